This design comes from an exercise in tuning for small area, a short achievable clock period and few clock cycles per item on the open sky130 flow, not from production work.
RTL that was checked went through simulation tests only; none was proved equivalent to the original.
Runs are listed by start time; runs that overlapped did not see each other's results, and the first one shown may already differ from the original design.
Some runs may be left out. An edit can pass the tests and still lose a function that they never use.
Function not checked in runs 2 to 4: the RTL went through the layout flow alone.
Power and IR drop assume default switching activity.

--- flow/run.sh ---
#!/bin/bash
# synth_recipe.tcl (not shown) runs the flow's synth.tcl, then flattens the netlist and writes it again
# the make line also repeats each setting of config.mk as NAME=value (left out here)
make -C /OpenROAD-flow-scripts/flow DESIGN_CONFIG=/design/flow/config.mk WORK_HOME=/design/flow/orfs CLKGATE_MAP_FILE= SYNTH_SCRIPT=/design/flow/synth_recipe.tcl finish
--- flow/config.mk ---
export PLATFORM = sky130hd
export DESIGN_NAME = rv_core
export DESIGN_NICKNAME = rv_core
export VERILOG_FILES = /design/flow/design.v
export SDC_FILE = /design/flow/constraint.sdc
export NUM_CORES = 8
export LEC_CHECK = 0
export CAP_MARGIN = 20
export CORE_MARGIN = 2
export CORE_UTILIZATION = 40
export SLEW_MARGIN = 20
--- flow/constraint.sdc ---
create_clock -name core_clock -period 10.0 [get_ports {clk}]
set_input_delay 2.0000 -clock core_clock [delete_from_list [all_inputs] [get_ports {clk}]]
set_output_delay 2.0000 -clock core_clock [all_outputs]
set_load 0.01 [all_outputs]
--- flow/design.v ---
package rv_pkg;
    localparam int XLEN       = 32;
    localparam int REG_ADDR_W = 5;
    localparam int BP_ENTRIES = 64;
    localparam int BP_IDX_W   = 6;
    localparam logic [XLEN-1:0] RESET_PC = '0;
    localparam logic [6:0] OPC_OP     = 7'b0110011;
    localparam logic [6:0] OPC_OP_IMM = 7'b0010011;
    localparam logic [6:0] OPC_LUI    = 7'b0110111;
    localparam logic [6:0] OPC_JAL    = 7'b1101111;
    localparam logic [6:0] OPC_BRANCH = 7'b1100011;
    typedef enum logic [1:0] {
        BHT_SNT = 2'b00,
        BHT_WNT = 2'b01,
        BHT_WT  = 2'b10,
        BHT_ST  = 2'b11
    } bht_state_e;
    typedef enum logic [3:0] {
        ALU_ADD,
        ALU_SUB,
        ALU_AND,
        ALU_OR,
        ALU_XOR,
        ALU_SLL,
        ALU_SRL,
        ALU_SRA,
        ALU_SLT,
        ALU_SLTU,
        ALU_PASS_B
    } alu_op_e;
    typedef struct packed {
        logic    reg_write;
        logic    use_imm;
        logic    is_branch;
        logic    is_jal;
        alu_op_e alu_op;
    } dec_ctrl_t;
endpackage
module branch_predictor (
    input  logic                    clk,
    input  logic                    rst_n,
    input  logic [rv_pkg::XLEN-1:0] lookup_pc_i,
    output logic                    pred_taken_o,
    output logic [rv_pkg::XLEN-1:0] pred_target_o,
    input  logic                    upd_valid_i,
    input  logic [rv_pkg::XLEN-1:0] upd_pc_i,
    input  logic                    upd_taken_i,
    input  logic [rv_pkg::XLEN-1:0] upd_target_i,
    input  logic                    upd_jal_i
);
    rv_pkg::bht_state_e      bht_q [rv_pkg::BP_ENTRIES];
    logic [rv_pkg::XLEN-1:0] btb_q [rv_pkg::BP_ENTRIES];
    logic [rv_pkg::BP_IDX_W-1:0] lk_idx;
    logic [rv_pkg::BP_IDX_W-1:0] up_idx;
    logic [1:0]                  lk_state;
    assign lk_idx = lookup_pc_i[rv_pkg::BP_IDX_W+1:2];
    assign up_idx = upd_pc_i[rv_pkg::BP_IDX_W+1:2];
    assign lk_state      = bht_q[lk_idx];
    assign pred_taken_o  = lk_state[1];
    assign pred_target_o = btb_q[lk_idx];
    always_ff @(posedge clk or negedge rst_n) begin
        if (!rst_n) begin
            for (int i = 0; i < rv_pkg::BP_ENTRIES; i++) begin
                bht_q[i] <= rv_pkg::BHT_WNT;
                btb_q[i] <= '0;
            end
        end else if (upd_valid_i) begin
            btb_q[up_idx] <= upd_target_i;
            if (upd_jal_i) begin
                bht_q[up_idx] <= rv_pkg::BHT_ST;
            end else if (upd_taken_i && bht_q[up_idx] != rv_pkg::BHT_ST) begin
                bht_q[up_idx] <= rv_pkg::bht_state_e'(bht_q[up_idx] + 2'd1);
            end else if (!upd_taken_i && bht_q[up_idx] != rv_pkg::BHT_SNT) begin
                bht_q[up_idx] <= rv_pkg::bht_state_e'(bht_q[up_idx] - 2'd1);
            end
        end
    end
endmodule
module fetch_stage (
    input  logic                    clk,
    input  logic                    rst_n,
    output logic [rv_pkg::XLEN-1:0] imem_addr_o,
    input  logic [rv_pkg::XLEN-1:0] imem_data_i,
    output logic                    fd_valid_o,
    output logic [rv_pkg::XLEN-1:0] fd_pc_o,
    output logic [rv_pkg::XLEN-1:0] fd_instr_o,
    output logic                    fd_pred_taken_o,
    output logic [rv_pkg::XLEN-1:0] fd_pred_target_o,
    input  logic                    redirect_i,
    input  logic [rv_pkg::XLEN-1:0] redirect_pc_i,
    input  logic                    upd_valid_i,
    input  logic [rv_pkg::XLEN-1:0] upd_pc_i,
    input  logic                    upd_taken_i,
    input  logic [rv_pkg::XLEN-1:0] upd_target_i,
    input  logic                    upd_jal_i
);
    logic [rv_pkg::XLEN-1:0] pc_q;
    logic [rv_pkg::XLEN-1:0] pc_next;
    logic [rv_pkg::XLEN-1:0] pred_target;
    logic                    pred_taken;
    branch_predictor u_bp (
        .clk          (clk),
        .rst_n        (rst_n),
        .lookup_pc_i  (pc_q),
        .pred_taken_o (pred_taken),
        .pred_target_o(pred_target),
        .upd_valid_i  (upd_valid_i),
        .upd_pc_i     (upd_pc_i),
        .upd_taken_i  (upd_taken_i),
        .upd_target_i (upd_target_i),
        .upd_jal_i    (upd_jal_i)
    );
    assign imem_addr_o = pc_q;
    always_comb begin
        if (redirect_i) begin
            pc_next = redirect_pc_i;
        end else if (pred_taken) begin
            pc_next = pred_target;
        end else begin
            pc_next = pc_q + 32'd4;
        end
    end
    always_ff @(posedge clk or negedge rst_n) begin
        if (!rst_n) begin
            pc_q       <= rv_pkg::RESET_PC;
            fd_valid_o <= 1'b0;
        end else begin
            pc_q       <= pc_next;
            fd_valid_o <= !redirect_i;
        end
    end
    always_ff @(posedge clk) begin
        fd_pc_o          <= pc_q;
        fd_instr_o       <= imem_data_i;
        fd_pred_taken_o  <= pred_taken;
        fd_pred_target_o <= pred_target;
    end
endmodule
module regfile (
    input  logic                          clk,
    input  logic                          rst_n,
    input  logic [rv_pkg::REG_ADDR_W-1:0] rs1_i,
    input  logic [rv_pkg::REG_ADDR_W-1:0] rs2_i,
    output logic [rv_pkg::XLEN-1:0]       rs1_data_o,
    output logic [rv_pkg::XLEN-1:0]       rs2_data_o,
    input  logic                          we_i,
    input  logic [rv_pkg::REG_ADDR_W-1:0] rd_i,
    input  logic [rv_pkg::XLEN-1:0]       wdata_i
);
    logic [rv_pkg::XLEN-1:0] regs_q [32];
    assign rs1_data_o = regs_q[rs1_i];
    assign rs2_data_o = regs_q[rs2_i];
    always_ff @(posedge clk or negedge rst_n) begin
        if (!rst_n) begin
            for (int i = 0; i < 32; i++) begin
                regs_q[i] <= '0;
            end
        end else if (we_i && rd_i != '0) begin
            regs_q[rd_i] <= wdata_i;
        end
    end
endmodule
module decode_stage (
    input  logic                          clk,
    input  logic                          rst_n,
    input  logic                          fd_valid_i,
    input  logic [rv_pkg::XLEN-1:0]       fd_pc_i,
    input  logic [rv_pkg::XLEN-1:0]       fd_instr_i,
    input  logic                          fd_pred_taken_i,
    input  logic [rv_pkg::XLEN-1:0]       fd_pred_target_i,
    output logic                          dx_valid_o,
    output logic [rv_pkg::XLEN-1:0]       dx_pc_o,
    output logic [rv_pkg::REG_ADDR_W-1:0] dx_rs1_o,
    output logic [rv_pkg::REG_ADDR_W-1:0] dx_rs2_o,
    output logic [rv_pkg::REG_ADDR_W-1:0] dx_rd_o,
    output logic [2:0]                    dx_funct3_o,
    output logic [rv_pkg::XLEN-1:0]       dx_imm_o,
    output logic [rv_pkg::XLEN-1:0]       dx_rs1_data_o,
    output logic [rv_pkg::XLEN-1:0]       dx_rs2_data_o,
    output rv_pkg::dec_ctrl_t             dx_ctrl_o,
    output logic                          dx_pred_taken_o,
    output logic [rv_pkg::XLEN-1:0]       dx_pred_target_o,
    input  logic                          wb_valid_i,
    input  logic [rv_pkg::REG_ADDR_W-1:0] wb_rd_i,
    input  logic                          wb_reg_write_i,
    input  logic [rv_pkg::XLEN-1:0]       wb_result_i,
    input  logic                          flush_i
);
    logic [6:0]                    opcode;
    logic [2:0]                    funct3;
    logic [rv_pkg::REG_ADDR_W-1:0] rs1;
    logic [rv_pkg::REG_ADDR_W-1:0] rs2;
    logic [rv_pkg::REG_ADDR_W-1:0] rd;
    logic [rv_pkg::XLEN-1:0]       imm;
    logic [rv_pkg::XLEN-1:0]       rf_rs1;
    logic [rv_pkg::XLEN-1:0]       rf_rs2;
    logic                          wb_wr;
    logic                          alt;
    rv_pkg::dec_ctrl_t             ctrl;
    rv_pkg::alu_op_e               sel_op;
    always_comb begin
        case (funct3)
            3'b000:  sel_op = alt ? rv_pkg::ALU_SUB : rv_pkg::ALU_ADD;
            3'b001:  sel_op = rv_pkg::ALU_SLL;
            3'b010:  sel_op = rv_pkg::ALU_SLT;
            3'b011:  sel_op = rv_pkg::ALU_SLTU;
            3'b100:  sel_op = rv_pkg::ALU_XOR;
            3'b101:  sel_op = alt ? rv_pkg::ALU_SRA : rv_pkg::ALU_SRL;
            3'b110:  sel_op = rv_pkg::ALU_OR;
            default: sel_op = rv_pkg::ALU_AND;
        endcase
    end
    assign opcode = fd_instr_i[6:0];
    assign rd     = fd_instr_i[11:7];
    assign funct3 = fd_instr_i[14:12];
    assign rs1    = fd_instr_i[19:15];
    assign rs2    = fd_instr_i[24:20];
    assign alt = fd_instr_i[30] && (opcode == rv_pkg::OPC_OP || funct3 == 3'b101);
    always_comb begin
        case (opcode)
            rv_pkg::OPC_OP_IMM: imm = {{20{fd_instr_i[31]}}, fd_instr_i[31:20]};
            rv_pkg::OPC_BRANCH: imm = {{19{fd_instr_i[31]}}, fd_instr_i[31], fd_instr_i[7],
                                       fd_instr_i[30:25], fd_instr_i[11:8], 1'b0};
            rv_pkg::OPC_LUI:    imm = {fd_instr_i[31:12], 12'b0};
            rv_pkg::OPC_JAL:    imm = {{11{fd_instr_i[31]}}, fd_instr_i[31], fd_instr_i[19:12],
                                       fd_instr_i[20], fd_instr_i[30:21], 1'b0};
            default:            imm = '0;
        endcase
    end
    always_comb begin
        ctrl        = '0;
        ctrl.alu_op = sel_op;
        case (opcode)
            rv_pkg::OPC_OP: begin
                ctrl.reg_write = 1'b1;
            end
            rv_pkg::OPC_OP_IMM: begin
                ctrl.reg_write = 1'b1;
                ctrl.use_imm   = 1'b1;
            end
            rv_pkg::OPC_LUI: begin
                ctrl.reg_write = 1'b1;
                ctrl.use_imm   = 1'b1;
                ctrl.alu_op    = rv_pkg::ALU_PASS_B;
            end
            rv_pkg::OPC_JAL: begin
                ctrl.reg_write = 1'b1;
                ctrl.is_jal    = 1'b1;
            end
            rv_pkg::OPC_BRANCH: begin
                ctrl.is_branch = 1'b1;
            end
            default: begin
                ctrl.alu_op = rv_pkg::ALU_ADD;
            end
        endcase
    end
    regfile u_regfile (
        .clk       (clk),
        .rst_n     (rst_n),
        .rs1_i     (rs1),
        .rs2_i     (rs2),
        .rs1_data_o(rf_rs1),
        .rs2_data_o(rf_rs2),
        .we_i      (wb_valid_i && wb_reg_write_i),
        .rd_i      (wb_rd_i),
        .wdata_i   (wb_result_i)
    );
    assign wb_wr = wb_valid_i && wb_reg_write_i && (wb_rd_i != '0);
    always_ff @(posedge clk or negedge rst_n) begin
        if (!rst_n) begin
            dx_valid_o <= 1'b0;
        end else begin
            dx_valid_o <= fd_valid_i && !flush_i;
        end
    end
    always_ff @(posedge clk) begin
        dx_pc_o          <= fd_pc_i;
        dx_rs1_o         <= rs1;
        dx_rs2_o         <= rs2;
        dx_rd_o          <= ctrl.reg_write ? rd : '0;
        dx_funct3_o      <= funct3;
        dx_imm_o         <= imm;
        dx_rs1_data_o    <= (wb_wr && wb_rd_i == rs1) ? wb_result_i : rf_rs1;
        dx_rs2_data_o    <= (wb_wr && wb_rd_i == rs2) ? wb_result_i : rf_rs2;
        dx_ctrl_o        <= ctrl;
        dx_pred_taken_o  <= fd_pred_taken_i;
        dx_pred_target_o <= fd_pred_target_i;
    end
endmodule
module alu (
    input  logic [rv_pkg::XLEN-1:0] a_i,
    input  logic [rv_pkg::XLEN-1:0] b_i,
    input  rv_pkg::alu_op_e         op_i,
    output logic [rv_pkg::XLEN-1:0] y_o
);
    logic [4:0] shamt;
    logic       lt_s;
    logic       lt_u;
    assign shamt = b_i[4:0];
    assign lt_s  = $signed(a_i) < $signed(b_i);
    assign lt_u  = a_i < b_i;
    always_comb begin
        case (op_i)
            rv_pkg::ALU_ADD:  y_o = a_i + b_i;
            rv_pkg::ALU_SUB:  y_o = a_i - b_i;
            rv_pkg::ALU_AND:  y_o = a_i & b_i;
            rv_pkg::ALU_OR:   y_o = a_i | b_i;
            rv_pkg::ALU_XOR:  y_o = a_i ^ b_i;
            rv_pkg::ALU_SLL:  y_o = a_i << shamt;
            rv_pkg::ALU_SRL:  y_o = a_i >> shamt;
            rv_pkg::ALU_SRA:  y_o = $signed(a_i) >>> shamt;
            rv_pkg::ALU_SLT:  y_o = {{(rv_pkg::XLEN-1){1'b0}}, lt_s};
            rv_pkg::ALU_SLTU: y_o = {{(rv_pkg::XLEN-1){1'b0}}, lt_u};
            default:          y_o = b_i;
        endcase
    end
endmodule
module execute_stage (
    input  logic                          clk,
    input  logic                          rst_n,
    input  logic                          dx_valid_i,
    input  logic [rv_pkg::XLEN-1:0]       dx_pc_i,
    input  logic [rv_pkg::REG_ADDR_W-1:0] dx_rs1_i,
    input  logic [rv_pkg::REG_ADDR_W-1:0] dx_rs2_i,
    input  logic [rv_pkg::REG_ADDR_W-1:0] dx_rd_i,
    input  logic [2:0]                    dx_funct3_i,
    input  logic [rv_pkg::XLEN-1:0]       dx_imm_i,
    input  logic [rv_pkg::XLEN-1:0]       dx_rs1_data_i,
    input  logic [rv_pkg::XLEN-1:0]       dx_rs2_data_i,
    input  rv_pkg::dec_ctrl_t             dx_ctrl_i,
    input  logic                          dx_pred_taken_i,
    input  logic [rv_pkg::XLEN-1:0]       dx_pred_target_i,
    output logic                          xw_valid_o,
    output logic [rv_pkg::XLEN-1:0]       xw_pc_o,
    output logic [rv_pkg::REG_ADDR_W-1:0] xw_rd_o,
    output logic                          xw_reg_write_o,
    output logic [rv_pkg::XLEN-1:0]       xw_result_o,
    output logic                          redirect_o,
    output logic [rv_pkg::XLEN-1:0]       redirect_pc_o,
    output logic                          upd_valid_o,
    output logic [rv_pkg::XLEN-1:0]       upd_pc_o,
    output logic                          upd_taken_o,
    output logic [rv_pkg::XLEN-1:0]       upd_target_o,
    output logic                          upd_jal_o
);
    logic [rv_pkg::XLEN-1:0] op_a;
    logic [rv_pkg::XLEN-1:0] op_b;
    logic [rv_pkg::XLEN-1:0] alu_b;
    logic [rv_pkg::XLEN-1:0] alu_y;
    logic [rv_pkg::XLEN-1:0] pc_plus4;
    logic [rv_pkg::XLEN-1:0] target;
    logic [rv_pkg::XLEN-1:0] actual_next;
    logic [rv_pkg::XLEN-1:0] pred_next;
    logic [rv_pkg::XLEN-1:0] result;
    logic                    xw_wr;
    logic                    cond;
    logic                    taken;
    assign xw_wr = xw_valid_o && xw_reg_write_o && (xw_rd_o != '0);
    assign op_a  = (xw_wr && xw_rd_o == dx_rs1_i) ? xw_result_o : dx_rs1_data_i;
    assign op_b  = (xw_wr && xw_rd_o == dx_rs2_i) ? xw_result_o : dx_rs2_data_i;
    assign alu_b = dx_ctrl_i.use_imm ? dx_imm_i : op_b;
    alu u_alu (
        .a_i (op_a),
        .b_i (alu_b),
        .op_i(dx_ctrl_i.alu_op),
        .y_o (alu_y)
    );
    always_comb begin
        case (dx_funct3_i)
            3'b000:  cond = op_a == op_b;
            3'b001:  cond = op_a != op_b;
            3'b100:  cond = $signed(op_a) < $signed(op_b);
            3'b101:  cond = $signed(op_a) >= $signed(op_b);
            3'b110:  cond = op_a < op_b;
            3'b111:  cond = op_a >= op_b;
            default: cond = 1'b0;
        endcase
    end
    assign pc_plus4    = dx_pc_i + 32'd4;
    assign target      = dx_pc_i + dx_imm_i;
    assign taken       = dx_ctrl_i.is_jal || (dx_ctrl_i.is_branch && cond);
    assign actual_next = taken ? target : pc_plus4;
    assign pred_next   = dx_pred_taken_i ? dx_pred_target_i : pc_plus4;
    assign redirect_o    = dx_valid_i && (actual_next != pred_next);
    assign redirect_pc_o = actual_next;
    assign upd_valid_o   = dx_valid_i && (dx_ctrl_i.is_branch || dx_ctrl_i.is_jal);
    assign upd_pc_o      = dx_pc_i;
    assign upd_taken_o   = taken;
    assign upd_target_o  = target;
    assign upd_jal_o     = dx_ctrl_i.is_jal;
    always_comb begin
        if (dx_rd_i == '0) begin
            result = '0;
        end else if (dx_ctrl_i.is_jal) begin
            result = pc_plus4;
        end else begin
            result = alu_y;
        end
    end
    always_ff @(posedge clk or negedge rst_n) begin
        if (!rst_n) begin
            xw_valid_o <= 1'b0;
        end else begin
            xw_valid_o <= dx_valid_i;
        end
    end
    always_ff @(posedge clk) begin
        xw_pc_o        <= dx_pc_i;
        xw_rd_o        <= dx_rd_i;
        xw_reg_write_o <= dx_ctrl_i.reg_write;
        xw_result_o    <= result;
    end
endmodule
module rv_core (
    input  logic                          clk,
    input  logic                          rst_n,
    output logic [rv_pkg::XLEN-1:0]       imem_addr_o,
    input  logic [rv_pkg::XLEN-1:0]       imem_data_i,
    output logic                          retire_valid_o,
    output logic [rv_pkg::XLEN-1:0]       retire_pc_o,
    output logic [rv_pkg::REG_ADDR_W-1:0] retire_rd_o,
    output logic [rv_pkg::XLEN-1:0]       retire_data_o
);
    logic                          fd_valid;
    logic [rv_pkg::XLEN-1:0]       fd_pc;
    logic [rv_pkg::XLEN-1:0]       fd_instr;
    logic                          fd_pred_taken;
    logic [rv_pkg::XLEN-1:0]       fd_pred_target;
    logic                          dx_valid;
    logic [rv_pkg::XLEN-1:0]       dx_pc;
    logic [rv_pkg::REG_ADDR_W-1:0] dx_rs1;
    logic [rv_pkg::REG_ADDR_W-1:0] dx_rs2;
    logic [rv_pkg::REG_ADDR_W-1:0] dx_rd;
    logic [2:0]                    dx_funct3;
    logic [rv_pkg::XLEN-1:0]       dx_imm;
    logic [rv_pkg::XLEN-1:0]       dx_rs1_data;
    logic [rv_pkg::XLEN-1:0]       dx_rs2_data;
    rv_pkg::dec_ctrl_t             dx_ctrl;
    logic                          dx_pred_taken;
    logic [rv_pkg::XLEN-1:0]       dx_pred_target;
    logic                          xw_valid;
    logic [rv_pkg::XLEN-1:0]       xw_pc;
    logic [rv_pkg::REG_ADDR_W-1:0] xw_rd;
    logic                          xw_reg_write;
    logic [rv_pkg::XLEN-1:0]       xw_result;
    logic                          redirect;
    logic [rv_pkg::XLEN-1:0]       redirect_pc;
    logic                          upd_valid;
    logic [rv_pkg::XLEN-1:0]       upd_pc;
    logic                          upd_taken;
    logic [rv_pkg::XLEN-1:0]       upd_target;
    logic                          upd_jal;
    fetch_stage u_fetch (
        .clk             (clk),
        .rst_n           (rst_n),
        .imem_addr_o     (imem_addr_o),
        .imem_data_i     (imem_data_i),
        .fd_valid_o      (fd_valid),
        .fd_pc_o         (fd_pc),
        .fd_instr_o      (fd_instr),
        .fd_pred_taken_o (fd_pred_taken),
        .fd_pred_target_o(fd_pred_target),
        .redirect_i      (redirect),
        .redirect_pc_i   (redirect_pc),
        .upd_valid_i     (upd_valid),
        .upd_pc_i        (upd_pc),
        .upd_taken_i     (upd_taken),
        .upd_target_i    (upd_target),
        .upd_jal_i       (upd_jal)
    );
    decode_stage u_decode (
        .clk             (clk),
        .rst_n           (rst_n),
        .fd_valid_i      (fd_valid),
        .fd_pc_i         (fd_pc),
        .fd_instr_i      (fd_instr),
        .fd_pred_taken_i (fd_pred_taken),
        .fd_pred_target_i(fd_pred_target),
        .dx_valid_o      (dx_valid),
        .dx_pc_o         (dx_pc),
        .dx_rs1_o        (dx_rs1),
        .dx_rs2_o        (dx_rs2),
        .dx_rd_o         (dx_rd),
        .dx_funct3_o     (dx_funct3),
        .dx_imm_o        (dx_imm),
        .dx_rs1_data_o   (dx_rs1_data),
        .dx_rs2_data_o   (dx_rs2_data),
        .dx_ctrl_o       (dx_ctrl),
        .dx_pred_taken_o (dx_pred_taken),
        .dx_pred_target_o(dx_pred_target),
        .wb_valid_i      (xw_valid),
        .wb_rd_i         (xw_rd),
        .wb_reg_write_i  (xw_reg_write),
        .wb_result_i     (xw_result),
        .flush_i         (redirect)
    );
    execute_stage u_execute (
        .clk             (clk),
        .rst_n           (rst_n),
        .dx_valid_i      (dx_valid),
        .dx_pc_i         (dx_pc),
        .dx_rs1_i        (dx_rs1),
        .dx_rs2_i        (dx_rs2),
        .dx_rd_i         (dx_rd),
        .dx_funct3_i     (dx_funct3),
        .dx_imm_i        (dx_imm),
        .dx_rs1_data_i   (dx_rs1_data),
        .dx_rs2_data_i   (dx_rs2_data),
        .dx_ctrl_i       (dx_ctrl),
        .dx_pred_taken_i (dx_pred_taken),
        .dx_pred_target_i(dx_pred_target),
        .xw_valid_o      (xw_valid),
        .xw_pc_o         (xw_pc),
        .xw_rd_o         (xw_rd),
        .xw_reg_write_o  (xw_reg_write),
        .xw_result_o     (xw_result),
        .redirect_o      (redirect),
        .redirect_pc_o   (redirect_pc),
        .upd_valid_o     (upd_valid),
        .upd_pc_o        (upd_pc),
        .upd_taken_o     (upd_taken),
        .upd_target_o    (upd_target),
        .upd_jal_o       (upd_jal)
    );
    assign retire_valid_o = xw_valid;
    assign retire_pc_o    = xw_pc;
    assign retire_rd_o    = xw_rd;
    assign retire_data_o  = xw_result;
endmodule
==> results.txt, run 1 <==
status=complete, no violations; Mapped Area=164000 um^2; Leak Pwr=0.0831 uW; number of port buffers=135; Slew @ Worst Pin=1.27 ns; Syn Nets=15983; WP data arrival=9.68 ns; Initial Utilization=40.2%; final hold violations=0; number of flops mapped to enable cells by yosys=0; Die ar.=416000 um^2; Peak VDD IR=0.282 mV; Pwr Density=185 nW/um^2; # IOs=136; drt wl/cell=38.2 um; total power=34300 uW; Setup-failing EPs final=0; GRT Resource Usage Total=37.6%; Worst Path Max Fanout=32; Core ar.=410000 um^2; Async SR Flop Fraction=90.1%; clock latency (worst-skew pair)=1.04 ns; most numerous cell in the Yosys netlist=dfrtp_1; Post-synth top flop=dfrtp_1; Critical Setup Path Class=reg -> reg; CTS root buf=clkbuf_16; DP Wirelength=459 mm; Die X=645 um; Rel. slew slack=15.2%; Comb power frac=13.5%; Num Clock Sinks=3589; vias per cell=6.82; share of cells above drive strength 1=18.0%; number of global-route vias before repair=133966; clock skew=0.0951 ns; Inst Count DP=20348; ANT nets after route=0; H-tree depth=5; Nets=15480; area share of the largest cell type after synthesis=48.2%; non-filler cells, final=21092; Fmax=0.114 GHz; RSZ-0062 raised after global routing=no; CTS Buf Count=376; hold crit path type=reg -> reg; Synth area leader=dfrtp_1; clk buf depth=4; die height=645 um; Layout area overhead=13.1%; yosys warns=9; Critical Path End Type=flip-flop; DRT iter0 DRCs=23725; Initial DRT Pass Iterations=9; startpoint types=flip-flop; WL final=806 mm; initial antenna violation count=68; Tmin final=8.80 ns; fin crit share=88.0%; synthesized flop and latch total=3589; postcts setup bufs=0; Synth top cells by count=dfrtp_1 (3171), nand2_1 (2315), o21ai_0 (2136); DRC=0; sequential fraction of design power=43.5%; clock share of power=43.0%; row cnt=235; CTS tree=built; largest net degree at the start of global routing=176; TNS Setup=0 ns; Max Slew Vio Count=0; post_cts resized=0; internal power=24000 uW; Worst-path clk slew=0.06 ns; Worst EP required=10.89 ns; global-route wire length before repair=1110 mm; routability cong.=1.00; P_sw=10300 uW; synth unique cells=90; Syn Inst Count=15778; Post-CTS Hold Buffers=0; DR vias=143752; leading post-synthesis cells by cell area=dfrtp_1 (48%), mux2_2 (9.4%), o21ai_0 (6.5%), nand2_1 (5.3%), dfxtp_1 (4.3%); Switching Share=30.0%; syn_area_per_cell=10.4 um^2; MaxCap Viol Count=0; register area share after synthesis=53.6%; total gr overflow=0
## flip-flops by register name, summed over array words and instances, names as in the netlist, 5 cells and up
name,flops
u_decode.dx_rd_o,5
u_execute.xw_rd_o,5
u_decode.dx_ctrl_o,8
u_fetch.fd_instr_o,32
u_decode.dx_rs1_data_o,32
u_decode.dx_pred_target_o,32
u_execute.xw_result_o,32
u_fetch.fd_pred_target_o,32
u_decode.dx_pc_o,32
u_decode.dx_rs2_o,5
u_decode.u_regfile.regs_q,1024
u_decode.dx_imm_o,32
u_fetch.u_bp.bht_q,128
u_fetch.pc_q,32
u_fetch.fd_pc_o,32
u_fetch.u_bp.btb_q,2048
u_decode.dx_rs1_o,5
u_execute.xw_pc_o,32
u_decode.dx_rs2_data_o,32
## metrics by stage
step                      hold WS, ns  cell area [um^2]  utilization [%]  setup WS, ns
after floorplan                 0.310            164000                -          4.02
after global placement          0.310            173000             42.2          1.44
after detailed placement        0.312            173000             42.2          1.31
after CTS                       0.292            186000             45.4          1.28
after global routing            0.298            186000             45.4         0.783
final                           0.310            186000             45.4          1.20
## metal layers
metal  vias to the layer above  wire [um]  global-route usage [%]  part of all wire, %
met2                     11638     338000                    54.4                   42
met1                     71562     289000                    46.4                   36
met3                      3635     105000                    12.6                   13
li1                      56863          -                       -                    -
met4                        54      74200                    28.6                  9.2
met5                         -        505                  0.0694                0.063
## cells by family (layout without fill, tap and decap cells)
family / Yosys count / after routing / synth area share (%)
and+or+nand+nor: 3657 / 3657 / 9.48
muxes: 1556 / 1556 / 10.6
xor gates and xnor gates: 179 / 179 / 0.979
other: 0 / 66 / 0
DFF: 3589 / 3589 / 53.6
adders and majority gates: 171 / 171 / 1.31
buffers and inverters: 1611 / 1408 / 3.70
AOI/OAI and AO/OA: 5015 / 5015 / 20.4
## cell type report
cell class | instances | area, um^2
Multi-Input combinational cell | 10578 | 72500
Timing Repair Buffer | 595 | 5140
Sequential cell | 3589 | 88100
Fill cell | 38491 | 224000
Inverter | 135 | 507
Tap cell | 5451 | 6820
Clock inverter | 116 | 1650
Antenna cell | 66 | 165
Clock buffer | 562 | 11100
## power by group through the flow
stage | combinational [uW] | clock, uW | sequential (uW)
5_1_grt | 4650 | 15300 | 14900
2_1_floorplan | 1970 | 0 | 15100
4_1_cts | 4410 | 14700 | 14900
3_5_place_dp | 4400 | 0 | 15200
6_report | 4640 | 14800 | 14900
3_3_place_gp | 4410 | 0 | 15200
## path summary, 6_finish.rpt
kind	from	to	slack, ns	cells past startpoint
max in group asynchronous	rst_n	u_fetch.u_bp.btb_q[44][30]$_DFFE_PN0P_	6.70	3
worst max-delay path	u_execute.xw_rd_o[3]$_DFF_P_	u_fetch.pc_q[27]$_DFF_PN0_	1.20	21
worst min register to register	u_fetch.fd_pred_target_o[6]$_DFF_P_	u_decode.dx_pred_target_o[6]$_DFF_P_	0.31	0
min in group asynchronous	rst_n	u_fetch.u_bp.btb_q[14][14]$_DFFE_PN0P_	0.99	1
worst max register to register	u_execute.xw_rd_o[3]$_DFF_P_	u_fetch.pc_q[27]$_DFF_PN0_	1.20	21
worst min-delay path	u_fetch.fd_pred_target_o[6]$_DFF_P_	u_decode.dx_pred_target_o[6]$_DFF_P_	0.31	0
## cell usage in the layout, fill, tap and decap left out, drive strengths merged, types with 66 or more instances in the layout
master and instances:
inv 146, buf 461, nor2 495, xor2 75, clkbuf 562, clkdlybuf4s50 134
xnor2 101, nand4 316, diode 66, nor3 76, mux2 1370, a22oi 792
dfrtp 3171, nand2 2315, clkinv 68, nand3 204, a221oi 640, mux2i 177
o21ai 2138, dfxtp 354, a21oi 324, a22o 616, ha 168
## critical path: stages, from the launching register on
cell and delay, ns:
dfxtp_1 0.76, nor2_1 0.24, a21oi_1 0.49, nand4_1 0.22, buf_4 0.40, mux2i_1 0.50
inv_1 0.26, ha_1 0.36, nand3_1 0.13, nor4_1 0.77, a21boi_0 0.64, o31ai_2 0.21
a311o_1 0.35, a21o_1 0.26, a21oi_4 0.61, buf_4 0.41, o21ai_0 0.14, a221oi_1 0.28
o2111ai_1 0.21, o31ai_4 0.60, buf_4 0.39, mux2_2 0.37
Testbench counts, summed over its fixed seeds: cycles 81,812, instrs 80,000.
==> inputs of run 2 (changes only) <==
==> flow/design.v (replaced) <==
package rv_pkg;
    localparam int XLEN       = 32;
    localparam int REG_ADDR_W = 5;
    localparam logic [XLEN-1:0] RESET_PC = '0;
    localparam logic [6:0] OPC_OP     = 7'b0110011;
    localparam logic [6:0] OPC_OP_IMM = 7'b0010011;
    localparam logic [6:0] OPC_LUI    = 7'b0110111;
    localparam logic [6:0] OPC_JAL    = 7'b1101111;
    localparam logic [6:0] OPC_BRANCH = 7'b1100011;
endpackage
module rv_core (
    input  logic                          clk,
    input  logic                          rst_n,
    output logic [rv_pkg::XLEN-1:0]       imem_addr_o,
    input  logic [rv_pkg::XLEN-1:0]       imem_data_i,
    output logic                          retire_valid_o,
    output logic [rv_pkg::XLEN-1:0]       retire_pc_o,
    output logic [rv_pkg::REG_ADDR_W-1:0] retire_rd_o,
    output logic [rv_pkg::XLEN-1:0]       retire_data_o
);
    localparam int BHT_W = 4;
    localparam int BHT_N = 1 << BHT_W;
    logic [31:0] pc_q;
    logic [31:0] regs_q [1:31];
    logic [31:1] rvalid_q;
    logic [1:0]  bht_q [BHT_N];
    logic        x_valid_q;
    logic [31:0] x_pc_q;
    logic [31:0] x_alt_q;       
    logic [31:0] x_a_q;
    logic [31:0] x_b_q;
    logic        x_fwd_a_q;
    logic        x_fwd_b_q;
    logic [4:0]  x_rd_q;        
    logic        x_wen_q;
    logic [2:0]  x_f3_q;
    logic        x_alu_q;       
    logic        x_lui_q;
    logic        x_jal_q;
    logic        x_br_q;
    logic        x_sub_q;
    logic        x_arith_q;
    logic        x_pred_q;
    logic        r_valid_q;
    logic [31:0] r_pc_q;
    logic [4:0]  r_rd_q;
    logic [31:0] r_data_q;
    logic [31:0] ins;
    logic [6:0]  opc;
    logic [2:0]  f3;
    logic [4:0]  rs1, rs2, rd;
    logic        is_op, is_opi, is_lui, is_jal, is_br, br_cond;
    logic        writes, alt, use_imm;
    logic [31:0] imm_i, imm_u, imm_bj;
    logic [31:0] target, pc_plus4, pc_next, f_alt;
    logic        bht_taken, pred;
    logic        mispredict;
    assign ins = imem_data_i;
    assign opc = ins[6:0];
    assign rd  = ins[11:7];
    assign f3  = ins[14:12];
    assign rs1 = ins[19:15];
    assign rs2 = ins[24:20];
    assign is_op   = opc == rv_pkg::OPC_OP;
    assign is_opi  = opc == rv_pkg::OPC_OP_IMM;
    assign is_lui  = opc == rv_pkg::OPC_LUI;
    assign is_jal  = opc == rv_pkg::OPC_JAL;
    assign is_br   = opc == rv_pkg::OPC_BRANCH;
    assign br_cond = is_br && f3[2:1] != 2'b01;
    assign writes  = is_op || is_opi || is_lui || is_jal;
    assign use_imm = is_opi || is_lui;
    assign alt     = ins[30] && (is_op || f3 == 3'b101);
    assign imm_i  = {{20{ins[31]}}, ins[31:20]};
    assign imm_u  = {ins[31:12], 12'b0};
    assign imm_bj = is_jal ? {{11{ins[31]}}, ins[31], ins[19:12], ins[20], ins[30:21], 1'b0}
                           : {{19{ins[31]}}, ins[31], ins[7], ins[30:25], ins[11:8], 1'b0};
    assign bht_taken = bht_q[pc_q[BHT_W+1:2]][1];
    assign pred      = is_jal || (br_cond && bht_taken);
    assign target   = pc_q + imm_bj;
    assign pc_plus4 = {pc_q[31:2] + 30'd1, pc_q[1:0]};
    assign f_alt    = pred ? pc_plus4 : target;
    always_comb begin
        if (mispredict) begin
            pc_next = x_alt_q;
        end else if (pred) begin
            pc_next = target;
        end else begin
            pc_next = pc_plus4;
        end
    end
    assign imem_addr_o = pc_q;
    logic [31:0] rd1, rd2;
    always_comb begin
        rd1 = '0;
        rd2 = '0;
        for (int i = 1; i < 32; i++) begin
            rd1 = rd1 | ({32{rs1 == 5'(i) && rvalid_q[i]}} & regs_q[i]);
            rd2 = rd2 | ({32{rs2 == 5'(i) && rvalid_q[i]}} & regs_q[i]);
        end
    end
    logic [31:0] op_a, op_b, sum, shl, shr, logic_y, result;
    logic        eq, lt_s, lt_u, cond, taken;
    assign op_a = x_fwd_a_q ? r_data_q : x_a_q;
    assign op_b = x_fwd_b_q ? r_data_q : x_b_q;
    assign sum  = op_a + (op_b ^ {32{x_sub_q}}) + {31'b0, x_sub_q};
    assign eq   = op_a == op_b;
    assign lt_s = (op_a[31] ^ op_b[31]) ? op_a[31] : sum[31];
    assign lt_u = (op_a[31] ^ op_b[31]) ? op_b[31] : sum[31];
    assign shl  = op_a << op_b[4:0];
    assign shr  = 32'($signed({x_arith_q && op_a[31], op_a}) >>> op_b[4:0]);
    always_comb begin
        case (x_f3_q)
            3'b000:  logic_y = sum;
            3'b001:  logic_y = shl;
            3'b010:  logic_y = {31'b0, lt_s};
            3'b011:  logic_y = {31'b0, lt_u};
            3'b100:  logic_y = op_a ^ op_b;
            3'b101:  logic_y = shr;
            3'b110:  logic_y = op_a | op_b;
            default: logic_y = op_a & op_b;
        endcase
    end
    always_comb begin
        if (!x_wen_q) begin
            result = '0;
        end else if (x_jal_q) begin
            result = x_alt_q;
        end else if (x_lui_q) begin
            result = x_b_q;
        end else begin
            result = logic_y;
        end
    end
    always_comb begin
        case (x_f3_q)
            3'b000:  cond = eq;
            3'b001:  cond = !eq;
            3'b100:  cond = lt_s;
            3'b101:  cond = !lt_s;
            3'b110:  cond = lt_u;
            3'b111:  cond = !lt_u;
            default: cond = 1'b0;
        endcase
    end
    assign taken      = x_br_q && cond;
    assign mispredict = x_valid_q && x_br_q && (taken != x_pred_q);
    always_ff @(posedge clk or negedge rst_n) begin
        if (!rst_n) begin
            pc_q      <= rv_pkg::RESET_PC;
            x_valid_q <= 1'b0;
            r_valid_q <= 1'b0;
        end else begin
            pc_q      <= pc_next;
            x_valid_q <= !mispredict;
            r_valid_q <= x_valid_q;
        end
    end
    always_ff @(posedge clk) begin
        x_pc_q    <= pc_q;
        x_alt_q   <= f_alt;
        x_a_q     <= rd1;
        x_b_q     <= is_lui ? imm_u : is_opi ? imm_i : rd2;
        x_fwd_a_q <= x_valid_q && x_wen_q && x_rd_q == rs1;
        x_fwd_b_q <= x_valid_q && x_wen_q && x_rd_q == rs2 && !use_imm;
        x_rd_q    <= writes ? rd : 5'd0;
        x_wen_q   <= writes && rd != 5'd0;
        x_f3_q    <= f3;
        x_alu_q   <= is_op || is_opi;
        x_lui_q   <= is_lui;
        x_jal_q   <= is_jal;
        x_br_q    <= br_cond;
        x_sub_q   <= is_br || ((is_op || is_opi) && (f3[2:1] == 2'b01 || (f3 == 3'b000 && alt)));
        x_arith_q <= alt;
        x_pred_q  <= pred;
        r_pc_q    <= x_pc_q;
        r_rd_q    <= x_rd_q;
        r_data_q  <= result;
    end
    always_ff @(posedge clk) begin
        for (int i = 1; i < 32; i++) begin
            if (x_valid_q && x_wen_q && x_rd_q == 5'(i)) begin
                regs_q[i] <= result;
            end
        end
    end
    always_ff @(posedge clk or negedge rst_n) begin
        if (!rst_n) begin
            rvalid_q <= '0;
        end else begin
            for (int i = 1; i < 32; i++) begin
                if (x_valid_q && x_wen_q && x_rd_q == 5'(i)) begin
                    rvalid_q[i] <= 1'b1;
                end
            end
        end
    end
    logic [BHT_W-1:0] up_idx;
    logic [1:0]       up_ctr;
    assign up_idx = x_pc_q[BHT_W+1:2];
    assign up_ctr = bht_q[up_idx];
    always_ff @(posedge clk or negedge rst_n) begin
        if (!rst_n) begin
            for (int i = 0; i < BHT_N; i++) begin
                bht_q[i] <= 2'b01;
            end
        end else if (x_valid_q && x_br_q) begin
            if (taken && up_ctr != 2'b11) begin
                bht_q[up_idx] <= up_ctr + 2'd1;
            end else if (!taken && up_ctr != 2'b00) begin
                bht_q[up_idx] <= up_ctr - 2'd1;
            end
        end
    end
    assign retire_valid_o = r_valid_q;
    assign retire_pc_o    = r_pc_q;
    assign retire_rd_o    = r_rd_q;
    assign retire_data_o  = r_data_q;
endmodule
==> run 2 against run 1 <==
Sequential power shrank 58%; non-clock buffer count shrank 290; first-iteration DRC count shrank 50%; global-route usage shrank 0.88 points; via count shrank 63%; worst setup slack gained 2.5 ns; critical endpoint is now regs_q[25][30]$_DFFE_PP_; die area shrank 62%; core utilization grew 0.69 points; critical path type unchanged; clock-buffer cell count shrank 386; area after synthesis shrank 62%; register-to-register slack gained 2.5 ns; routed wire length shrank 63%.
==> results.txt, run 2 <==
crit-path max cell delay=0.60 ns; clock skew=0.0456 ns; H-tree depth=4; Slew @ Worst Pin=1.28 ns; CTS Buf Count=136; CTS tree=built; crit path cell chain=buf_4 -> mux2i_4 -> buf_4 -> xnor2_1 -> inv_1 -> fa_1 -> nor2b_1 -> o2111ai_1 -> a21oi_1 -> o211ai_1 -> a31oi_1 -> nor2_1 -> o21ai_0 -> nand2b_1 -> a221oi_1 -> o31ai_4 -> buf_4; Worst-path clk slew=0.06 ns; number of port buffers=135; most numerous cell in the Yosys netlist=edfxtp_1; clock share of power=42.0%; simple-gate share of the synthesized area=9.12%; TNS Setup=0 ns; mux share of post-synthesis cell area=5.32%; max FFs per register=992; Leak Pwr=0.0280 uW; Synth top cells by count=edfxtp_1 (992), a22oi_1 (566), clkbuf_1 (348); vias per cell=7.36; WL final=300 mm; DRT iter0 DRCs=11762; initial antenna violation count=16; syn_area_per_cell=12.2 um^2; global-route wire length before repair=405 mm; post-placement cell area=66100 um^2; status=complete, no violations; synthesized flop and latch total=1302; Num Clock Sinks=1302; MaxCap Viol Count=0; Switching Share=25.4%; Largest Register=regs_q; yosys warns=3; # IOs=136; DRC=0; ANT nets after route=0; CTS root buf=clkbuf_16; Max Slew Vio Count=0; row cnt=144; hold crit path type=reg -> reg; P_sw=3250 uW; clk buf depth=3; Storage cell area=36500 um^2; most common cell after layout, fill and taps aside=edfxtp_1; Tmin final=6.34 ns; Post-synth top flop=edfxtp_1; Layout area overhead=14.5%; number of flops mapped to enable cells by yosys=992; Fmax=0.158 GHz; GRT Resource Usage Total=36.7%; area share of fa/ha/maj cells after synthesis=2.67%; final instance area=70900 um^2; Critical Setup Path Class=reg -> reg; Nets=5287; DP Wirelength=171 mm; WP data arrival=6.83 ns; Pwr Density=180 nW/um^2; internal power=9540 uW; Critical Path Most Common Cell=buf_4; total gr overflow=0; die height=398 um; Peak VDD IR=0.182 mV; sequential fraction of design power=48.9%; routability cong.=0.997; Die X=398 um; synth unique cells=81; number of global-route vias before repair=49905; Initial DRT Pass Iterations=14; post_cts resized=0; RSZ-0062 raised after global routing=no; Worst path slowest cell=buf_4; Syn Inst Count=5089; share of cells above drive strength 1=12.8%; Critical Path End Type=flip-flop; Setup-failing EPs final=0; Worst Path Max Fanout=49; Syn Nets=5254; fin crit share=63.4%; startpoint types=flip-flop; DR vias=53720; Post-CTS Hold Buffers=0; drt wl/cell=41.2 um; Worst EP required=10.49 ns; Rel. slew slack=13.8%; leading post-synthesis cells by cell area=edfxtp_1 (48%), dfxtp_1 (6.9%), a22oi_1 (6.9%), mux2i_1 (3.4%), dfrtp_1 (3.3%); Core ar.=154000 um^2; Synth area leader=edfxtp_1; Fillers=13872; Die ar.=158000 um^2; Initial Utilization=40.3%; post-synthesis xor/xnor area fraction=1.76%; commonest cells after routing, fill and taps aside=edfxtp_1 (992), a22oi_1 (566), nand3_1 (213); clock latency (worst-skew pair)=0.82 ns; Compound-Gate Fraction of Synth Area=19.1%; Comb power frac=9.1%; Async SR Flop Fraction=7.45%; area of the multi-input gates=24100 um^2; postcts setup bufs=0; register area share after synthesis=58.9%; largest net degree at the start of global routing=62; area share of the largest cell type after synthesis=48.1%; final hold violations=0; Mapped Area=61900 um^2; largest family of logic cells by synthesized area=compound AO/OA/AOI/OAI gates
run 2: changes by cell type after synthesis, sizes merged, moves of 141 or more:
cell    change
nand2    -2107
a22oi     -226
nand4     -218
mux2     -1284
nor2      -252
edfxtp    +992
o21ai    -2021
dfrtp    -3090
dfxtp     -141
a22o      -417
clkbuf    -994
a221oi    -437
run 2: logic make-up after synthesis:
family | count (synthesis)
AOI/OAI and AO/OA | 1595
muxes | 307
xor gates and xnor gates | 123
and+or+nand+nor | 1128
adders and majority gates | 131
DFF | 1302
buffers and inverters | 503
run 2: worst paths after layout:
kind / depth (start not counted) / end / startpoint / slack [ns]
hold / removal: 0 / r_pc_q[1]$_DFF_P_ / x_pc_q[1]$_DFF_P_ / 0.32
hold reg to reg: 0 / r_pc_q[1]$_DFF_P_ / x_pc_q[1]$_DFF_P_ / 0.32
min in group asynchronous: 1 / r_valid_q$_DFF_PN0_ / rst_n / 1.16
setup reg to reg: 17 / regs_q[25][30]$_DFFE_PP_ / x_fwd_b_q$_DFF_P_ / 3.66
setup / recovery: 17 / regs_q[25][30]$_DFFE_PP_ / x_fwd_b_q$_DFF_P_ / 3.66
max in group asynchronous: 2 / rvalid_q[20]$_DFFE_PN0P_ / rst_n / 7.55
run 2: per-stage QoR:
stage / util [%] / worst slack, ns / hold slack [ns] / std cells / total power, uW
final: 46.1 / 3.66 / 0.323 / 7299 / 12800
after global routing: 46.1 / 3.44 / 0.327 / 7286 / 13100
after CTS: 46.0 / 3.53 / 0.322 / 7277 / 12800
after detailed placement: 43.0 / 3.38 / 0.312 / 7027 / 7500
after global placement: 43.0 / 3.33 / 0.310 / 7026 / 7490
after floorplan: - / 3.90 / 0.310 / 5089 / 6940
run 2: per-layer routing:
layer / track usage (%) / wire, um / vias up
li1: - / - / 20398
met1: 44.1 / 101000 / 25949
met2: 52.5 / 123000 / 5626
met3: 16.5 / 49600 / 1725
met4: 25.1 / 27000 / 22
met5: 1.60 / 415 / -
run 2: final cells by class:
type                       count  share of cell area (%)
timing repair buffer         305                    3.71
clock buffer                 176                    5.23
antenna                       21                  0.0741
tap                         2044                    3.61
inverter                      93                   0.492
clock inverter                74                    1.40
sequential                  1302                    51.5
multi-input combinational   3284                    34.0
run 2: power groups by stage:
stage          Clock (uW)  Combinational (uW)  Sequential [uW]
6_report             5370                1160             6250
5_1_grt              5570                1270             6260
4_1_cts              5370                1150             6250
3_5_place_dp            0                1140             6360
3_3_place_gp            0                1130             6360
2_1_floorplan           0                 729             6220
run 2: worst max-delay path, delay by kind of cell, from the launching register on:
family	cells	cell delay (ns)
multiplexers	1	0.33
AND/OR/NAND/NOR	3	0.44
AO/OA/AOI/OAI	7	2.65
adder cells (fa/ha/maj)	1	0.44
XOR/XNOR	1	0.22
flip-flops	1	0.31
buffers and inverters	4	1.55
==> inputs of run 3 (changes only) <==
--- a/flow/design.v
+++ b/flow/design.v
@@ -29,15 +29,12 @@
     logic [31:0] x_alt_q;       
     logic [31:0] x_a_q;
     logic [31:0] x_b_q;
-    logic        x_fwd_a_q;
-    logic        x_fwd_b_q;
     logic [4:0]  x_rd_q;        
     logic        x_wen_q;
     logic [2:0]  x_f3_q;
-    logic        x_alu_q;       
-    logic        x_lui_q;
-    logic        x_jal_q;
     logic        x_br_q;
+    logic        x_s_add_q, x_s_sll_q, x_s_slt_q, x_s_sltu_q, x_s_xor_q;
+    logic        x_s_shr_q, x_s_or_q, x_s_and_q, x_s_lui_q, x_s_jal_q;
     logic        x_sub_q;
     logic        x_arith_q;
     logic        x_pred_q;
@@ -72,7 +69,7 @@
     assign alt     = ins[30] && (is_op || f3 == 3'b101);
     assign imm_i  = {{20{ins[31]}}, ins[31:20]};
     assign imm_u  = {ins[31:12], 12'b0};
-    assign imm_bj = is_jal ? {{11{ins[31]}}, ins[31], ins[19:12], ins[20], ins[30:21], 1'b0}
+    assign imm_bj = ins[3] ? {{11{ins[31]}}, ins[31], ins[19:12], ins[20], ins[30:21], 1'b0}
                            : {{19{ins[31]}}, ins[31], ins[7], ins[30:25], ins[11:8], 1'b0};
     assign bht_taken = bht_q[pc_q[BHT_W+1:2]][1];
     assign pred      = is_jal || (br_cond && bht_taken);
@@ -98,52 +95,32 @@
             rd2 = rd2 | ({32{rs2 == 5'(i) && rvalid_q[i]}} & regs_q[i]);
         end
     end
-    logic [31:0] op_a, op_b, sum, shl, shr, logic_y, result;
-    logic        eq, lt_s, lt_u, cond, taken;
-    assign op_a = x_fwd_a_q ? r_data_q : x_a_q;
-    assign op_b = x_fwd_b_q ? r_data_q : x_b_q;
-    assign sum  = op_a + (op_b ^ {32{x_sub_q}}) + {31'b0, x_sub_q};
-    assign eq   = op_a == op_b;
-    assign lt_s = (op_a[31] ^ op_b[31]) ? op_a[31] : sum[31];
-    assign lt_u = (op_a[31] ^ op_b[31]) ? op_b[31] : sum[31];
-    assign shl  = op_a << op_b[4:0];
-    assign shr  = 32'($signed({x_arith_q && op_a[31], op_a}) >>> op_b[4:0]);
-    always_comb begin
-        case (x_f3_q)
-            3'b000:  logic_y = sum;
-            3'b001:  logic_y = shl;
-            3'b010:  logic_y = {31'b0, lt_s};
-            3'b011:  logic_y = {31'b0, lt_u};
-            3'b100:  logic_y = op_a ^ op_b;
-            3'b101:  logic_y = shr;
-            3'b110:  logic_y = op_a | op_b;
-            default: logic_y = op_a & op_b;
-        endcase
-    end
-    always_comb begin
-        if (!x_wen_q) begin
-            result = '0;
-        end else if (x_jal_q) begin
-            result = x_alt_q;
-        end else if (x_lui_q) begin
-            result = x_b_q;
-        end else begin
-            result = logic_y;
-        end
-    end
-    always_comb begin
-        case (x_f3_q)
-            3'b000:  cond = eq;
-            3'b001:  cond = !eq;
-            3'b100:  cond = lt_s;
-            3'b101:  cond = !lt_s;
-            3'b110:  cond = lt_u;
-            3'b111:  cond = !lt_u;
-            default: cond = 1'b0;
-        endcase
-    end
-    assign taken      = x_br_q && cond;
-    assign mispredict = x_valid_q && x_br_q && (taken != x_pred_q);
+    logic [31:0] sum, shl, shr, result;
+    logic        eq, lt_s, lt_u, cond;
+    assign sum  = x_a_q + x_b_q + {31'b0, x_sub_q};
+    assign eq   = &(x_a_q ^ x_b_q);
+    assign lt_s = (x_a_q[31] == x_b_q[31]) ? x_a_q[31] : sum[31];
+    assign lt_u = (x_a_q[31] == x_b_q[31]) ? !x_b_q[31] : sum[31];
+    assign shl  = x_a_q << x_b_q[4:0];
+    assign shr  = 32'($signed({x_arith_q && x_a_q[31], x_a_q}) >>> x_b_q[4:0]);
+    assign result = ({32{x_s_add_q}} & sum)
+                  | ({32{x_s_sll_q}} & shl)
+                  | ({32{x_s_shr_q}} & shr)
+                  | ({32{x_s_xor_q}} & (x_a_q ^ x_b_q))
+                  | ({32{x_s_or_q}}  & (x_a_q | x_b_q))
+                  | ({32{x_s_and_q}} & (x_a_q & x_b_q))
+                  | ({32{x_s_lui_q}} & x_b_q)
+                  | ({32{x_s_jal_q}} & x_alt_q)
+                  | {31'b0, (x_s_slt_q && lt_s) || (x_s_sltu_q && lt_u)};
+    assign cond       = x_f3_q[2] ? ((x_f3_q[1] ? lt_u : lt_s) ^ x_f3_q[0]) : (eq ^ x_f3_q[0]);
+    assign mispredict = x_valid_q && x_br_q && (cond != x_pred_q);
+    logic        fwd_a, fwd_b, sub, wen;
+    logic [31:0] b_val;
+    assign fwd_a = x_valid_q && x_wen_q && x_rd_q == rs1;
+    assign fwd_b = x_valid_q && x_wen_q && x_rd_q == rs2;
+    assign sub   = is_br || ((is_op || is_opi) && (f3[2:1] == 2'b01 || (f3 == 3'b000 && alt)));
+    assign wen   = writes && rd != 5'd0;
+    assign b_val = is_lui ? imm_u : is_opi ? imm_i : fwd_b ? result : rd2;
     always_ff @(posedge clk or negedge rst_n) begin
         if (!rst_n) begin
             pc_q      <= rv_pkg::RESET_PC;
@@ -156,25 +133,30 @@
         end
     end
     always_ff @(posedge clk) begin
-        x_pc_q    <= pc_q;
-        x_alt_q   <= f_alt;
-        x_a_q     <= rd1;
-        x_b_q     <= is_lui ? imm_u : is_opi ? imm_i : rd2;
-        x_fwd_a_q <= x_valid_q && x_wen_q && x_rd_q == rs1;
-        x_fwd_b_q <= x_valid_q && x_wen_q && x_rd_q == rs2 && !use_imm;
-        x_rd_q    <= writes ? rd : 5'd0;
-        x_wen_q   <= writes && rd != 5'd0;
-        x_f3_q    <= f3;
-        x_alu_q   <= is_op || is_opi;
-        x_lui_q   <= is_lui;
-        x_jal_q   <= is_jal;
-        x_br_q    <= br_cond;
-        x_sub_q   <= is_br || ((is_op || is_opi) && (f3[2:1] == 2'b01 || (f3 == 3'b000 && alt)));
-        x_arith_q <= alt;
-        x_pred_q  <= pred;
-        r_pc_q    <= x_pc_q;
-        r_rd_q    <= x_rd_q;
-        r_data_q  <= result;
+        x_pc_q     <= pc_q;
+        x_alt_q    <= f_alt;
+        x_a_q      <= fwd_a ? result : rd1;
+        x_b_q      <= b_val ^ {32{sub}};
+        x_rd_q     <= wen ? rd : 5'd0;
+        x_wen_q    <= wen;
+        x_f3_q     <= f3;
+        x_br_q     <= br_cond;
+        x_sub_q    <= sub;
+        x_arith_q  <= alt;
+        x_pred_q   <= pred;
+        x_s_add_q  <= wen && (is_op || is_opi) && f3 == 3'b000;
+        x_s_sll_q  <= wen && (is_op || is_opi) && f3 == 3'b001;
+        x_s_slt_q  <= wen && (is_op || is_opi) && f3 == 3'b010;
+        x_s_sltu_q <= wen && (is_op || is_opi) && f3 == 3'b011;
+        x_s_xor_q  <= wen && (is_op || is_opi) && f3 == 3'b100;
+        x_s_shr_q  <= wen && (is_op || is_opi) && f3 == 3'b101;
+        x_s_or_q   <= wen && (is_op || is_opi) && f3 == 3'b110;
+        x_s_and_q  <= wen && (is_op || is_opi) && f3 == 3'b111;
+        x_s_lui_q  <= wen && is_lui;
+        x_s_jal_q  <= wen && is_jal;
+        r_pc_q     <= x_pc_q;
+        r_rd_q     <= x_rd_q;
+        r_data_q   <= result;
     end
     always_ff @(posedge clk) begin
         for (int i = 1; i < 32; i++) begin
@@ -204,9 +186,9 @@
                 bht_q[i] <= 2'b01;
             end
         end else if (x_valid_q && x_br_q) begin
-            if (taken && up_ctr != 2'b11) begin
+            if (cond && up_ctr != 2'b11) begin
                 bht_q[up_idx] <= up_ctr + 2'd1;
-            end else if (!taken && up_ctr != 2'b00) begin
+            end else if (!cond && up_ctr != 2'b00) begin
                 bht_q[up_idx] <= up_ctr - 2'd1;
             end
         end
--- a/flow/config.mk
+++ b/flow/config.mk
@@ -8,4 +8,5 @@
 export CAP_MARGIN = 20
 export CORE_MARGIN = 2
 export CORE_UTILIZATION = 40
+export SETUP_SLACK_MARGIN = 5
 export SLEW_MARGIN = 20
==> run 3 against run 2 <==
Combinational power rose by 21%; routed wire length fell by 1.1%; register-to-register slack improved by 1.4 ns; critical path depth fell by 8; die area fell by 1.2%; sequential share of layout area rose by 0.56 points; global-route usage fell by 0.23 points; worst hold slack got worse by 0.0031 ns; largest cell class unchanged; largest power group unchanged.
==> results.txt, run 3 <==
largest net degree at the start of global routing=85; Nets=5158; Die ar.=156000 um^2; beginning of the critical path=imem_data_i[16]; Switching Share=25.8%; P_sw=3430 uW; Critical Setup Path Class=in -> reg; Layout area overhead=15.0%; crit-path max cell delay=0.84 ns; CTS root buf=clkbuf_16; crit path to=x_a_q[15]$_DFF_P_; total power=13300 uW; crit path cell chain=clkdlybuf4s50_1 -> nor2b_1 -> and3_2 -> buf_4 -> a22o_1 -> a221oi_1 -> nand4_1 -> nor3_2 -> a21oi_1; clk buf depth=3; Fillers=13431; Worst Path Max Fanout=23; Mapped Area=61200 um^2; row cnt=143; number of flops mapped to enable cells by yosys=992; Async SR Flop Fraction=7.42%; vias per cell=7.47; Pwr Density=189 nW/um^2; TNS Setup=0 ns; routability cong.=1.00; Synth area leader=edfxtp_1; leading post-synthesis cells by cell area=edfxtp_1 (49%), dfxtp_1 (7.2%), a22oi_1 (4.7%), a221oi_1 (4.2%), a22o_1 (3.9%); H-tree depth=4; synth unique cells=92; Num Clock Sinks=1308; Worst EP required=10.62 ns; Syn Nets=5085; Rel. slew slack=23.1%; Critical Path End Type=flip-flop; clock share of power=41.5%; final instance area=70400 um^2; syn_area_per_cell=12.4 um^2; DRT iter0 DRCs=12959; Initial Utilization=40.3%; share of cells above drive strength 1=13.8%; Post-synth top flop=edfxtp_1; startpoint types=primary input; WL final=297 mm; Setup-failing EPs final=0; Worst path slowest cell=clkdlybuf4s50_1; area share of the largest cell type after synthesis=48.7%; sequential fraction of design power=48.0%; WP data arrival=5.87 ns; final hold violations=0; Place WS=3.87 ns; Comb power frac=10.6%; GRT Resource Usage Total=36.5%; DP Wirelength=175 mm; Leak Pwr=0.0243 uW; register area share after synthesis=59.8%; worst reg2reg path depth=14; hold crit path type=reg -> reg; MaxCap Viol Count=0; DRC=0; total gr overflow=0; Initial DRT Pass Iterations=14; non-filler cells, final=7182; status=complete, no violations; most common cell after layout, fill and taps aside=edfxtp_1; most numerous cell in the Yosys netlist=edfxtp_1; Inst Count DP=6898; Synth top cells by count=edfxtp_1 (992), a22oi_1 (383), clkbuf_1 (300); CTS tree=built; synthesized flop and latch total=1308; fin crit share=52.5%; internal power=9850 uW; WP buf/inv=2; Worst-path clk slew=0.06 ns; Crit path depth=9; RSZ-0062 raised after global routing=yes; DR vias=53670; clock latency (worst-skew pair)=0.81 ns; die height=395 um; ANT nets after route=0; Largest Register=regs_q; Core ar.=152000 um^2; # IOs=136; number of global-route vias before repair=49066; global-route wire length before repair=399 mm; Die X=395 um; CP top delay family=simple AND/OR/NAND/NOR gates; initial antenna violation count=18; final worst slack=4.75 ns; drt wl/cell=41.4 um; number of port buffers=135; Syn Inst Count=4949; clock skew=0.0423 ns; Max Slew Vio Count=0; commonest cells after routing, fill and taps aside=edfxtp_1 (992), a22oi_1 (383), a221oi_1 (295); worst r2r dst=x_a_q[14]$_DFF_P_; Slew @ Worst Pin=1.15 ns; RR Startpoint=x_b_q[4]$_DFF_P_; Peak VDD IR=0.148 mV; max FFs per register=992; Fmax=0.190 GHz; CTS Buf Count=140; yosys warns=3; Tmin final=5.25 ns; reg2reg setup slack=5.06 ns; post-placement cell area=65300 um^2
-- run 3: cell count changes in the layout (fill, tap and decap cells not counted), sizes merged, moves of 47 or more --
cell,previous run,this run
mux2,86,29
a221oi,203,297
mux2i,215,74
o21ai,117,166
a22o,199,271
nand3,213,146
a22oi,566,383
mux4,6,53
-- run 3: layout make-up --
cell class | count | area, um^2 | area share [%]
sequential | 1308 | 36600 | 52.0
tap | 2030 | 2540 | 3.61
clock inverter | 95 | 1100 | 1.57
inverter | 117 | 458 | 0.650
multi-input combinational | 3126 | 23100 | 32.8
timing repair buffer | 324 | 2810 | 4.00
antenna | 15 | 37.5 | 0.0533
timing repair inverter | 5 | 35.0 | 0.0498
clock buffer | 162 | 3690 | 5.24
-- run 3: worst min path at each step --
stage	cells after the start	endpoint	startpoint
after floorplan	0	r_pc_q[10]$_DFF_P_	x_pc_q[10]$_DFF_P_
after global placement	0	r_pc_q[11]$_DFF_P_	x_pc_q[11]$_DFF_P_
after detailed placement	0	r_pc_q[20]$_DFF_P_	x_pc_q[20]$_DFF_P_
after CTS	0	r_pc_q[25]$_DFF_P_	x_pc_q[25]$_DFF_P_
after global routing	0	r_pc_q[11]$_DFF_P_	x_pc_q[11]$_DFF_P_
final	0	r_pc_q[11]$_DFF_P_	x_pc_q[11]$_DFF_P_
-- run 3: worst reg2reg max path: cells and delay by family (launching register included) --
| family | cells | cell delay (ns) |
|---|---|---|
| AO/OA/AOI/OAI | 6 | 1.71 |
| XOR/XNOR | 1 | 0.33 |
| adder cells (fa/ha/maj) | 1 | 0.51 |
| buffers and inverters | 5 | 1.67 |
| flip-flops | 1 | 0.44 |
| AND/OR/NAND/NOR | 1 | 0.11 |
-- run 3: cells by family (layout without fill, tap and decap cells) --
family / Yosys count / after routing / share of synthesized area, %
compound gates: 1679 / 1679 / 20.7
flops: 1308 / 1308 / 59.8
simple gates: 1080 / 1080 / 8.75
buf+inv: 515 / 703 / 3.31
mux: 156 / 156 / 3.71
xor+xnor: 109 / 109 / 1.56
fa+ha+maj: 102 / 102 / 2.12
other cells: 0 / 15 / 0
-- run 3: routing by layer --
metal,global-route usage (%),routed length (um)
met1,44.5,100000
met2,51.3,119000
met3,17.3,50600
met4,23.8,27100
met5,1.20,383
-- run 3: per-stage QoR --
step	hold slack, ns	utilization (%)
after CTS	0.322	46.2
after detailed placement	0.312	43.0
final	0.320	46.3
after global placement	0.310	43.0
after floorplan	0.310	-
after global routing	0.328	46.3
-- run 3: power by group through the flow --
stage | sequential (uW) | combinational, uW | clock (uW)
3_5_place_dp | 6490 | 1380 | 0
2_1_floorplan | 6340 | 875 | 0
4_1_cts | 6370 | 1390 | 5520
3_3_place_gp | 6490 | 1360 | 0
5_1_grt | 6390 | 1540 | 5720
6_report | 6370 | 1400 | 5510
-- run 3: what timing repair did --
action | in CTS | in global routing
gates cloned | 1 | 4
pin swaps | 1 | 2
setup buffers | 2 | 5
hold buffers | 0 | 0
resized for setup | 16 | 41
setup endpoints to repair | 214 | 227
==> inputs of run 4 (changes only) <==
--- a/flow/config.mk
+++ b/flow/config.mk
@@ -8,5 +8,4 @@
 export CAP_MARGIN = 20
 export CORE_MARGIN = 2
 export CORE_UTILIZATION = 40
-export SETUP_SLACK_MARGIN = 5
 export SLEW_MARGIN = 20
==> run 4 against run 3 <==
Global-route usage about the same; sequential share of layout area increased by 0.19 points; largest power group unchanged; clock skew down 0.0022 ns; critical path depth up 3; combinational power hardly changed.
==> results.txt, run 4 <==
clock latency (worst-skew pair)=0.81 ns; syn_area_per_cell=12.4 um^2; clock skew=0.0401 ns; global-route wire length before repair=398 mm; share of cells above drive strength 1=13.2%; post_cts resized=0; yosys warns=3; initial antenna violation count=18; Peak VDD IR=0.149 mV; Syn Inst Count=4949; die height=395 um; Synth top cells by count=edfxtp_1 (992), a22oi_1 (383), clkbuf_1 (300); Core ar.=152000 um^2; RSZ-0062 raised after global routing=no; total power=13300 uW; area of the multi-input gates=23000 um^2; Worst EP required=10.33 ns; startpoint types=flip-flop; number of flops mapped to enable cells by yosys=992; Num Clock Sinks=1308; synthesized flop and latch total=1308; hold crit path type=reg -> reg; Async SR Flop Fraction=7.42%; Leak Pwr=0.0243 uW; clk buf depth=3; Storage cell area=36600 um^2; ANT nets after route=0; Inst Count DP=6898; largest net degree at the start of global routing=85; Post-CTS Hold Buffers=0; Critical Path End Type=flip-flop; Fmax=0.176 GHz; register area share after synthesis=59.8%; synth unique cells=92; non-filler cells, final=7169; Worst-path clk slew=0.06 ns; DRT iter0 DRCs=13286; most numerous cell in the Yosys netlist=edfxtp_1; Synth area leader=edfxtp_1; status=complete, no violations; commonest cells after routing, fill and taps aside=edfxtp_1 (992), a22oi_1 (383), a221oi_1 (295); Die ar.=156000 um^2; DRC=0; Initial Utilization=40.3%; Critical Setup Path Class=reg -> reg; DP Wirelength=175 mm; fin util=46.2%; TNS Setup=0 ns; fin crit share=56.8%; Worst path slowest cell=a21oi_1; Worst Path Max Fanout=53; Die X=395 um; MaxCap Viol Count=0; most common cell after layout, fill and taps aside=edfxtp_1; Initial DRT Pass Iterations=17; Critical Path Most Common Cell=a21oi_1; Rel. slew slack=21.5%; CTS root buf=clkbuf_16; post-placement cell area=65300 um^2; GRT Resource Usage Total=36.5%; Setup-failing EPs final=0; postcts setup bufs=0; leading post-synthesis cells by cell area=edfxtp_1 (49%), dfxtp_1 (7.2%), a22oi_1 (4.7%), a221oi_1 (4.2%), a22o_1 (3.9%); number of port buffers=135; WP buf/inv=3; area share of the largest cell type after synthesis=48.7%; number of global-route vias before repair=48980; Layout area overhead=14.6%; max FFs per register=992; DR vias=53637; Pwr Density=189 nW/um^2; final hold violations=0; CP top delay family=compound AO/OA/AOI/OAI gates; WP data arrival=6.02 ns; # IOs=136; final instance area=70100 um^2; crit path cell chain=inv_2 -> buf_4 -> ha_1 -> nor2b_1 -> o31ai_2 -> a21oi_1 -> a21boi_0 -> o21ai_0 -> and3_1 -> mux2i_1 -> a21oi_1 -> inv_1; H-tree depth=4; Nets=5146; Largest Register=regs_q; routability cong.=1.00; WL final=296 mm; Tmin final=5.68 ns; CTS tree=built; total gr overflow=0; Post-synth top flop=edfxtp_1; row cnt=143; Syn Nets=5085; crit-path max cell delay=0.84 ns; vias per cell=7.48; Slew @ Worst Pin=1.17 ns; CTS Buf Count=140; Max Slew Vio Count=0; Fillers=13456; Mapped Area=61200 um^2; drt wl/cell=41.2 um
==> run 4: cell counts after synthesis <==
No cell type changed its count.
==> run 4: layer usage <==
layer | GRT usage (%) | wire (um) | vias up
met4 | 23.5 | 26400 | 26
met5 | 2.52 | 747 | -
li1 | - | - | 20146
met1 | 44.6 | 100000 | 25781
met2 | 51.3 | 119000 | 5840
met3 | 17.0 | 49300 | 1844
==> run 4: metrics by stage <==
stage          hold slack [ns]  worst slack, ns
2_1_floorplan            0.310             5.04
3_3_place_gp             0.310             3.83
3_5_place_dp             0.312             3.87
4_1_cts                  0.322             3.90
5_1_grt                  0.328             4.10
6_report                 0.321             4.32
==> run 4: layout make-up <==
cell class                 instances  share of cell area [%]
clock inverter                    95                    1.58
clock buffer                     162                    5.26
timing repair buffer             317                    3.87
inverter                         117                   0.626
tap                             2030                    3.62
antenna                           14                  0.0499
sequential                      1308                    52.2
multi-input combinational       3126                    32.8
==> run 4: cell families after synthesis <==
family | after synthesis | synth area share, %
AO/OA/AOI/OAI | 1679 | 20.7
adder cells (fa/ha/maj) | 102 | 2.12
XOR/XNOR | 109 | 1.56
AND/OR/NAND/NOR | 1080 | 8.75
flip-flops | 1308 | 59.8
multiplexers | 156 | 3.71
buffers and inverters | 515 | 3.31
==> run 4: worst paths after layout <==
path | slack [ns] | startpoint | depth (start not counted) | end
worst max-delay path | 4.32 | x_b_q[2]$_DFF_P_ | 12 | regs_q[13][20]$_DFFE_PP_
worst min-delay path | 0.32 | x_pc_q[11]$_DFF_P_ | 0 | r_pc_q[11]$_DFF_P_
worst max register to register | 4.32 | x_b_q[2]$_DFF_P_ | 12 | regs_q[13][20]$_DFFE_PP_
worst min register to register | 0.32 | x_pc_q[11]$_DFF_P_ | 0 | r_pc_q[11]$_DFF_P_
max in group asynchronous | 7.55 | rst_n | 2 | rvalid_q[11]$_DFFE_PN0P_
min in group asynchronous | 1.21 | rst_n | 1 | bht_q[8][1]$_DFFE_PN0P_
==> run 4: power by group <==
group | switching, uW | leakage, uW | total [uW] | internal (uW)
Clock | 2330 | 0.00234 | 5500 | 3170
Combinational | 755 | 0.0101 | 1400 | 644
Sequential | 342 | 0.0119 | 6370 | 6030
==> inputs of run 5 (changes only) <==
--- a/flow/design.v
+++ b/flow/design.v
@@ -33,11 +33,11 @@
     logic        x_wen_q;
     logic [2:0]  x_f3_q;
     logic        x_br_q;
-    logic        x_s_add_q, x_s_sll_q, x_s_slt_q, x_s_sltu_q, x_s_xor_q;
+    logic        x_s_add_q, x_s_sll_q, x_s_lt_q, x_s_xor_q;
     logic        x_s_shr_q, x_s_or_q, x_s_and_q, x_s_lui_q, x_s_jal_q;
     logic        x_sub_q;
     logic        x_arith_q;
-    logic        x_pred_q;
+    logic        x_expect_q;
     logic        r_valid_q;
     logic [31:0] r_pc_q;
     logic [4:0]  r_rd_q;
@@ -48,7 +48,7 @@
     logic [4:0]  rs1, rs2, rd;
     logic        is_op, is_opi, is_lui, is_jal, is_br, br_cond;
     logic        writes, alt, use_imm;
-    logic [31:0] imm_i, imm_u, imm_bj;
+    logic [31:0] imm_i, imm_u;
     logic [31:0] target, pc_plus4, pc_next, f_alt;
     logic        bht_taken, pred;
     logic        mispredict;
@@ -69,11 +69,12 @@
     assign alt     = ins[30] && (is_op || f3 == 3'b101);
     assign imm_i  = {{20{ins[31]}}, ins[31:20]};
     assign imm_u  = {ins[31:12], 12'b0};
-    assign imm_bj = ins[3] ? {{11{ins[31]}}, ins[31], ins[19:12], ins[20], ins[30:21], 1'b0}
-                           : {{19{ins[31]}}, ins[31], ins[7], ins[30:25], ins[11:8], 1'b0};
     assign bht_taken = bht_q[pc_q[BHT_W+1:2]][1];
     assign pred      = is_jal || (br_cond && bht_taken);
-    assign target   = pc_q + imm_bj;
+    logic [31:0] target_b, target_j;
+    assign target_b = pc_q + {{19{ins[31]}}, ins[31], ins[7], ins[30:25], ins[11:8], 1'b0};
+    assign target_j = pc_q + {{11{ins[31]}}, ins[31], ins[19:12], ins[20], ins[30:21], 1'b0};
+    assign target   = ins[3] ? target_j : target_b;
     assign pc_plus4 = {pc_q[31:2] + 30'd1, pc_q[1:0]};
     assign f_alt    = pred ? pc_plus4 : target;
     always_comb begin
@@ -87,6 +88,8 @@
     end
     assign imem_addr_o = pc_q;
     logic [31:0] rd1, rd2;
+    logic        r_wen;
+    assign r_wen = r_valid_q && r_rd_q != 5'd0;
     always_comb begin
         rd1 = '0;
         rd2 = '0;
@@ -96,13 +99,19 @@
         end
     end
     logic [31:0] sum, shl, shr, result;
-    logic        eq, lt_s, lt_u, cond;
-    assign sum  = x_a_q + x_b_q + {31'b0, x_sub_q};
-    assign eq   = &(x_a_q ^ x_b_q);
-    assign lt_s = (x_a_q[31] == x_b_q[31]) ? x_a_q[31] : sum[31];
-    assign lt_u = (x_a_q[31] == x_b_q[31]) ? !x_b_q[31] : sum[31];
-    assign shl  = x_a_q << x_b_q[4:0];
-    assign shr  = 32'($signed({x_arith_q && x_a_q[31], x_a_q}) >>> x_b_q[4:0]);
+    logic        cout, eq, lt, sel, cond;
+    assign {cout, sum} = {1'b0, x_a_q} + {1'b0, x_b_q ^ {32{x_sub_q}}} + {32'b0, x_sub_q};
+    assign eq = x_a_q == x_b_q;
+    assign lt = !cout;
+    logic [31:0] sh_in, sh_out;
+    always_comb begin
+        for (int i = 0; i < 32; i++) begin
+            sh_in[i] = x_s_sll_q ? x_a_q[31-i] : x_a_q[i];
+            shl[i]   = sh_out[31-i];
+        end
+    end
+    assign sh_out = 32'($signed({x_arith_q && x_a_q[31], sh_in}) >>> x_b_q[4:0]);
+    assign shr    = sh_out;
     assign result = ({32{x_s_add_q}} & sum)
                   | ({32{x_s_sll_q}} & shl)
                   | ({32{x_s_shr_q}} & shr)
@@ -111,16 +120,21 @@
                   | ({32{x_s_and_q}} & (x_a_q & x_b_q))
                   | ({32{x_s_lui_q}} & x_b_q)
                   | ({32{x_s_jal_q}} & x_alt_q)
-                  | {31'b0, (x_s_slt_q && lt_s) || (x_s_sltu_q && lt_u)};
-    assign cond       = x_f3_q[2] ? ((x_f3_q[1] ? lt_u : lt_s) ^ x_f3_q[0]) : (eq ^ x_f3_q[0]);
-    assign mispredict = x_valid_q && x_br_q && (cond != x_pred_q);
-    logic        fwd_a, fwd_b, sub, wen;
-    logic [31:0] b_val;
+                  | {31'b0, x_s_lt_q && lt};
+    assign sel        = x_f3_q[2] ? lt : eq;
+    assign cond       = sel ^ x_f3_q[0];
+    assign mispredict = x_valid_q && x_br_q && (sel != x_expect_q);
+    logic        fwd_a, fwd_b, byp1, byp2, sub, flip, wen;
+    logic [31:0] a_val, b_val;
     assign fwd_a = x_valid_q && x_wen_q && x_rd_q == rs1;
     assign fwd_b = x_valid_q && x_wen_q && x_rd_q == rs2;
     assign sub   = is_br || ((is_op || is_opi) && (f3[2:1] == 2'b01 || (f3 == 3'b000 && alt)));
     assign wen   = writes && rd != 5'd0;
-    assign b_val = is_lui ? imm_u : is_opi ? imm_i : fwd_b ? result : rd2;
+    assign byp1  = r_wen && r_rd_q == rs1;
+    assign byp2  = r_wen && r_rd_q == rs2;
+    assign flip  = ((is_op || is_opi) && f3 == 3'b010) || (is_br && f3[2:1] == 2'b10);
+    assign a_val = fwd_a ? result : byp1 ? r_data_q : rd1;
+    assign b_val = is_lui ? imm_u : is_opi ? imm_i : fwd_b ? result : byp2 ? r_data_q : rd2;
     always_ff @(posedge clk or negedge rst_n) begin
         if (!rst_n) begin
             pc_q      <= rv_pkg::RESET_PC;
@@ -135,19 +149,18 @@
     always_ff @(posedge clk) begin
         x_pc_q     <= pc_q;
         x_alt_q    <= f_alt;
-        x_a_q      <= fwd_a ? result : rd1;
-        x_b_q      <= b_val ^ {32{sub}};
+        x_a_q      <= a_val ^ {flip, 31'b0};
+        x_b_q      <= b_val ^ {flip, 31'b0};
         x_rd_q     <= wen ? rd : 5'd0;
         x_wen_q    <= wen;
         x_f3_q     <= f3;
         x_br_q     <= br_cond;
         x_sub_q    <= sub;
-        x_arith_q  <= alt;
-        x_pred_q   <= pred;
+        x_arith_q  <= alt && f3 == 3'b101;
+        x_expect_q <= pred ^ f3[0];
         x_s_add_q  <= wen && (is_op || is_opi) && f3 == 3'b000;
         x_s_sll_q  <= wen && (is_op || is_opi) && f3 == 3'b001;
-        x_s_slt_q  <= wen && (is_op || is_opi) && f3 == 3'b010;
-        x_s_sltu_q <= wen && (is_op || is_opi) && f3 == 3'b011;
+        x_s_lt_q   <= wen && (is_op || is_opi) && f3[2:1] == 2'b01;
         x_s_xor_q  <= wen && (is_op || is_opi) && f3 == 3'b100;
         x_s_shr_q  <= wen && (is_op || is_opi) && f3 == 3'b101;
         x_s_or_q   <= wen && (is_op || is_opi) && f3 == 3'b110;
@@ -160,8 +173,8 @@
     end
     always_ff @(posedge clk) begin
         for (int i = 1; i < 32; i++) begin
-            if (x_valid_q && x_wen_q && x_rd_q == 5'(i)) begin
-                regs_q[i] <= result;
+            if (r_wen && r_rd_q == 5'(i)) begin
+                regs_q[i] <= r_data_q;
             end
         end
     end
@@ -170,7 +183,7 @@
             rvalid_q <= '0;
         end else begin
             for (int i = 1; i < 32; i++) begin
-                if (x_valid_q && x_wen_q && x_rd_q == 5'(i)) begin
+                if (r_wen && r_rd_q == 5'(i)) begin
                     rvalid_q[i] <= 1'b1;
                 end
             end
==> flow/flow/run.sh (new file) <==
#!/bin/bash
# Standard layout (standard.sh) with three changes to how it is made:
# a tighter setup-repair target aimed at the worst path only, plain buf_2
# cells as the port buffers, and a clock tree of clkbuf_8 cells without
# dummy loads. The make output is kept in flow_make.log; ORFS keeps each
# step's own log under orfs/logs.
set -euo pipefail
bash standard.sh SETUP_SLACK_MARGIN=7 TNS_END_PERCENT=0 \
  "BUFFER_PORTS_ARGS=-buffer_cell sky130_fd_sc_hd__buf_2" \
  "CTS_ARGS=-sink_clustering_enable -repair_clock_nets -dont_use_dummy_load -buf_list sky130_fd_sc_hd__clkbuf_8 -sink_clustering_size 15 -sink_clustering_max_diameter 50" \
  finish > flow_make.log 2>&1
==> flow/standard.sh (new file) <==
#!/bin/bash
# synth_recipe.tcl (not shown) runs the flow's synth.tcl, then flattens the netlist and writes it again
# the make line also repeats each setting of config.mk as NAME=value (left out here)
make -C /OpenROAD-flow-scripts/flow DESIGN_CONFIG=/design/flow/config.mk WORK_HOME=/design/flow/orfs CLKGATE_MAP_FILE= SYNTH_SCRIPT=/design/flow/synth_recipe.tcl "${@:-finish}"
removed: flow/run.sh
==> run 5 against run 4 <==
Critical endpoint is now x_b_q[1]$_SDFF_PP0_; worst setup slack better by 1.5 ns; still clean; routed wire length down 2.9%; register-to-register slack better by 1.7 ns; clock skew up 0.076 ns; sequential cell count down 2; area after synthesis up 0.45%; largest power group unchanged; critical path type is now in -> reg.
==> results.txt, run 5 <==
status=complete, no violations; max FFs per register=992; Peak VDD IR=0.128 mV; initial antenna violation count=6; CTS Buf Count=132; routability cong.=1.00; Worst path slowest cell=buf_4; row cnt=143; Fmax=0.237 GHz; CP top delay family=simple AND/OR/NAND/NOR gates; Rel. slew slack=20.9%; DP Wirelength=166 mm; DRT iter0 DRCs=13069; crit path cell chain=buf_4 -> nor2b_1 -> and3_4 -> buf_4 -> a22oi_1 -> nand4_1 -> nor4_4 -> a21oi_2 -> a211oi_1 -> nor3_1; total gr overflow=0; TNS Setup=0 ns; beginning of the critical path=imem_data_i[24]; Die X=396 um; Async SR Flop Fraction=7.43%; Critical Path End Type=flip-flop; area share of the largest cell type after synthesis=48.4%; die height=396 um; yosys warns=3; DRC=0; RSZ-0062 raised after global routing=yes; syn_area_per_cell=12.6 um^2; post-placement cell area=64800 um^2; clock skew=0.116 ns; worst reg2reg path depth=11; drt wl/cell=41.0 um; startpoint types=primary input; final hold violations=0; fin util=44.8%; vias per cell=7.53; Initial DRT Pass Iterations=27; hold crit path type=reg -> reg; leading post-synthesis cells by cell area=edfxtp_1 (48%), dfxtp_1 (7.1%), a22oi_1 (4.4%), a221oi_1 (4.0%), a22o_1 (3.9%); CTS root buf=clkbuf_8; final instance area=68100 um^2; most numerous cell in the Yosys netlist=edfxtp_1; Num Clock Sinks=1306; Syn Nets=5051; number of global-route vias before repair=49191; ANT nets after route=0; Core ar.=152000 um^2; total power=10900 uW; Fillers=13584; CTS tree=built; crit-path max cell delay=0.57 ns; Worst EP required=10.71 ns; global-route wire length before repair=391 mm; fin crit share=42.2%; area of the multi-input gates=24000 um^2; worst r2r dst=bht_q[2][1]$_DFFE_PN0P_; share of cells above drive strength 1=18.1%; MaxCap Viol Count=0; Slew @ Worst Pin=1.19 ns; clk buf depth=3; Largest Register=regs_q; commonest cells after routing, fill and taps aside=edfxtp_1 (992), a22oi_1 (364), a221oi_1 (280); met1 WL=98.1 mm; Worst Path Max Fanout=18; Nets=5132; # IOs=136; Initial Utilization=40.4%; synthesized flop and latch total=1306; synth unique cells=93; Post-synth top flop=edfxtp_1; DR vias=52724; Synth area leader=edfxtp_1; largest net degree at the start of global routing=67; Max Slew Vio Count=0; WL final=287 mm; hold path cells=0; non-filler cells, final=7002; Setup-failing EPs final=0; clock latency (worst-skew pair)=0.92 ns; number of flops mapped to enable cells by yosys=992; wire length on met2=113 mm; Mapped Area=61500 um^2; number of port buffers=135; reg2reg setup slack=6.00 ns; Leak Pwr=0.0245 uW; WP buf/inv=2; Worst-path clk slew=0.08 ns; most common cell after layout, fill and taps aside=edfxtp_1; GRT Resource Usage Total=35.4%; Pwr Density=160 nW/um^2; Storage cell area=36600 um^2; Synth top cells by count=edfxtp_1 (992), a22oi_1 (364), clkbuf_1 (317); top sig layer=met5; RR Startpoint=x_a_q[24]$_DFF_P_; Critical Path Most Common Cell=buf_4; met3 WL post-DR=49.0 mm; crit path to=x_b_q[1]$_SDFF_PP0_; Inst Count DP=6827; H-tree depth=4; Syn Inst Count=4886; WP data arrival=4.93 ns; Tmin final=4.22 ns; Die ar.=157000 um^2; register area share after synthesis=59.5%; Crit path depth=10; Critical Setup Path Class=in -> reg; Layout area overhead=10.8%
==> run 5: changes by cell type in the layout (fill, tap and decap cells not counted), sizes merged, moves of 23 or more <==
| cell | before | now |
|---|---|---|
| xor2 | 32 | 82 |
| clkdlybuf4s50 | 134 | 0 |
| xnor2 | 77 | 51 |
| a21oi | 215 | 145 |
| nor3 | 86 | 109 |
| nor2 | 259 | 194 |
| ha | 99 | 129 |
| buf | 183 | 338 |
| o21ai | 166 | 142 |
| mux2 | 29 | 83 |
| clkinv | 55 | 4 |
| clkbuf | 162 | 132 |
| o22ai | 48 | 4 |
==> run 5: layout make-up <==
cell class | count | area share (%)
clock buffers | 132 | 2.67
repair buffers | 341 | 3.88
repair inverters | 1 | 0.00734
diodes | 7 | 0.0257
well taps | 2030 | 3.73
multi-input cells | 3055 | 35.2
flip-flops and latches | 1306 | 53.7
inverters | 130 | 0.733
==> run 5: worst register-to-register path: stages (launching register included) <==
cell     delay (ns)
dfxtp_1        0.89
inv_1          0.12
ha_1           0.34
nor4_1         0.19
nand2_1        0.13
nor4_2         0.54
a22o_2         0.39
inv_1          0.09
a21oi_2        0.25
nor3_4         0.14
nor3_2         0.35
mux2_2         0.37
==> run 5: worst min path at each step <==
stage | from | to | slack, ns
2_1_floorplan | x_pc_q[10]$_DFF_P_ | r_pc_q[10]$_DFF_P_ | 0.31
3_3_place_gp | x_pc_q[27]$_DFF_P_ | r_pc_q[27]$_DFF_P_ | 0.31
4_1_cts | x_pc_q[22]$_DFF_P_ | r_pc_q[22]$_DFF_P_ | 0.31
5_1_grt | x_pc_q[22]$_DFF_P_ | r_pc_q[22]$_DFF_P_ | 0.32
6_report | x_pc_q[22]$_DFF_P_ | r_pc_q[22]$_DFF_P_ | 0.31
3_5_place_dp | x_pc_q[19]$_DFF_P_ | r_pc_q[19]$_DFF_P_ | 0.31
==> run 5: cell families (layout without fill, tap and decap cells) <==
kind of cell | after synthesis | count (layout) | synth area share, %
AND/OR/NAND/NOR | 1037 | 1037 | 8.47
multiplexers | 198 | 198 | 4.49
buffers and inverters | 525 | 604 | 3.37
XOR/XNOR | 133 | 133 | 1.89
other | 0 | 7 | 0
adder cells (fa/ha/maj) | 131 | 131 | 2.69
flip-flops | 1306 | 1306 | 59.5
AO/OA/AOI/OAI | 1556 | 1556 | 19.6
==> run 5: per-layer routing <==
layer  global-route usage (%)  vias to the layer above
met5                    0.523                        -
met4                     22.4                       22
met3                     16.6                     1852
met2                     49.4                     5675
met1                     43.9                    25424
li1                         -                    19751
==> run 5: timing repair <==
item / CTS / global route
resized for setup: 261 / 22
setup buffers: 27 / 5
hold buffers: 0 / 0
endpoints found under the setup margin: 308 / 300
cloned: 4 / 0
pin swaps: 32 / 12
==> run 5: power breakdown <==
part	switching, uW	internal [uW]	total (uW)
logic	918	655	1570
clock network	1770	1170	2950
registers	380	6040	6420
total	3070	7860	10900
==> run 5: metrics by stage <==
| stage | setup WS [ns] | hold WS (ns) |
|---|---|---|
| 3_5_place_dp | 3.70 | 0.312 |
| 6_report | 5.78 | 0.313 |
| 4_1_cts | 6.12 | 0.311 |
| 2_1_floorplan | 5.32 | 0.310 |
| 3_3_place_gp | 3.39 | 0.310 |
| 5_1_grt | 5.91 | 0.321 |
Testbench counts for the RTL of run 5, summed over its fixed seeds: cycles 81,135, instrs 80,000.
==> inputs of run 6 (changes only) <==
==> flow/run.sh (new file) <==
#!/bin/bash
# synth_recipe.tcl (not shown) runs the flow's synth.tcl, then flattens the netlist and writes it again
# the make line also repeats each setting of config.mk as NAME=value (left out here)
make -C /OpenROAD-flow-scripts/flow DESIGN_CONFIG=/design/flow/config.mk WORK_HOME=/design/flow/orfs CLKGATE_MAP_FILE= SYNTH_SCRIPT=/design/flow/synth_recipe.tcl finish
--- a/flow/config.mk
+++ b/flow/config.mk
@@ -8,4 +8,9 @@
 export CAP_MARGIN = 20
 export CORE_MARGIN = 2
 export CORE_UTILIZATION = 40
+export CTS_BUF_LIST = sky130_fd_sc_hd__clkbuf_8
+export CTS_CLUSTER_DIAMETER = 50
+export CTS_CLUSTER_SIZE = 15
+export SETUP_SLACK_MARGIN = 5
 export SLEW_MARGIN = 20
+export TNS_END_PERCENT = 0
removed: flow/flow/run.sh
removed: flow/standard.sh
==> run 6 against run 5 <==
Via count down 0.27%; still clean; die area unchanged; critical endpoint is now x_a_q[22]$_DFF_P_; global-route usage down 0.14 points; largest cell class unchanged; worst setup slack worse by 1.2 ns; highest routed layer unchanged; clock-buffer cell count up 10; sequential cell count unchanged; combinational power about the same; area after synthesis unchanged; register-to-register slack worse by 1.1 ns; core utilization up 0.25 points.
==> results.txt, run 6 <==
status=complete, no violations; leading post-synthesis cells by cell area=edfxtp_1 (48%), dfxtp_1 (7.1%), a22oi_1 (4.4%), a221oi_1 (4.0%), a22o_1 (3.9%); postcts setup bufs=0; Synth area leader=edfxtp_1; max FFs per register=992; vias per cell=7.42; RSZ-0062 raised after global routing=yes; largest net degree at the start of global routing=59; Fmax=0.184 GHz; Worst Path Max Fanout=20; synth unique cells=93; Leak Pwr=0.0246 uW; Post-synth top flop=edfxtp_1; drt wl/cell=40.4 um; WP data arrival=6.25 ns; commonest cells after routing, fill and taps aside=edfxtp_1 (992), a22oi_1 (364), a221oi_1 (283); Mapped Area=61500 um^2; post-placement cell area=65500 um^2; hold crit path type=reg -> reg; Hold Path Origin=x_pc_q[20]$_DFF_P_; H-tree depth=4; register area share after synthesis=59.5%; Max Slew Vio Count=0; DRT iter0 DRCs=12308; startpoint types=primary input; DP Wirelength=168 mm; Num Clock Sinks=1306; row cnt=143; Slew @ Worst Pin=1.21 ns; Die X=396 um; most numerous cell in the Yosys netlist=edfxtp_1; Critical Setup Path Class=in -> reg; worst r2r dst=bht_q[4][1]$_DFFE_PN0P_; Worst EP required=10.81 ns; most common cell after layout, fill and taps aside=edfxtp_1; clk buf depth=3; reg2reg setup slack=4.92 ns; WHS Endpoint=r_pc_q[20]$_DFF_P_; Tmin final=5.44 ns; Async SR Flop Fraction=7.43%; Die ar.=157000 um^2; Critical Path End Type=flip-flop; CTS Buf Count=134; initial antenna violation count=18; RR Startpoint=x_sub_q$_DFF_P_; Nets=5111; Initial Utilization=40.4%; Syn Inst Count=4886; WL final=286 mm; Peak VDD IR=0.123 mV; number of global-route vias before repair=48870; GRT Resource Usage Total=35.2%; Fillers=13684; area share of the largest cell type after synthesis=48.4%; ANT nets after route=0; Core ar.=152000 um^2; total gr overflow=0; Initial DRT Pass Iterations=14; Synth top cells by count=edfxtp_1 (992), a22oi_1 (364), clkbuf_1 (317); syn_area_per_cell=12.6 um^2; clock skew=0.0698 ns; die height=396 um; Worst-path clk slew=0.09 ns; number of flops mapped to enable cells by yosys=992; CTS tree=built; fin crit share=54.4%; DRC=0; final hold violations=0; Syn Nets=5051; global-route wire length before repair=389 mm; Layout area overhead=11.4%; Rel. slew slack=19.6%; hold path cells=0; final instance area=68500 um^2; Setup-failing EPs final=0; worst reg2reg path depth=13; CTS root buf=clkbuf_8; Pwr Density=172 nW/um^2; yosys warns=3; TNS Setup=0 ns; number of port buffers=135; routability cong.=1.01; MaxCap Viol Count=0; share of cells above drive strength 1=14.2%; synthesized flop and latch total=1306; Largest Register=regs_q; clock latency (worst-skew pair)=0.92 ns; # IOs=136; DR vias=52581
==> run 6: changes by cell type in the layout (fill, tap and decap cells not counted), sizes merged, moves of 10 or more <==
cell	previous run	this run
buf	338	185
clkdlybuf4s50	0	131
inv	124	178
clkinv	4	31
clkbuf	132	143
bufinv	0	10
==> run 6: logic make-up after synthesis <==
group           Yosys count  synth area share, %
compound gates         1556                 19.6
mux                     198                 4.49
xor+xnor                133                 1.89
flops                  1306                 59.5
buf+inv                 525                 3.37
simple gates           1037                 8.47
fa+ha+maj               131                 2.69
==> run 6: per-stage QoR <==
| step | instances | utilization (%) | hold slack (ns) | setup WS (ns) | power (uW) |
|---|---|---|---|---|---|
| after floorplan | 4886 | - | 0.310 | 5.01 | 7350 |
| after global placement | 6838 | 43.0 | 0.310 | 3.48 | 8040 |
| after detailed placement | 6840 | 43.0 | 0.312 | 3.59 | 8060 |
| after CTS | 7079 | 44.9 | 0.318 | 4.92 | 11700 |
| after global routing | 7083 | 45.0 | 0.318 | 4.78 | 12100 |
| final | 7091 | 45.0 | 0.313 | 4.56 | 11800 |
==> run 6: how the worst max path moves through the flow <==
stage | from | end | slack (ns)
CTS | imem_data_i[22] | x_b_q[30]$_DFF_P_ | 4.92
global route | imem_data_i[24] | x_b_q[30]$_DFF_P_ | 4.78
detailed placement | imem_data_i[21] | pc_q[31]$_DFF_PN0_ | 3.59
global placement | imem_data_i[21] | pc_q[31]$_DFF_PN0_ | 3.48
floorplan | imem_data_i[3] | pc_q[20]$_DFF_PN0_ | 5.01
finish | imem_data_i[16] | x_a_q[22]$_DFF_P_ | 4.56
==> run 6: timing repair <==
item / 4_1_cts / 5_1_grt
endpoints found under the setup margin: 27 / 77
gates resized for setup: 7 / 19
hold buffers: 0 / 0
==> run 6: power breakdown <==
part,internal (uW),switching [uW]
combinational,697,868
clock,1670,2130
sequential,6030,390
==> run 6: final cells by class <==
| cell class | count | area, um^2 | area share, % |
|---|---|---|---|
| clock inverter | 97 | 951 | 1.39 |
| multi-input combinational | 3055 | 23200 | 33.9 |
| clock buffer | 142 | 1950 | 2.85 |
| sequential | 1306 | 36600 | 53.4 |
| inverter | 130 | 488 | 0.712 |
| timing repair buffer | 319 | 2740 | 4.00 |
| tap | 2030 | 2540 | 3.71 |
| antenna | 12 | 30.0 | 0.0438 |
==> run 6: critical path, cell delays in order <==
cell             delay [ns]
clkdlybuf4s50_1        0.77
nor2b_1                0.53
and3_2                 0.90
buf_4                  0.65
a22o_1                 0.24
a221oi_1               0.05
nand4_1                0.12
nor3_1                 0.09
a21oi_1                0.55
mux2_2                 0.27
==> run 6: per-layer routing <==
layer  GRT usage (%)  vias to the layer above  part of all wire [%]
li1                -                    19812                     -
met1            43.3                    25274                    34
met2            50.0                     5731                    40
met3            15.4                     1739                    17
met4            23.2                       25                   8.9
met5            1.20                        -                 0.097
==> inputs of run 7 (changes only) <==
--- a/flow/design.v
+++ b/flow/design.v
@@ -88,8 +88,6 @@
     end
     assign imem_addr_o = pc_q;
     logic [31:0] rd1, rd2;
-    logic        r_wen;
-    assign r_wen = r_valid_q && r_rd_q != 5'd0;
     always_comb begin
         rd1 = '0;
         rd2 = '0;
@@ -124,17 +122,15 @@
     assign sel        = x_f3_q[2] ? lt : eq;
     assign cond       = sel ^ x_f3_q[0];
     assign mispredict = x_valid_q && x_br_q && (sel != x_expect_q);
-    logic        fwd_a, fwd_b, byp1, byp2, sub, flip, wen;
+    logic        fwd_a, fwd_b, x_we, sub, flip, wen;
     logic [31:0] a_val, b_val;
     assign fwd_a = x_valid_q && x_wen_q && x_rd_q == rs1;
     assign fwd_b = x_valid_q && x_wen_q && x_rd_q == rs2;
     assign sub   = is_br || ((is_op || is_opi) && (f3[2:1] == 2'b01 || (f3 == 3'b000 && alt)));
     assign wen   = writes && rd != 5'd0;
-    assign byp1  = r_wen && r_rd_q == rs1;
-    assign byp2  = r_wen && r_rd_q == rs2;
     assign flip  = ((is_op || is_opi) && f3 == 3'b010) || (is_br && f3[2:1] == 2'b10);
-    assign a_val = fwd_a ? result : byp1 ? r_data_q : rd1;
-    assign b_val = is_lui ? imm_u : is_opi ? imm_i : fwd_b ? result : byp2 ? r_data_q : rd2;
+    assign a_val = fwd_a ? result : rd1;
+    assign b_val = is_lui ? imm_u : is_opi ? imm_i : fwd_b ? result : rd2;
     always_ff @(posedge clk or negedge rst_n) begin
         if (!rst_n) begin
             pc_q      <= rv_pkg::RESET_PC;
@@ -171,10 +167,11 @@
         r_rd_q     <= x_rd_q;
         r_data_q   <= result;
     end
+    assign x_we = x_valid_q && x_wen_q;
     always_ff @(posedge clk) begin
         for (int i = 1; i < 32; i++) begin
-            if (r_wen && r_rd_q == 5'(i)) begin
-                regs_q[i] <= r_data_q;
+            if (x_we && x_rd_q == 5'(i)) begin
+                regs_q[i] <= result;
             end
         end
     end
@@ -183,7 +180,7 @@
             rvalid_q <= '0;
         end else begin
             for (int i = 1; i < 32; i++) begin
-                if (r_wen && r_rd_q == 5'(i)) begin
+                if (x_we && x_rd_q == 5'(i)) begin
                     rvalid_q[i] <= 1'b1;
                 end
             end
==> flow/flow/run.sh (new file) <==
#!/bin/bash
# Standard layout (standard.sh) with three changes to how it is made:
# a tighter setup-repair target aimed at the worst path only, plain buf_2
# cells as the port buffers, and a clock tree of clkbuf_8 cells without
# dummy loads. The make output is kept in flow_make.log; ORFS keeps each
# step's own log under orfs/logs.
set -euo pipefail
bash standard.sh SETUP_SLACK_MARGIN=7 TNS_END_PERCENT=0 \
  "BUFFER_PORTS_ARGS=-buffer_cell sky130_fd_sc_hd__buf_2" \
  "CTS_ARGS=-sink_clustering_enable -repair_clock_nets -dont_use_dummy_load -buf_list sky130_fd_sc_hd__clkbuf_8 -sink_clustering_size 15 -sink_clustering_max_diameter 50" \
  finish > flow_make.log 2>&1
==> flow/standard.sh (new file) <==
#!/bin/bash
# synth_recipe.tcl (not shown) runs the flow's synth.tcl, then flattens the netlist and writes it again
# the make line also repeats each setting of config.mk as NAME=value (left out here)
make -C /OpenROAD-flow-scripts/flow DESIGN_CONFIG=/design/flow/config.mk WORK_HOME=/design/flow/orfs CLKGATE_MAP_FILE= SYNTH_SCRIPT=/design/flow/synth_recipe.tcl "${@:-finish}"
==> flow/config.mk (replaced) <==
export PLATFORM = sky130hd
export DESIGN_NAME = rv_core
export DESIGN_NICKNAME = rv_core
export VERILOG_FILES = /design/flow/design.v
export SDC_FILE = /design/flow/constraint.sdc
export NUM_CORES = 8
export LEC_CHECK = 0
export CAP_MARGIN = 20
export CORE_MARGIN = 2
export CORE_UTILIZATION = 40
export SLEW_MARGIN = 20
removed: flow/run.sh
==> run 7 against run 6 <==
Core utilization increased by 0.86 points; still clean on timing, DRC and antenna; highest routed layer unchanged; non-clock buffer count is 69 higher; largest cell class unchanged; sequential share of layout area fell by 0.30 points; clock power fell by about 20%.
==> results.txt, run 7 <==
status=complete, no violations; RR Startpoint=x_sub_q$_DFF_P_; area share of the largest cell type after synthesis=49.1%; DRC=0; CTS root buf=clkbuf_8; ANT nets after route=0; synthesized flop and latch total=1306; DP Wirelength=167 mm; MaxCap Viol Count=0; Syn Nets=4973; Pwr Density=155 nW/um^2; H-tree depth=4; Slew @ Worst Pin=1.21 ns; Layout area overhead=13.6%; number of flops mapped to enable cells by yosys=992; Post-CTS Hold Buffers=0; number of port buffers=135; Synth top cells by count=edfxtp_1 (992), a22oi_1 (367), clkbuf_1 (310); Fmax=0.253 GHz; Peak VDD IR=0.137 mV; worst reg2reg path depth=13; Critical Path End Type=flip-flop; Die ar.=155000 um^2; number of global-route vias before repair=48956; initial antenna violation count=15; global-route wire length before repair=395 mm; CTS tree=built; Mapped Area=60700 um^2; Hold Path Origin=x_pc_q[25]$_DFF_P_; WL final=295 mm; Nets=5137; Critical Setup Path Class=in -> reg; Tmin final=3.95 ns; hold path cells=0; max FFs per register=992; final instance area=68900 um^2; worst r2r dst=x_b_q[9]$_SDFF_PP0_; Leak Pwr=0.0239 uW; share of cells above drive strength 1=20.3%; Synth area leader=edfxtp_1; clock skew=0.119 ns; Setup-failing EPs final=0; Rel. slew slack=19.4%; routability cong.=1.03; Syn Inst Count=4808; post-placement cell area=64100 um^2; most common cell after layout, fill and taps aside=edfxtp_1; Core ar.=150000 um^2; synth unique cells=90; Async SR Flop Fraction=7.43%; clk buf depth=3; # IOs=136; register area share after synthesis=60.3%; Max Slew Vio Count=0; largest net degree at the start of global routing=68; Die X=394 um; Worst EP required=10.76 ns; final hold violations=0; total power=10700 uW; Worst-path clk slew=0.08 ns; RSZ-0062 raised after global routing=yes; hold crit path type=reg -> reg; Post-synth top flop=edfxtp_1; GRT Resource Usage Total=36.3%; WP data arrival=4.70 ns; reg2reg setup slack=6.22 ns; DRT iter0 DRCs=13646; leading post-synthesis cells by cell area=edfxtp_1 (49%), dfxtp_1 (7.2%), a22oi_1 (4.5%), a221oi_1 (4.2%), a22o_1 (4.0%); drt wl/cell=42.1 um; yosys warns=3; Initial Utilization=40.4%; fin crit share=39.5%; clock latency (worst-skew pair)=0.99 ns; WHS Endpoint=r_pc_q[25]$_DFF_P_; CTS Buf Count=141; syn_area_per_cell=12.6 um^2; startpoint types=primary input; Worst Path Max Fanout=17; Num Clock Sinks=1306; vias per cell=7.61; die height=394 um; commonest cells after routing, fill and taps aside=edfxtp_1 (992), a22oi_1 (367), a221oi_1 (284); DR vias=53273; row cnt=142; most numerous cell in the Yosys netlist=edfxtp_1; Largest Register=regs_q; total gr overflow=0; Initial DRT Pass Iterations=19; TNS Setup=0 ns
run 7: cell count changes after synthesis, moves of 15 or more:
cell / delta
nand2_1: +21
o22ai_1: +26
nand4_1: +16
nand3_1: -55
o211ai_1: -26
a21oi_1: +20
xor2_1: -16
nor3_1: -25
buf_2: -15
o21ai_0: +22
mux2_2: -36
inv_1: -15
run 7: worst max-delay path by stage:
stage                         start                 end  slack (ns)  cells after the start
floorplan            imem_data_i[3]  pc_q[28]$_DFF_PN0_        5.58                     13
global placement     imem_data_i[3]   x_b_q[23]$_DFF_P_        4.05                      9
detailed placement   imem_data_i[3]   x_b_q[26]$_DFF_P_        4.10                     10
CTS                  imem_data_i[3]  pc_q[20]$_DFF_PN0_        6.32                     12
global route         imem_data_i[3]  pc_q[28]$_DFF_PN0_        6.12                     14
finish              imem_data_i[15]    x_a_q[9]$_DFF_P_        6.05                     10
run 7: critical path, cell delays in order:
cell      delay [ns]
buf_4           0.25
and3b_1         0.26
and3_2          0.20
buf_4           0.28
buf_6           0.30
a22o_1          0.26
a221oi_1        0.30
nand3_1         0.20
nor4_4          0.47
a21oi_1         0.13
run 7: what timing repair did:
action	in CTS	in global routing
pin swaps	51	30
hold endpoints to repair	0	0
setup endpoints to repair	1300	1287
resized for setup	352	55
cloned	20	3
setup buffers	67	20
run 7: logic make-up after synthesis:
kind of cell / count (synthesis) / synth area share, %
flip-flops: 1306 / 60.3
AO/OA/AOI/OAI: 1593 / 20.2
adder cells (fa/ha/maj): 131 / 2.72
buffers and inverters: 495 / 3.18
multiplexers: 141 / 3.36
AND/OR/NAND/NOR: 1021 / 8.55
XOR/XNOR: 121 / 1.75
run 7: report_power, final:
group | total [uW] | leakage (uW) | switching (uW) | internal (uW)
combinational | 1310 | 0.0109 | 758 | 552
clock | 3050 | 0.00101 | 1800 | 1250
sequential | 6310 | 0.0120 | 315 | 5990
run 7: layer usage:
layer  up-vias  global-route usage [%]  routed length (um)
met1     25545                    44.2               99000
met3      1994                    17.8               50900
met5         -                    1.57                 510
met2      5958                    50.9              117000
met4        30                    23.4               27000
li1      19746                       -                   -
run 7: area by class of cell:
type / instances / area (um^2)
Antenna cell: 13 / 32.5
Clock buffer: 141 / 1940
Fill cell: 13479 / 81400
Inverter: 112 / 463
Multi-Input combinational cell: 3011 / 24000
Sequential cell: 1306 / 36600
Tap cell: 2016 / 2520
Timing Repair Buffer: 388 / 3260
Timing Repair inverter: 12 / 90.1
run 7: metrics by stage:
| step | hold WS, ns | utilization (%) | instances | setup slack (ns) |
|---|---|---|---|---|
| after floorplan | 0.310 | - | 4808 | 5.58 |
| after global placement | 0.310 | 42.7 | 6735 | 4.05 |
| after detailed placement | 0.312 | 42.7 | 6735 | 4.10 |
| after CTS | 0.320 | 45.5 | 6963 | 6.32 |
| after global routing | 0.318 | 45.8 | 6988 | 6.12 |
| final | 0.321 | 45.9 | 6999 | 6.05 |
Testbench counts for the RTL of run 7, summed over its fixed seeds: cycles 81,135, instrs 80,000.
==> inputs of run 8 (changes only) <==
--- a/flow/design.v
+++ b/flow/design.v
@@ -18,7 +18,7 @@
     output logic [rv_pkg::REG_ADDR_W-1:0] retire_rd_o,
     output logic [rv_pkg::XLEN-1:0]       retire_data_o
 );
-    localparam int BHT_W = 4;
+    localparam int BHT_W = 3;
     localparam int BHT_N = 1 << BHT_W;
     logic [31:0] pc_q;
     logic [31:0] regs_q [1:31];
==> run 8 against run 7 <==
Worst setup slack got worse by 0.13 ns; clock power decreased by 2%; core utilization decreased by 0.53 points; still clean; first-iteration DRC count fell by 14%; largest cell class unchanged; synthesized cell count fell by 1.6%; area after synthesis fell by 2.1%; maximum frequency fell by 3.3%; power shrank 0.16%; critical path type unchanged.
==> results.txt, run 8 <==
RSZ-0062 raised after global routing=yes; WHS Endpoint=r_pc_q[14]$_DFF_P_; P_sw=2880 uW; Switching Share=27.1%; Critical Path End Type=flip-flop; CP top delay family=simple AND/OR/NAND/NOR gates; hold crit path type=reg -> reg; DRC=0; non-filler cells, final=6805; global-route wire length before repair=383 mm; startpoint types=primary input; routability cong.=1.00; Setup-failing EPs final=0; Inst Count DP=6565; fin crit share=40.8%; commonest cells after routing, fill and taps aside=edfxtp_1 (992), a22oi_1 (424), a221oi_1 (256); Post-synth top flop=edfxtp_1; clock share of power=28.1%; Comb power frac=12.8%; number of global-route vias before repair=47656; yosys warns=3; CTS Buf Count=137; RR Startpoint=x_sub_q$_DFF_P_; Largest Register=regs_q; WP data arrival=4.95 ns; Peak VDD IR=0.137 mV; Die ar.=152000 um^2; Syn Nets=4896; reg2reg setup slack=6.07 ns; Initial DRT Pass Iterations=14; most numerous cell in the Yosys netlist=edfxtp_1; crit-path max cell delay=0.55 ns; sequential fraction of design power=59.1%; total power=10600 uW; Worst Path Max Fanout=25; max FFs per register=992; Num Clock Sinks=1290; TNS Setup=0 ns; Max Slew Vio Count=0; most common cell after layout, fill and taps aside=edfxtp_1; clock skew=0.137 ns; Tmin final=4.08 ns; Storage cell area=36200 um^2; area share of the largest cell type after synthesis=50.1%; Synth top cells by count=edfxtp_1 (992), a22oi_1 (424), clkbuf_1 (311); share of cells above drive strength 1=18.8%; Leak Pwr=0.0228 uW; Die X=390 um; crit path cell chain=buf_2 -> nand2_1 -> nor2_1 -> and3_2 -> buf_6 -> a22oi_1 -> nand4_1 -> nor3_1 -> a31oi_1 -> o22a_1 -> o21a_1; worst reg2reg path depth=15; Async SR Flop Fraction=6.28%; die height=390 um; DP Wirelength=160 mm; Post-CTS Hold Buffers=0; WP buf/inv=2; CTS root buf=clkbuf_8; Worst-path clk slew=0.09 ns; WL final=285 mm; leading post-synthesis cells by cell area=edfxtp_1 (50%), dfxtp_1 (7.3%), a22oi_1 (5.4%), a221oi_1 (3.9%), a22o_1 (3.7%); MaxCap Viol Count=0; Worst path slowest cell=and3_2; vias per cell=7.55; # IOs=136; Syn Inst Count=4729; number of port buffers=135; largest net degree at the start of global routing=88; number of flops mapped to enable cells by yosys=992; Pwr Density=159 nW/um^2; synthesized flop and latch total=1290; DRT iter0 DRCs=11697; ANT nets after route=0; synth unique cells=89; Core ar.=148000 um^2; row cnt=141; internal power=7760 uW; Fillers=13070; Fmax=0.245 GHz; Nets=5038; clk buf depth=3; drt wl/cell=41.9 um; hold path cells=0; final hold violations=0; Rel. slew slack=18.8%; register area share after synthesis=60.8%; Mapped Area=59500 um^2; Synth area leader=edfxtp_1; status=complete, no violations; Worst EP required=10.88 ns; clock latency (worst-skew pair)=0.96 ns; Initial Utilization=40.3%; Slew @ Worst Pin=1.22 ns; Hold Path Origin=x_pc_q[14]$_DFF_P_; syn_area_per_cell=12.6 um^2; GRT Resource Usage Total=36.3%; DR vias=51347; total gr overflow=0; H-tree depth=4; worst r2r dst=x_b_q[15]$_DFF_P_; Layout area overhead=12.6%; Critical Setup Path Class=in -> reg; CTS tree=built; area of the multi-input gates=22800 um^2; initial antenna violation count=12
-- run 8: worst max path at each step --
stage / startpoint / to / slack, ns / cells past startpoint
floorplan: imem_data_i[3] / pc_q[25]$_DFF_PN0_ / 5.40 / 15
global placement: imem_data_i[3] / x_b_q[14]$_DFF_P_ / 4.28 / 10
detailed placement: imem_data_i[3] / x_b_q[14]$_DFF_P_ / 4.23 / 10
CTS: imem_data_i[3] / pc_q[31]$_DFF_PN0_ / 6.03 / 15
global route: imem_data_i[3] / x_alt_q[30]$_DFF_P_ / 6.02 / 14
finish: imem_data_i[20] / x_b_q[23]$_DFF_P_ / 5.92 / 11
-- run 8: area by class of cell --
cell class / instances / share of cell area, %
Antenna cell: 6 / 0.0224
Clock buffer: 137 / 2.82
Inverter: 107 / 0.677
Multi-Input combinational cell: 2951 / 34.0
Sequential cell: 1290 / 54.1
Tap cell: 1930 / 3.61
Timing Repair Buffer: 373 / 4.68
Timing Repair inverter: 11 / 0.120
-- run 8: per-layer routing --
layer / wire, um / track usage, % / vias up
met3: 50000 / 17.9 / 1860
met5: 1070 / 3.44 / -
met1: 94000 / 43.5 / 24569
li1: - / - / 19205
met4: 26600 / 24.2 / 31
met2: 114000 / 50.8 / 5682
-- run 8: metrics by stage --
step           util, %  setup WS (ns)  hold WS, ns  instance area [um^2]
6_report          45.3           5.92        0.322                 66900
5_1_grt           45.3           6.02        0.328                 66900
4_1_cts           44.4           6.03        0.328                 65500
3_5_place_dp      42.4           4.23        0.312                 62600
3_3_place_gp      42.4           4.28        0.310                 62600
2_1_floorplan        -           5.40        0.310                 59600
-- run 8: kinds of logic (layout without fill, tap and decap cells) --
family / count (synthesis) / after routing / share of synthesized area (%)
DFF: 1290 / 1290 / 60.8
xor gates and xnor gates: 124 / 124 / 1.83
buffers and inverters: 489 / 628 / 3.19
and+or+nand+nor: 1050 / 1051 / 8.79
adders and majority gates: 133 / 133 / 2.82
AOI/OAI and AO/OA: 1512 / 1512 / 19.6
other: 0 / 6 / 0
muxes: 131 / 131 / 2.98
-- run 8: power groups by stage --
| stage | combinational [uW] | clock, uW | sequential, uW |
|---|---|---|---|
| 2_1_floorplan | 834 | 0 | 6270 |
| 3_3_place_gp | 1180 | 0 | 6390 |
| 3_5_place_dp | 1200 | 0 | 6400 |
| 4_1_cts | 1260 | 3000 | 6280 |
| 5_1_grt | 1500 | 3190 | 6310 |
| 6_report | 1360 | 3000 | 6290 |
-- run 8: worst reg2reg max path, stage by stage (launching register included) --
cell and delay (ns):
dfxtp_4 0.37, buf_12 0.15, buf_12 0.15, xor2_1 0.13, ha_1 0.36, and4_1 0.32
a21oi_1 0.20, o21ai_2 0.13, a21oi_4 0.22, o21ai_4 0.11, a221oi_2 0.28, xnor2_1 0.12
a221o_2 0.41, buf_12 0.15, o211ai_1 0.52, a21oi_1 0.15
-- run 8: timing repair --
| action | in CTS | in global routing |
|---|---|---|
| resized for setup | 147 | 211 |
| setup endpoints to repair | 1284 | 1277 |
| gates cloned | 10 | 9 |
| pin swaps | 21 | 46 |
| setup buffers | 33 | 45 |
Testbench counts for the RTL of run 8, summed over its fixed seeds: cycles 82,002, instrs 80,000.
==> inputs of run 9 (changes only) <==
--- a/flow/design.v
+++ b/flow/design.v
@@ -18,7 +18,7 @@
     output logic [rv_pkg::REG_ADDR_W-1:0] retire_rd_o,
     output logic [rv_pkg::XLEN-1:0]       retire_data_o
 );
-    localparam int BHT_W = 3;
+    localparam int BHT_W = 4;
     localparam int BHT_N = 1 << BHT_W;
     logic [31:0] pc_q;
     logic [31:0] regs_q [1:31];
--- a/flow/config.mk
+++ b/flow/config.mk
@@ -5,6 +5,7 @@
 export SDC_FILE = /design/flow/constraint.sdc
 export NUM_CORES = 8
 export LEC_CHECK = 0
+export ABC_AREA = 1
 export CAP_MARGIN = 20
 export CORE_MARGIN = 2
 export CORE_UTILIZATION = 40
==> run 9 against run 8 <==
Still clean; area after synthesis rose by 8.0%; combinational power hardly changed; design area is 12% higher; routed wire length up 26%; sequential share of layout area is 5.1 points lower; final cell count grew 39%; worst setup slack improved by 0.36 ns; clock-buffer cell count rose by 9; critical path type unchanged; critical endpoint is now x_a_q[17]$_DFF_P_; largest cell class unchanged.
==> results.txt, run 9 <==
number of global-route vias before repair=56395; clock latency (worst-skew pair)=0.96 ns; drt wl/cell=38.0 um; status=complete, no violations; global-route wire length before repair=470 mm; ANT nets after route=0; number of flops mapped to enable cells by yosys=992; RR Startpoint=x_a_q[14]$_DFF_P_; Synth top cells by count=nand2_1 (1532), edfxtp_1 (992), inv_1 (924); synthesized flop and latch total=1306; MaxCap Viol Count=0; Tmin final=3.72 ns; number of port buffers=135; Initial DRT Pass Iterations=11; RSZ-0062 raised after global routing=yes; DP Wirelength=218 mm; CP top delay family=buffers and inverters; Mapped Area=64200 um^2; hold path cells=0; WP buf/inv=5; Worst Path Max Fanout=14; clk buf depth=3; routability cong.=1.03; Critical Path End Type=flip-flop; hold crit path type=reg -> reg; yosys warns=3; startpoint types=primary input; most common cell after layout, fill and taps aside=nand2_1; Async SR Flop Fraction=7.43%; Largest Register=regs_q; total gr overflow=0; crit path cell chain=buf_2 -> inv_1 -> nor2_1 -> nand4_1 -> buf_6 -> clkinv_4 -> buf_4 -> nand2_1 -> nand4_1 -> nor4_1 -> nand4_1 -> o21a_1; Setup-failing EPs final=0; max FFs per register=992; GRT Resource Usage Total=42.2%; Nets=7479; syn_area_per_cell=9.34 um^2; crit-path max cell delay=0.34 ns; vias per cell=6.71; Fmax=0.269 GHz; initial antenna violation count=43; beginning of the critical path=imem_data_i[18]; fin crit share=37.2%; Syn Inst Count=6872; register area share after synthesis=57.0%; Rel. slew slack=18.7%; # IOs=136; Critical Setup Path Class=in -> reg; Layout area overhead=16.6%; Hold Path Origin=x_pc_q[29]$_DFF_P_; synth unique cells=69; Max Slew Vio Count=0; leading post-synthesis cells by cell area=edfxtp_1 (46%), nand2_1 (9.0%), dfxtp_1 (6.8%), inv_1 (5.4%), nand3_1 (3.8%); DRT iter0 DRCs=12626; Fillers=15322; TNS Setup=0 ns; DRC=0; CTS Buf Count=146; Crit path depth=12; DR vias=63488; Critical Path Most Common Cell=nand4_1; Post-CTS Hold Buffers=0; Die ar.=164000 um^2; WP data arrival=4.49 ns; Leak Pwr=0.0305 uW; Worst-path clk slew=0.09 ns; worst reg2reg path depth=12; Pwr Density=144 nW/um^2; Slew @ Worst Pin=1.22 ns; Syn Nets=7037; commonest cells after routing, fill and taps aside=nand2_1 (1497), edfxtp_1 (992), inv_1 (875); most numerous cell in the Yosys netlist=nand2_1; Worst path slowest cell=buf_4; row cnt=147; area share of the largest cell type after synthesis=46.4%; total power=10800 uW; Post-synth top flop=edfxtp_1; die height=405 um; Peak VDD IR=0.140 mV; Core ar.=160000 um^2; H-tree depth=4; share of cells above drive strength 1=15.0%; Worst EP required=10.76 ns; Synth area leader=edfxtp_1; CTS tree=built; Num Clock Sinks=1306; Initial Utilization=40.1%; final hold violations=0; Die X=405 um; Min Hold Slack=0.324 ns; CTS root buf=clkbuf_8; clock skew=0.136 ns; largest net degree at the start of global routing=74; WL final=359 mm
run 9: changes by cell type in the layout (fill, tap and decap cells not counted), sizes merged, moves of 71 or more:
cell | previous run | this run
a22o | 252 | 39
and3 | 75 | 4
inv | 94 | 912
nand3 | 135 | 498
o22ai | 11 | 291
o21ai | 114 | 379
nor2 | 212 | 439
buf | 360 | 544
a222oi | 77 | 0
a221oi | 263 | 80
a22oi | 425 | 18
nand2 | 244 | 1536
run 9: timing repair:
action | CTS | global route
pin swaps | 32 | 58
setup endpoints to repair | 1330 | 1411
cloned | 6 | 9
gates resized for setup | 333 | 326
setup buffers | 120 | 78
run 9: worst paths after layout:
check                      slack [ns]            endpoint
max reg2reg                      6.42   x_a_q[19]$_DFF_P_
max                              6.28   x_a_q[17]$_DFF_P_
max in group asynchronous        7.56   pc_q[3]$_DFF_PN0_
min                              0.32  r_pc_q[29]$_DFF_P_
min reg2reg                      0.32  r_pc_q[29]$_DFF_P_
min in group asynchronous        1.03  pc_q[12]$_DFF_PN0_
run 9: where the power goes:
group | switching, uW | leakage, uW | internal [uW]
Sequential | 215 | 0.0106 | 5970
Combinational | 906 | 0.0189 | 484
Clock | 1910 | 0.00105 | 1290
run 9: routing by layer:
layer / vias to the layer above / routed length [um] / GRT usage [%]
met4: 26 / 36500 / 31.9
met5: - / 369 / 0.238
met2: 6583 / 143000 / 59.3
met1: 29974 / 122000 / 50.7
li1: 24836 / - / -
met3: 2069 / 57600 / 18.4
run 9: stage by stage:
stage,setup slack (ns),area [um^2],utilization (%),cells
2_1_floorplan,6.10,64300,-,6872
3_3_place_gp,4.12,68200,42.7,9036
3_5_place_dp,4.15,68300,42.7,9039
4_1_cts,6.39,72600,45.4,9311
5_1_grt,6.34,74700,46.7,9400
6_report,6.28,74800,46.8,9455
run 9: cell type report:
class / count / area [um^2] / share of cell area, %
Timing Repair inverter: 4 / 30.0 / 0.0401
Timing Repair Buffer: 554 / 5280 / 7.05
Clock buffer: 146 / 2010 / 2.69
Tap cell: 2086 / 2610 / 3.49
Multi-Input combinational cell: 4337 / 24200 / 32.3
Sequential cell: 1306 / 36600 / 49.0
Antenna cell: 57 / 143 / 0.191
Inverter: 965 / 3940 / 5.26
run 9: cells by family (layout without fill, tap and decap cells):
family	count (synthesis)	count (layout)	share of synthesized area (%)
and+or+nand+nor	2794	2797	18.6
AOI/OAI and AO/OA	1316	1316	13.2
DFF	1306	1306	57.0
buffers and inverters	1232	1669	7.39
adders and majority gates	131	131	2.58
xor gates and xnor gates	93	93	1.27
other	0	57	0
Testbench counts for the RTL of run 9, summed over its fixed seeds: cycles 81,135, instrs 80,000.

==> afterwards: timing with drivers on the ports <==
In the flow no input, the clock included, has a driving cell. The finished layouts below were timed again as built, in two steps.
Step 1 (the two cells are an assumption about what drives the block):
set clk [get_ports {clk}]
set_driving_cell -lib_cell sky130_fd_sc_hd__clkbuf_16 $clk
set_driving_cell -lib_cell sky130_fd_sc_hd__buf_2 [delete_from_list [all_inputs] $clk]
Step 2, shift: input delay + t, output delay - t, t = (earliest + latest rising clock arrival at the registers) / 2. This alone moves slack from input paths to output paths.
Three values: no drivers, after step 1, after step 2; two values: the first two.
run	t, ns	setup WS [ns]	worst setup path after step 2	slew at the worst register clock pin (ns)
run 1	1.107	1.204 / 1.204 / 1.204	register to register	0.07 / 0.07
run 2	0.881	3.662 / 3.662 / 3.317	input to register	0.08 / 0.08
run 3	0.871	4.749 / 4.789 / 3.919	input to register	0.07 / 0.07
run 4	0.871	4.316 / 4.316 / 3.539	input to register	0.07 / 0.07
run 5	0.938	5.782 / 5.838 / 4.900	input to register	0.10 / 0.10
run 6	0.970	4.559 / 4.624 / 3.654	input to register	0.11 / 0.11
run 7	1.001	6.054 / 6.096 / 5.095	input to register	0.10 / 0.10
run 8	0.968	5.921 / 5.963 / 4.995	input to register	0.10 / 0.10
run 9	0.974	6.278 / 6.248 / 5.274	input to register	0.10 / 0.10
After both steps every run listed still meets setup and hold. For run 9, which loses most, drivers alone change the setup slack by -0.030 ns; drivers and shift together by -1.004 ns.
